Source: an optimization exercise on an open RTL-to-GDS flow (aim: small area, a short achievable clock period and few clock cycles per item). Production flows keep margins and buffers that such runs may drop. The RTL was checked by simulation tests, not by an equivalence proof against the original design. Runs are listed by start time; runs that overlapped did not see each other's results, and the first one shown may already differ from the original design. The series may have gaps, and a smaller design here may also do less where the tests do not look.

==> flow/design.v <==
package mp_types_pkg;
   typedef logic [32-1:0] limb_t;
   typedef logic [2*32-1:0] dlimb_t;
   typedef struct packed {
      limb_t hi;
      limb_t lo;
   } limb_pair_s;
   typedef union packed {
      dlimb_t     full;
      limb_pair_s half;
   } limb_pair_u;
endpackage
package mp_ctrl_pkg;
   typedef enum logic [1:0] {
      PH_IDLE  = 2'd0,
      PH_CLEAR = 2'd1,
      PH_STEP  = 2'd2,
      PH_DRAIN = 2'd3
   } seq_phase_e;
endpackage
`timescale 1ns/1ns
module operand_sequencer (
   input  logic                clk,
   input  logic                rst,
   input  logic                a_wr,
   input  logic                b_wr,
   input  logic                start,
   input  logic                p_last,
   input  mp_types_pkg::limb_t b_limb,
   output logic                busy,
   output logic                a_shift,
   output logic                clear,
   output logic                step,
   output logic                drain,
   output mp_types_pkg::limb_t b_bcast
);
   mp_ctrl_pkg::seq_phase_e                 phase;
   logic [$clog2(4):0] cnt;
   logic                       cnt_last;
   logic                       b_shift;
   mp_types_pkg::limb_t                      b_buf [4];
   assign busy = (phase != mp_ctrl_pkg::PH_IDLE);
   assign a_shift = a_wr & ~busy;
   assign b_shift = b_wr & ~busy;
   assign clear = (phase == mp_ctrl_pkg::PH_CLEAR);
   assign step  = (phase == mp_ctrl_pkg::PH_STEP);
   assign drain = (phase == mp_ctrl_pkg::PH_DRAIN) && (cnt != 4);
   assign cnt_last = (cnt == 4 - 1);
   assign b_bcast = step ? b_buf[cnt[$clog2(4)-1:0]] : '0;
   always_ff @(posedge clk) begin
      if (b_shift) begin
         for (int i = 0; i < 4 - 1; i++) begin
            b_buf[i] <= b_buf[i + 1];
         end
         b_buf[4 - 1] <= b_limb;
      end
   end
   always_ff @(posedge clk or negedge rst) begin
      if (!rst) begin
         phase <= mp_ctrl_pkg::PH_IDLE;
         cnt   <= '0;
      end else begin
         case (phase)
            mp_ctrl_pkg::PH_IDLE: begin
               if (start) begin
                  phase <= mp_ctrl_pkg::PH_CLEAR;
                  cnt   <= '0;
               end
            end
            mp_ctrl_pkg::PH_CLEAR: begin
               phase <= mp_ctrl_pkg::PH_STEP;
               cnt   <= '0;
            end
            mp_ctrl_pkg::PH_STEP: begin
               if (cnt_last) begin
                  phase <= mp_ctrl_pkg::PH_DRAIN;
                  cnt   <= '0;
               end else begin
                  cnt <= cnt + 1'b1;
               end
            end
            mp_ctrl_pkg::PH_DRAIN: begin
               if (drain) begin
                  cnt <= cnt + 1'b1;
               end else if (p_last) begin
                  phase <= mp_ctrl_pkg::PH_IDLE;
                  cnt   <= '0;
               end
            end
            default: begin
               phase <= mp_ctrl_pkg::PH_IDLE;
               cnt   <= '0;
            end
         endcase
      end
   end
endmodule
`timescale 1ns/1ns
module limb_fma (
   input  logic                clk,
   input  logic                rst,
   input  logic                a_shift,
   input  logic                clear,
   input  logic                step,
   input  mp_types_pkg::limb_t a_in,
   input  mp_types_pkg::limb_t b_bcast,
   input  mp_types_pkg::limb_t r_next,
   output mp_types_pkg::limb_t a_out,
   output mp_types_pkg::limb_t r_out,
   output mp_types_pkg::limb_t h_out,
   output mp_types_pkg::limb_t lo_out
);
   mp_types_pkg::limb_t      a_reg;
   mp_types_pkg::limb_t      r_reg;
   mp_types_pkg::limb_t      h_reg;
   mp_types_pkg::limb_pair_u t;
   always_comb begin
      t.full = mp_types_pkg::dlimb_t'(a_reg) * mp_types_pkg::dlimb_t'(b_bcast) + mp_types_pkg::dlimb_t'(r_reg) + mp_types_pkg::dlimb_t'(h_reg);
   end
   assign a_out  = a_reg;
   assign r_out  = r_reg;
   assign h_out  = h_reg;
   assign lo_out = t.half.lo;
   always_ff @(posedge clk) begin
      if (a_shift) begin
         a_reg <= a_in;
      end
   end
   always_ff @(posedge clk or negedge rst) begin
      if (!rst) begin
         r_reg <= '0;
         h_reg <= '0;
      end else if (clear) begin
         r_reg <= '0;
         h_reg <= '0;
      end else if (step) begin
         r_reg <= r_next;
         h_reg <= t.half.hi;
      end
   end
endmodule
`timescale 1ns/1ns
module result_collector (
   input  logic                              clk,
   input  logic                              rst,
   input  logic                              step,
   input  logic                              drain,
   input  mp_types_pkg::limb_t               emit,
   input  logic [4*32-1:0]   r_vec,
   input  logic [4*32-1:0]   h_vec,
   output logic                              p_valid,
   output mp_types_pkg::limb_t               p_limb,
   output logic                              p_last
);
   logic [$clog2(4)-1:0] k;
   logic                         k_last;
   mp_types_pkg::limb_t                        carry;
   mp_types_pkg::limb_t                        r_k;
   mp_types_pkg::limb_t                        h_k;
   mp_types_pkg::limb_pair_u                   sum;
   assign r_k = r_vec[k*32 +: 32];
   assign h_k = h_vec[k*32 +: 32];
   assign k_last = (k == 4 - 1);
   always_comb begin
      sum.full = mp_types_pkg::dlimb_t'(r_k) + mp_types_pkg::dlimb_t'(h_k) + mp_types_pkg::dlimb_t'(carry);
   end
   always_ff @(posedge clk) begin
      if (step) begin
         p_limb <= emit;
      end else if (drain) begin
         p_limb <= sum.half.lo;
      end
   end
   always_ff @(posedge clk or negedge rst) begin
      if (!rst) begin
         p_valid <= 1'b0;
         p_last  <= 1'b0;
         k       <= '0;
         carry   <= '0;
      end else begin
         p_valid <= step | drain;
         p_last  <= drain & k_last;
         if (step) begin
            k     <= '0;
            carry <= '0;
         end else if (drain) begin
            k     <= k + 1'b1;
            carry <= sum.half.hi;
         end
      end
   end
endmodule
`timescale 1ns/1ns
module mp_mul_top (
   input  logic                clk,
   input  logic                rst,
   input  logic                a_wr,
   input  mp_types_pkg::limb_t a_limb,
   input  logic                b_wr,
   input  mp_types_pkg::limb_t b_limb,
   input  logic                start,
   output logic                busy,
   output logic                p_valid,
   output mp_types_pkg::limb_t p_limb,
   output logic                p_last
);
   logic                            a_shift;
   logic                            clear;
   logic                            step;
   logic                            drain;
   mp_types_pkg::limb_t                           b_bcast;
   mp_types_pkg::limb_t                           a_link [4+1];
   mp_types_pkg::limb_t                           lo_link [4+1];
   logic [4*32-1:0] r_vec;
   logic [4*32-1:0] h_vec;
   assign a_link[4]  = a_limb;
   assign lo_link[4] = '0;
   operand_sequencer u_seq (
      .clk     (clk),
      .rst     (rst),
      .a_wr    (a_wr),
      .b_wr    (b_wr),
      .start   (start),
      .p_last  (p_last),
      .b_limb  (b_limb),
      .busy    (busy),
      .a_shift (a_shift),
      .clear   (clear),
      .step    (step),
      .drain   (drain),
      .b_bcast (b_bcast)
   );
   for (genvar i = 0; i < 4; i++) begin : g_lane
      limb_fma u_lane (
         .clk     (clk),
         .rst     (rst),
         .a_shift (a_shift),
         .clear   (clear),
         .step    (step),
         .a_in    (a_link[i+1]),
         .b_bcast (b_bcast),
         .r_next  (lo_link[i+1]),
         .a_out   (a_link[i]),
         .r_out   (r_vec[i*32 +: 32]),
         .h_out   (h_vec[i*32 +: 32]),
         .lo_out  (lo_link[i])
      );
   end
   result_collector u_coll (
      .clk     (clk),
      .rst     (rst),
      .step    (step),
      .drain   (drain),
      .emit    (lo_link[0]),
      .r_vec   (r_vec),
      .h_vec   (h_vec),
      .p_valid (p_valid),
      .p_limb  (p_limb),
      .p_last  (p_last)
   );
endmodule
==> flow/run.sh <==
#!/bin/bash
# synth_recipe.tcl (not shown) runs the flow's synth.tcl, then flattens the netlist and writes it again
# the make line also repeats each setting of config.mk as NAME=value (left out here)
make -C /OpenROAD-flow-scripts/flow DESIGN_CONFIG=/design/flow/config.mk WORK_HOME=/design/flow/orfs CLKGATE_MAP_FILE= SYNTH_SCRIPT=/design/flow/synth_recipe.tcl finish
==> flow/config.mk <==
export PLATFORM = sky130hd
export DESIGN_NAME = mp_mul_top
export DESIGN_NICKNAME = mp_mul_top
export VERILOG_FILES = /design/flow/design.v
export SDC_FILE = /design/flow/constraint.sdc
export NUM_CORES = 4
export LEC_CHECK = 0
export CAP_MARGIN = 20
export CORE_MARGIN = 2
export CORE_UTILIZATION = 40
export SLEW_MARGIN = 20
==> flow/constraint.sdc <==
create_clock -name core_clock -period 12.0 [get_ports {clk}]
set_input_delay 2.4000 -clock core_clock [delete_from_list [all_inputs] [get_ports {clk}]]
set_output_delay 2.4000 -clock core_clock [all_outputs]
set_load 0.01 [all_outputs]
==> report_table.html, run 1 <==
<table>
<tr><th>Metric</th><th>Value</th></tr>
<tr><th colspan="2">Placement</th></tr>
<tr><td>Worst Setup Slack post-DPL</td><td>822 ps</td></tr>
<tr><td>HPWL after detailed placement</td><td>454000 um</td></tr>
<tr><td>Final weighted congestion of routability-driven global placement</td><td>1.02</td></tr>
<tr><td>Buffers added on ports</td><td>103</td></tr>
<tr><th colspan="2">Die</th></tr>
<tr><td>Rows</td><td>233</td></tr>
<tr><td>Starting density of the core</td><td>40.2%</td></tr>
<tr><td>Core Region</td><td>0.403 mm^2</td></tr>
<tr><td>Die outline width</td><td>640 um</td></tr>
<tr><td>IO Pins</td><td>104</td></tr>
<tr><td>Vert. Die Dim</td><td>640 um</td></tr>
<tr><td>Die Area</td><td>0.410 mm^2</td></tr>
<tr><th colspan="2">Setup path</th></tr>
<tr><td>Crit path launch type</td><td>flip-flop</td></tr>
<tr><td>Crit Path Class</td><td>reg2reg</td></tr>
<tr><td>Critical Path RT</td><td>12640 ps</td></tr>
<tr><td>Maximum cell stage delay along the critical path</td><td>750 ps</td></tr>
<tr><td>Crit. Startpoint</td><td>u_seq.cnt[1]</td></tr>
<tr><td>Worst reg2reg path depth</td><td>33</td></tr>
<tr><td>Critical path endpoint category</td><td>flip-flop</td></tr>
<tr><td>Worst Path Max Fanout</td><td>24</td></tr>
<tr><td>Worst reg-to-reg setup slack</td><td>510 ps</td></tr>
<tr><td>Critical path data arrival time</td><td>12130 ps</td></tr>
<tr><td>Capture instance of the worst register-to-register path</td><td>g_lane[3].u_lane.h_reg[23]</td></tr>
<tr><td>Cell type of the slowest stage on the worst timing path</td><td>sky130_fd_sc_hd__and2_4</td></tr>
<tr><td>Crit-path most repeated cell</td><td>sky130_fd_sc_hd__fa_1</td></tr>
<tr><td>Reg-to-reg startpoint</td><td>u_seq.cnt[1]</td></tr>
<tr><th colspan="2">STA</th></tr>
<tr><td>Measured slew at the worst slew-check pin</td><td>1280 ps</td></tr>
<tr><td>Worst slew slack as a fraction of its limit</td><td>14.5%</td></tr>
<tr><td>Final max-slew violation count</td><td>0</td></tr>
<tr><td>Fraction of the cycle the final worst path needs</td><td>95.7%</td></tr>
<tr><td>Final setup violation count</td><td>0</td></tr>
<tr><td>Maximum clock skew at final layout</td><td>135 ps</td></tr>
<tr><td>Clock period minus worst slack</td><td>11490 ps</td></tr>
<tr><td>RSZ-0062 raised after global routing</td><td>false</td></tr>
<tr><td>Setup total negative slack</td><td>0 ps</td></tr>
<tr><td>Final hold violations</td><td>0</td></tr>
<tr><td>Max Clk Rate</td><td>87.0 MHz</td></tr>
<tr><td>Fin worst setup slack</td><td>512 ps</td></tr>
<tr><td>Worst hold slack</td><td>388 ps</td></tr>
<tr><th colspan="2">Logic synthesis</th></tr>
<tr><td>Syn_area_per_cell</td><td>9.23 um^2</td></tr>
<tr><td>Syn Nets</td><td>22500</td></tr>
<tr><td>Most frequently used flop master after synthesis</td><td>sky130_fd_sc_hd__edfxtp_1</td></tr>
<tr><td>Cell area after synthesis</td><td>0.162 mm^2</td></tr>
<tr><td>Leading cell types by count after synthesis</td><td>sky130_fd_sc_hd__inv_1, sky130_fd_sc_hd__fa_1, sky130_fd_sc_hd__nand2_1, sky130_fd_sc_hd__and3_1, sky130_fd_sc_hd__clkbuf_1</td></tr>
<tr><td>Distinct cell type count after synthesis</td><td>100</td></tr>
<tr><td>Cell type contributing the most total cell area after synthesis</td><td>sky130_fd_sc_hd__fa_1</td></tr>
<tr><td>Dominant cells by area after synthesis</td><td>sky130_fd_sc_hd__fa_1, sky130_fd_sc_hd__inv_1, sky130_fd_sc_hd__ha_1</td></tr>
<tr><td>Fraction of registers with async set/reset</td><td>44.9%</td></tr>
<tr><td>Post-synth EDFFs</td><td>288</td></tr>
<tr><td>Synth Warn #</td><td>9</td></tr>
<tr><td>Number of standard cells after synthesis</td><td>17500</td></tr>
<tr><td>Post-synth top area share</td><td>47.1%</td></tr>
<tr><td>Top-count cell post-synth</td><td>sky130_fd_sc_hd__inv_1</td></tr>
<tr><td>Synthesis-stage register bit count</td><td>523</td></tr>
<tr><td>Sequential share of the synthesized area</td><td>8.98%</td></tr>
<tr><th colspan="2">Hold path</th></tr>
<tr><td>Worst Hold Endpoint</td><td>u_seq.b_buf[0][11]</td></tr>
<tr><td>Cell depth of the worst hold path</td><td>0</td></tr>
<tr><td>Min-delay src</td><td>u_seq.b_buf[1][11]</td></tr>
<tr><td>Type of the tightest min-delay check</td><td>reg2reg</td></tr>
<tr><th colspan="2">Clock network</th></tr>
<tr><td>Cts bufs inserted</td><td>80</td></tr>
<tr><td>CTS Hold Bufs</td><td>0</td></tr>
<tr><td>Clock tree buffer depth</td><td>4</td></tr>
<tr><td>Cells resized by post-CTS repair</td><td>0</td></tr>
<tr><td>CTS sink cnt</td><td>523</td></tr>
<tr><td>Total number of H-tree levels</td><td>3</td></tr>
<tr><td>Clock transition at the registers of the reported paths</td><td>60 ps</td></tr>
<tr><td>Clock tree from TritonCTS</td><td>done</td></tr>
<tr><td>Master cell of the clock root buffer</td><td>sky130_fd_sc_hd__clkbuf_16</td></tr>
<tr><td>Clock insertion delay at the later pin of the skew report</td><td>900 ps</td></tr>
<tr><th colspan="2">Finish</th></tr>
<tr><td>Share of cells above drive strength 1</td><td>3.80%</td></tr>
<tr><td>Net total in the final layout</td><td>21900</td></tr>
<tr><td>Area delta synth-&gt;final</td><td>6.14%</td></tr>
<tr><th colspan="2">Global routing</th></tr>
<tr><td>Initial antenna violation count</td><td>92</td></tr>
<tr><td>Maximum number of pins on one net before global-route repair</td><td>329</td></tr>
<tr><td>Number of global-route vias before repair</td><td>132000</td></tr>
<tr><td>Total global-route track usage</td><td>29.6%</td></tr>
<tr><td>Total overflow reported by the global router</td><td>0</td></tr>
<tr><td>Global-route wire length before repair</td><td>887000 um</td></tr>
<tr><th colspan="2">Route</th></tr>
<tr><td>Drt drc</td><td>0</td></tr>
<tr><td>Via/cell ratio</td><td>5.60</td></tr>
<tr><td>Vias after detailed routing</td><td>125000</td></tr>
<tr><td>WL final</td><td>599000 um</td></tr>
<tr><td>Number of nets with antenna violations after routing</td><td>0</td></tr>
<tr><td>Routed wire length per instance</td><td>26.8 um</td></tr>
<tr><td>First-pass iteration count of the detailed router</td><td>6</td></tr>
<tr><td>1st-iter DRT viols</td><td>12900</td></tr>
<tr><th colspan="2">Run</th></tr>
<tr><td>Number of maximum-capacitance violations</td><td>0</td></tr>
<tr><th colspan="2">Run status</th></tr>
<tr><td>Status</td><td>timing/DRC/antenna clean</td></tr>
</table>
==> through the flow <==
stage | utilization [%] | cell area, um^2 | instances
5_1_grt | 42.6 | 172000 | 22300
3_5_place_dp | 41.9 | 169000 | 22200
6_report | 42.6 | 172000 | 22400
3_3_place_gp | 41.9 | 169000 | 22200
4_1_cts | 42.6 | 172000 | 22300
2_1_floorplan | - | 162000 | 17500
==> final cells by class <==
class | count | area, um^2
Antenna cell | 61 | 153
Clock buffer | 94 | 2130
Clock inverter | 49 | 588
Fill cell | 39700 | 231000
Inverter | 4253 | 16000
Multi-Input combinational cell | 11500 | 127000
Sequential cell | 523 | 14500
Tap cell | 5405 | 6760
Timing Repair Buffer | 461 | 4320
==> layer usage <==
layer | up-vias | part of all wire (%) | GRT usage (%)
met5 | - | 0.049 | 0
met4 | 42 | 6.9 | 17.2
met3 | 1472 | 11 | 7.82
met2 | 6543 | 45 | 46.4
met1 | 65500 | 37 | 37.1
li1 | 51800 | - | -
==> how the worst max path moves through the flow <==
| stage | slack (ps) | endpoint | depth (start not counted) |
|---|---|---|---|
| 6_report | 510 | g_lane[3].u_lane.h_reg[23] | 33 |
| 5_1_grt | 10 | g_lane[3].u_lane.h_reg[23] | 33 |
| 4_1_cts | 720 | g_lane[3].u_lane.h_reg[23] | 33 |
| 3_5_place_dp | 820 | g_lane[3].u_lane.h_reg[23] | 33 |
| 3_3_place_gp | 930 | g_lane[3].u_lane.h_reg[23] | 33 |
| 2_1_floorplan | 2500 | g_lane[2].u_lane.h_reg[30] | 37 |
==> worst max-delay path, delay by kind of cell (launching register included) <==
family / cells / cell delay [ps]
AND/OR/NAND/NOR: 6 / 2050
flip-flops: 1 / 390
XOR/XNOR: 1 / 500
adder cells (fa/ha/maj): 10 / 4900
AO/OA/AOI/OAI: 7 / 1780
buffers and inverters: 9 / 1600
==> logic make-up (layout without fill, tap and decap cells) <==
| logic type | after synthesis | in the layout | share of synthesized area [%] |
|---|---|---|---|
| adder cells (fa/ha/maj) | 4944 | 4944 | 55.9 |
| AO/OA/AOI/OAI | 1291 | 1291 | 5.26 |
| buffers and inverters | 5454 | 4857 | 12.7 |
| multiplexers | 74 | 74 | 0.707 |
| XOR/XNOR | 288 | 288 | 1.56 |
| AND/OR/NAND/NOR | 4951 | 4951 | 15.0 |
| flip-flops | 523 | 523 | 8.98 |
| other | 0 | 61 | 0 |
==> what timing repair did <==
action | CTS | global route
endpoints found under the hold margin | 0 | 0
endpoints found under the setup margin | 0 | 1
setup buffers | 0 | 1
==> layout by cell type (no fill, tap or decap), types with 33 or more instances in the layout <==
cell type,instances
sky130_fd_sc_hd__nand2_1,2563
sky130_fd_sc_hd__mux2i_1,39
sky130_fd_sc_hd__xor2_1,104
sky130_fd_sc_hd__fa_1,3807
sky130_fd_sc_hd__inv_1,4252
sky130_fd_sc_hd__and3_1,1858
sky130_fd_sc_hd__dfrtp_1,233
sky130_fd_sc_hd__o21bai_1,66
sky130_fd_sc_hd__a21o_1,166
sky130_fd_sc_hd__o22ai_1,154
sky130_fd_sc_hd__xnor2_1,184
sky130_fd_sc_hd__nand4_1,51
sky130_fd_sc_hd__nor2_1,158
sky130_fd_sc_hd__nor2b_1,43
sky130_fd_sc_hd__a21oi_1,293
sky130_fd_sc_hd__diode_2,61
sky130_fd_sc_hd__o21ai_0,209
sky130_fd_sc_hd__nor3_1,52
sky130_fd_sc_hd__nand3_1,56
sky130_fd_sc_hd__clkbuf_16,82
sky130_fd_sc_hd__buf_4,311
sky130_fd_sc_hd__clkdlybuf4s50_1,102
sky130_fd_sc_hd__buf_12,44
sky130_fd_sc_hd__ha_1,1134
sky130_fd_sc_hd__o21a_1,33
sky130_fd_sc_hd__edfxtp_1,288
Testbench counts, summed over its fixed seeds: cycles 5,760, items 384.
Power of run 1 is not shown: default switching activity piles up to over one toggle a cycle in this logic, so the estimate is an artifact.
--- run 2: outline of the changes from run 1 ---
flow/design.v: 261 -> 2188 lines; modules unchanged: 0
  operand_sequencer: edited, 76 -> 136 lines
  fa_cell: new, 4 lines
  ha_dual_cell: new, 4 lines
  limb_fma: edited, 43 -> 1907 lines, shown in part
  result_collector: edited, 50 -> 33 lines
  mp_mul_top: edited, 68 -> 80 lines
==> module operand_sequencer as of run 2 <==
module operand_sequencer (
   input  logic        clk,
   input  logic        rst,
   input  logic        a_wr,
   input  logic [31:0] a_limb,
   input  logic        b_wr,
   input  logic [31:0] b_limb,
   input  logic        start,
   output logic        busy,
   output logic [4:0]  cnt,
   output logic        acc_clr,
   output logic        acc_shift,
   output logic [31:0] a_r,
   output logic [33:0] a3_r,
   output logic [15:0] sel1,
   output logic [15:0] sel2,
   output logic [15:0] sel3
);
   logic [31:0] a_q [4];
   logic [31:0] b_q [4];
   logic        a_shift;
   logic        b_shift;
   logic        a_pend;
   logic        b_pend;
   logic [31:0] a_pd;
   logic [31:0] b_pd;
   logic        busy_n;
   logic [4:0]  cnt_n;
   logic        clr_n;
   logic        shift_n;
   logic [1:0]  ia, ib, ia_n, ib_n;
   logic        bz, bz_n;
   logic [31:0] a_sel;
   logic [31:0] b_sel;
   assign a_shift = a_wr & ~busy;
   assign b_shift = b_wr & ~busy;
   always_ff @(posedge clk or negedge rst) begin
      if (!rst) begin
         a_pend <= 1'b0;
         b_pend <= 1'b0;
      end else begin
         a_pend <= a_shift;
         b_pend <= b_shift;
      end
   end
   always_ff @(posedge clk) begin
      a_pd <= a_limb;
      b_pd <= b_limb;
      if (a_pend) begin
         a_q[0] <= a_q[1];
         a_q[1] <= a_q[2];
         a_q[2] <= a_q[3];
         a_q[3] <= a_pd;
      end
      if (b_pend) begin
         b_q[0] <= b_q[1];
         b_q[1] <= b_q[2];
         b_q[2] <= b_q[3];
         b_q[3] <= b_pd;
      end
   end
   function automatic logic [4:0] prod_sel(input logic [4:0] p);
      case (p)
         5'd0:  prod_sel = {1'b0, 2'd0, 2'd0};
         5'd1:  prod_sel = {1'b0, 2'd0, 2'd1};
         5'd2:  prod_sel = {1'b0, 2'd1, 2'd0};
         5'd3:  prod_sel = {1'b0, 2'd0, 2'd2};
         5'd4:  prod_sel = {1'b0, 2'd1, 2'd1};
         5'd5:  prod_sel = {1'b0, 2'd2, 2'd0};
         5'd6:  prod_sel = {1'b0, 2'd0, 2'd3};
         5'd7:  prod_sel = {1'b0, 2'd1, 2'd2};
         5'd8:  prod_sel = {1'b0, 2'd2, 2'd1};
         5'd9:  prod_sel = {1'b0, 2'd3, 2'd0};
         5'd10: prod_sel = {1'b0, 2'd1, 2'd3};
         5'd11: prod_sel = {1'b0, 2'd2, 2'd2};
         5'd12: prod_sel = {1'b0, 2'd3, 2'd1};
         5'd13: prod_sel = {1'b0, 2'd2, 2'd3};
         5'd14: prod_sel = {1'b0, 2'd3, 2'd2};
         5'd15: prod_sel = {1'b0, 2'd3, 2'd3};
         default: prod_sel = {1'b1, 2'd0, 2'd0};
      endcase
   endfunction
   function automatic logic col_start(input logic [4:0] x);
      case (x)
         5'd1, 5'd3, 5'd6, 5'd10, 5'd13, 5'd15, 5'd16, 5'd17: col_start = 1'b1;
         default: col_start = 1'b0;
      endcase
   endfunction
   always_comb begin
      if (busy) begin
         busy_n       = (cnt != 5'd18);
         cnt_n        = cnt + 5'd1;
         clr_n        = 1'b0;
         shift_n      = col_start(cnt + 5'd1);
         {bz_n, ia_n, ib_n} = (cnt == 5'd18) ? prod_sel(5'd0) : prod_sel(cnt + 5'd2);
      end else begin
         busy_n       = start;
         cnt_n        = 5'd0;
         clr_n        = start;
         shift_n      = 1'b0;
         bz_n = 1'b0;
         ia_n = {1'b0, a_shift};
         ib_n = {1'b0, b_shift | start};
      end
   end
   always_ff @(posedge clk or negedge rst) begin
      if (!rst) begin
         busy      <= 1'b0;
         cnt       <= '0;
         acc_clr   <= 1'b0;
         acc_shift <= 1'b0;
         bz        <= 1'b0;
         ia        <= '0;
         ib        <= '0;
      end else begin
         busy      <= busy_n;
         cnt       <= cnt_n;
         acc_clr   <= clr_n;
         acc_shift <= shift_n;
         bz        <= bz_n;
         ia        <= ia_n;
         ib        <= ib_n;
      end
   end
   assign a_sel = a_q[ia];
   assign b_sel = bz ? 32'd0 : b_q[ib];
   always_ff @(posedge clk) begin
      a_r  <= a_sel;
      a3_r <= {2'b00, a_sel} + {1'b0, a_sel, 1'b0};
      for (int m = 0; m < 16; m++) begin
         sel1[m] <= ~b_sel[2*m+1] &  b_sel[2*m];
         sel2[m] <=  b_sel[2*m+1] & ~b_sel[2*m];
         sel3[m] <=  b_sel[2*m+1] &  b_sel[2*m];
      end
   end
endmodule
==> module fa_cell as of run 2 <==
module fa_cell (input logic a, input logic b, input logic c, output logic s, output logic co);
   assign s  = a ^ b ^ c;
   assign co = (a & b) | (a & c) | (b & c);
endmodule
==> module ha_dual_cell as of run 2 <==
module ha_dual_cell (input logic na, input logic nb, output logic ns, output logic nco);
   assign ns  = ~(na ^ nb);
   assign nco = na | nb;
endmodule
==> module limb_fma, changes in run 2, first 56 of 1948 lines <==
@@ -1,43 +1,1907 @@
 module limb_fma (
-   input  logic                clk,
-   input  logic                rst,
-   input  logic                a_shift,
-   input  logic                clear,
-   input  logic                step,
-   input  mp_types_pkg::limb_t a_in,
-   input  mp_types_pkg::limb_t b_bcast,
-   input  mp_types_pkg::limb_t r_next,
-   output mp_types_pkg::limb_t a_out,
-   output mp_types_pkg::limb_t r_out,
-   output mp_types_pkg::limb_t h_out,
-   output mp_types_pkg::limb_t lo_out
+   input  logic [31:0] a_r,
+   input  logic [33:0] a3_r,
+   input  logic [15:0] sel1,
+   input  logic [15:0] sel2,
+   input  logic [15:0] sel3,
+   input  logic [65:0] n_acc_s,
+   input  logic [65:0] n_acc_c,
+   output logic [65:0] n_sum_o,
+   output logic [65:0] n_car_o
 );
-   mp_types_pkg::limb_t      a_reg;
-   mp_types_pkg::limb_t      r_reg;
-   mp_types_pkg::limb_t      h_reg;
-   mp_types_pkg::limb_pair_u t;
-   always_comb begin
-      t.full = mp_types_pkg::dlimb_t'(a_reg) * mp_types_pkg::dlimb_t'(b_bcast) + mp_types_pkg::dlimb_t'(r_reg) + mp_types_pkg::dlimb_t'(h_reg);
-   end
-   assign a_out  = a_reg;
-   assign r_out  = r_reg;
-   assign h_out  = h_reg;
-   assign lo_out = t.half.lo;
-   always_ff @(posedge clk) begin
-      if (a_shift) begin
-         a_reg <= a_in;
-      end
-   end
-   always_ff @(posedge clk or negedge rst) begin
-      if (!rst) begin
-         r_reg <= '0;
-         h_reg <= '0;
-      end else if (clear) begin
-         r_reg <= '0;
-         h_reg <= '0;
-      end else if (step) begin
-         r_reg <= r_next;
-         h_reg <= t.half.hi;
-      end
-   end
+   logic [33:0] a1, a2;
+   assign a1 = {2'b00, a_r};
+   assign a2 = {1'b0, a_r, 1'b0};
+   logic [33:0] npp0;
==> module result_collector as of run 2 <==
module result_collector (
   input  logic        clk,
   input  logic        rst,
   input  logic        busy,
   input  logic [4:0]  cnt,
   input  logic        acc_shift,
   input  logic [31:0] s_lo,
   input  logic [31:0] c_lo,
   output logic        p_valid,
   output logic [31:0] p_limb,
   output logic        p_last
);
   logic        cin;
   logic [32:0] sum;
   assign sum = {1'b0, s_lo} + {1'b0, c_lo} + {32'd0, cin};
   always_ff @(posedge clk) begin
      p_limb <= sum[31:0];
      if (!busy) begin
         cin <= 1'b0;
      end else if (acc_shift) begin
         cin <= sum[32];
      end
   end
   always_ff @(posedge clk or negedge rst) begin
      if (!rst) begin
         p_valid <= 1'b0;
         p_last  <= 1'b0;
      end else begin
         p_valid <= busy & acc_shift;
         p_last  <= busy & (cnt == 5'd17);
      end
   end
endmodule
==> module mp_mul_top as of run 2 <==
module mp_mul_top (
   input  logic                clk,
   input  logic                rst,
   input  logic                a_wr,
   input  mp_types_pkg::limb_t a_limb,
   input  logic                b_wr,
   input  mp_types_pkg::limb_t b_limb,
   input  logic                start,
   output logic                busy,
   output logic                p_valid,
   output mp_types_pkg::limb_t p_limb,
   output logic                p_last
);
   logic [4:0]  cnt;
   logic        acc_clr;
   logic        acc_shift;
   logic [31:0] a_r;
   logic [33:0] a3_r;
   logic [15:0] sel1, sel2, sel3;
   logic [65:0] n_acc_s, n_acc_c;
   logic [65:0] n_in_s, n_in_c;
   logic [65:0] n_sum, n_car;
   operand_sequencer u_seq (
      .clk       (clk),
      .rst       (rst),
      .a_wr      (a_wr),
      .a_limb    (a_limb),
      .b_wr      (b_wr),
      .b_limb    (b_limb),
      .start     (start),
      .busy      (busy),
      .cnt       (cnt),
      .acc_clr   (acc_clr),
      .acc_shift (acc_shift),
      .a_r       (a_r),
      .a3_r      (a3_r),
      .sel1      (sel1),
      .sel2      (sel2),
      .sel3      (sel3)
   );
   always_comb begin
      if (acc_clr) begin
         n_in_s = '1;
         n_in_c = '1;
      end else if (acc_shift) begin
         n_in_s = {{32{1'b1}}, n_acc_s[65:32]};
         n_in_c = {{32{1'b1}}, n_acc_c[65:32]};
      end else begin
         n_in_s = n_acc_s;
         n_in_c = n_acc_c;
      end
   end
   limb_fma u_mac (
      .a_r   (a_r),
      .a3_r  (a3_r),
      .sel1    (sel1),
      .sel2    (sel2),
      .sel3    (sel3),
      .n_acc_s (n_in_s),
      .n_acc_c (n_in_c),
      .n_sum_o (n_sum),
      .n_car_o (n_car)
   );
   always_ff @(posedge clk) begin
      n_acc_s <= n_sum;
      n_acc_c <= n_car;
   end
   result_collector u_coll (
      .clk       (clk),
      .rst       (rst),
      .busy      (busy),
      .cnt       (cnt),
      .acc_shift (acc_shift),
      .s_lo      (~n_acc_s[31:0]),
      .c_lo      (~n_acc_c[31:0]),
      .p_valid   (p_valid),
      .p_limb    (p_limb),
      .p_last    (p_last)
   );
endmodule
--- a/flow/config.mk
+++ b/flow/config.mk
@@ -6,6 +6,10 @@
 export NUM_CORES = 4
 export LEC_CHECK = 0
 export CAP_MARGIN = 20
+export CELL_PAD_IN_SITES_DETAIL_PLACEMENT = 1
+export CELL_PAD_IN_SITES_GLOBAL_PLACEMENT = 2
 export CORE_MARGIN = 2
 export CORE_UTILIZATION = 40
 export SLEW_MARGIN = 20
+export SYNTH_HIERARCHICAL = 1
+export SYNTH_MINIMUM_KEEP_SIZE = 0
==> run 2 against run 1 <==
Still clean. Flip-flop and latch count grew 92. Die area shrank 74%. Via count shrank 75%. Critical path type unchanged.
==> report_table.html, run 2 <==
<table>
<tr><th>Metric</th><th>Value</th></tr>
<tr><th colspan="2">Clock network</th></tr>
<tr><td>Total number of H-tree levels</td><td>3 (unchanged)</td></tr>
<tr><td>Cells resized by post-CTS repair</td><td>0 (unchanged)</td></tr>
<tr><td>Clock tree from TritonCTS</td><td>done</td></tr>
<tr><td>Master cell of the clock root buffer</td><td>sky130_fd_sc_hd__clkbuf_16</td></tr>
<tr><td>Cts bufs inserted</td><td>76 (-5.0%)</td></tr>
<tr><td>CTS sink cnt</td><td>615 (+18%)</td></tr>
<tr><td>Clock tree buffer depth</td><td>3 (-1)</td></tr>
<tr><td>Clock transition at the registers of the reported paths</td><td>60 ps (about the same)</td></tr>
<tr><td>CTS Hold Bufs</td><td>0 (unchanged)</td></tr>
<tr><td>Clock insertion delay at the later pin of the skew report</td><td>680 ps (-220 ps)</td></tr>
<tr><td>Post-CTS setup-driven buffer insertion count</td><td>0 (unchanged)</td></tr>
<tr><th colspan="2">Die</th></tr>
<tr><td>Die Area</td><td>0.108 mm^2 (-74%)</td></tr>
<tr><td>IO Pins</td><td>104 (unchanged)</td></tr>
<tr><td>Rows</td><td>119 (-49%)</td></tr>
<tr><td>Core Region</td><td>0.105 mm^2 (-74%)</td></tr>
<tr><td>Starting density of the core</td><td>40.2% (+0.069 points)</td></tr>
<tr><td>Die outline width</td><td>329 um (-49%)</td></tr>
<tr><td>Vert. Die Dim</td><td>329 um (-49%)</td></tr>
<tr><th colspan="2">Finish</th></tr>
<tr><td>Fraction of the core area covered by cells at the end of the flow</td><td>43.1% (+0.51 points)</td></tr>
<tr><td>Net total in the final layout</td><td>3760 (-83%)</td></tr>
<tr><td>Most used cells in the layout excluding fill and tap cells</td><td>sky130_fd_sc_hd__fa_1, sky130_fd_sc_hd__a222oi_1, sky130_fd_sc_hd__dfxtp_1</td></tr>
<tr><td>Multi-input logic area</td><td>0.0233 mm^2 (-82%)</td></tr>
<tr><td>Area taken by flip-flops and latches</td><td>0.0150 mm^2 (+3.5%)</td></tr>
<tr><td>Most common cell after layout, fill and taps aside</td><td>sky130_fd_sc_hd__fa_1</td></tr>
<tr><td>Layout fillers</td><td>10700 (-73%)</td></tr>
<tr><td>Area delta synth-&gt;final</td><td>7.23%</td></tr>
<tr><td>Share of cells above drive strength 1</td><td>11.3% (+7.5 points)</td></tr>
<tr><th colspan="2">STA</th></tr>
<tr><td>RSZ-0062 raised after global routing</td><td>false</td></tr>
<tr><td>Final hold violations</td><td>0 (unchanged)</td></tr>
<tr><td>Worst slew slack as a fraction of its limit</td><td>17.0% (+2.6 points)</td></tr>
<tr><td>Clock period minus worst slack</td><td>4650 ps (-6840 ps)</td></tr>
<tr><td>Measured slew at the worst slew-check pin</td><td>1240 ps (-38.4 ps)</td></tr>
<tr><td>Max Clk Rate</td><td>215 MHz (+150%)</td></tr>
<tr><td>Maximum clock skew at final layout</td><td>49.5 ps (-85.6 ps)</td></tr>
<tr><td>Final max-slew violation count</td><td>0 (unchanged)</td></tr>
<tr><td>Final setup violation count</td><td>0 (unchanged)</td></tr>
<tr><td>Worst hold slack</td><td>395 ps (+7.41 ps)</td></tr>
<tr><td>Fraction of the cycle the final worst path needs</td><td>38.7% (-57 points)</td></tr>
<tr><td>Setup total negative slack</td><td>0 ps (unchanged)</td></tr>
<tr><th colspan="2">Global routing</th></tr>
<tr><td>Total global-route track usage</td><td>30.2% (+0.52 points)</td></tr>
<tr><td>Number of global-route vias before repair</td><td>33800 (-74%)</td></tr>
<tr><td>Met3 demand-to-capacity share in global routing</td><td>10.1% (+2.3 points)</td></tr>
<tr><td>Initial antenna violation count</td><td>4 (-96%)</td></tr>
<tr><td>Met1 Track Usage GR</td><td>38.6% (+1.5 points)</td></tr>
<tr><td>Maximum number of pins on one net before global-route repair</td><td>146 (-56%)</td></tr>
<tr><td>Fraction of met2 tracks used by global routing</td><td>44.2% (-2.1 points)</td></tr>
<tr><td>GRT busiest layer</td><td>met2</td></tr>
<tr><td>Total overflow reported by the global router</td><td>0 (unchanged)</td></tr>
<tr><td>Global-route wire length before repair</td><td>238000 um (-73%)</td></tr>
<tr><th colspan="2">Run</th></tr>
<tr><td>Number of maximum-capacitance violations</td><td>0 (unchanged)</td></tr>
<tr><th colspan="2">Route</th></tr>
<tr><td>First-pass iteration count of the detailed router</td><td>15 (+9)</td></tr>
<tr><td>Via/cell ratio</td><td>6.88 (+23%)</td></tr>
<tr><td>Number of nets with antenna violations after routing</td><td>0 (unchanged)</td></tr>
<tr><td>1st-iter DRT viols</td><td>6259 (-51%)</td></tr>
<tr><td>Routed wire length per instance</td><td>36.5 um (+36%)</td></tr>
<tr><td>Drt drc</td><td>0 (unchanged)</td></tr>
<tr><td>WL final</td><td>164000 um (-73%)</td></tr>
<tr><td>Vias after detailed routing</td><td>31000 (-75%)</td></tr>
<tr><th colspan="2">Setup path</th></tr>
<tr><td>Total stage count of the critical path</td><td>7 (-79%)</td></tr>
<tr><td>Worst Path Max Fanout</td><td>32 (+33%)</td></tr>
<tr><td>Crit-path most repeated cell</td><td>sky130_fd_sc_hd__fa_1</td></tr>
<tr><td>Worst reg2reg path depth</td><td>7 (-79%)</td></tr>
<tr><td>Crit Path Class</td><td>reg2reg</td></tr>
<tr><td>Critical path endpoint category</td><td>flip-flop</td></tr>
<tr><td>Timing endpoint of the critical path</td><td>n_acc_c[37]</td></tr>
<tr><td>Combined buffer and inverter count along the critical path</td><td>0 (-9)</td></tr>
<tr><td>Worst reg-to-reg setup slack</td><td>7350 ps (+6840 ps)</td></tr>
<tr><td>Delay-heaviest family, CP</td><td>adder cells</td></tr>
<tr><td>Reg-to-reg startpoint</td><td>u_seq.sel2[11]</td></tr>
<tr><td>Critical path data arrival time</td><td>5170 ps (-6960 ps)</td></tr>
<tr><td>Cell type of the slowest stage on the worst timing path</td><td>sky130_fd_sc_hd__dfxtp_2</td></tr>
<tr><td>Crit. Startpoint</td><td>u_seq.sel2[11]</td></tr>
<tr><td>Crit path launch type</td><td>flip-flop</td></tr>
<tr><td>Capture instance of the worst register-to-register path</td><td>n_acc_c[37]</td></tr>
<tr><td>Cell-by-cell listing of the critical path</td><td>a222oi_1 -&gt; fa_1 -&gt; fa_1 -&gt; fa_1 -&gt; fa_1 -&gt; fa_1 -&gt; fa_1</td></tr>
<tr><td>Critical Path RT</td><td>12520 ps (-120 ps)</td></tr>
<tr><td>Maximum cell stage delay along the critical path</td><td>1110 ps (+360 ps)</td></tr>
<tr><th colspan="2">Logic synthesis</th></tr>
<tr><td>Number of standard cells after synthesis</td><td>3272 (-81%)</td></tr>
<tr><td>Synth Warn #</td><td>11 (+2)</td></tr>
<tr><td>Syn Nets</td><td>3988 (-82%)</td></tr>
<tr><td>Syn_area_per_cell</td><td>12.9 um^2 (+40%)</td></tr>
<tr><td>Cell area after synthesis</td><td>0.0422 mm^2 (-74%)</td></tr>
<tr><th colspan="2">Hold path</th></tr>
<tr><td>Cell depth of the worst hold path</td><td>0 (unchanged)</td></tr>
<tr><td>Type of the tightest min-delay check</td><td>reg2reg</td></tr>
<tr><td>Min-delay src</td><td>u_seq.b_pd[6]</td></tr>
<tr><th colspan="2">Placement</th></tr>
<tr><td>Buffers added on ports</td><td>103 (unchanged)</td></tr>
<tr><td>Final weighted congestion of routability-driven global placement</td><td>0.908 (-11%)</td></tr>
<tr><td>HPWL after detailed placement</td><td>101000 um (-78%)</td></tr>
<tr><th colspan="2">Run status</th></tr>
<tr><td>Status</td><td>timing/DRC/antenna clean</td></tr>
</table>
run 2: worst min path at each step:
| stage | to | slack [ps] |
|---|---|---|
| CTS | u_seq.b_q[3][6] | 400 |
| detailed placement | u_seq.a_q[3][30] | 390 |
| floorplan | u_seq.a_q[3][0] | 390 |
| global placement | u_seq.a_q[3][16] | 390 |
| finish | u_seq.b_q[3][6] | 400 |
| global route | u_seq.a_q[3][28] | 410 |
run 2: final cells by class:
| cell class | count | share of cell area (%) |
|---|---|---|
| tap | 1391 | 3.84 |
| antenna | 1 | 0.00553 |
| timing repair buffer | 181 | 3.62 |
| clock inverter | 39 | 1.36 |
| inverter | 218 | 1.81 |
| sequential | 615 | 33.2 |
| clock buffer | 102 | 4.75 |
| multi-input combinational | 1952 | 51.4 |
run 2: metrics by stage:
step,cell area [um^2],cells,setup slack [ps]
4_1_cts,45300,4497,7300
5_1_grt,45300,4498,6980
3_3_place_gp,42500,4356,7210
6_report,45300,4499,7350
2_1_floorplan,42200,3272,7490
3_5_place_dp,42500,4356,7300
run 2: layer usage:
metal | part of all wire [%] | wire length [um]
met1 | 38 | 62400
met2 | 43 | 70200
met3 | 12 | 20200
met4 | 6.9 | 11200
met5 | 0 | 0
Testbench counts for the RTL of run 2, summed over its fixed seeds: cycles 9,216, items 384.
Power of run 2 is left out for the same reason.
==> run 3, diff against run 2 <==
--- a/flow/design.v
+++ b/flow/design.v
@@ -29,7 +29,8 @@
    input  logic        start,
    output logic        busy,
    output logic [4:0]  cnt,
-   output logic        acc_clr,
+   output logic        acc_keep_n,
+   output logic        acc_down_n,
    output logic        acc_shift,
    output logic [31:0] a_r,
    output logic [33:0] a3_r,
@@ -128,7 +129,8 @@
       if (!rst) begin
          busy      <= 1'b0;
          cnt       <= '0;
-         acc_clr   <= 1'b0;
+         acc_keep_n <= 1'b1;
+         acc_down_n <= 1'b1;
          acc_shift <= 1'b0;
          bz        <= 1'b0;
          ia        <= '0;
@@ -136,7 +138,8 @@
       end else begin
          busy      <= busy_n;
          cnt       <= cnt_n;
-         acc_clr   <= clr_n;
+         acc_keep_n <= clr_n | shift_n;
+         acc_down_n <= clr_n | ~shift_n;
          acc_shift <= shift_n;
          bz        <= bz_n;
          ia        <= ia_n;
@@ -160,9 +163,15 @@
    assign s  = a ^ b ^ c;
    assign co = (a & b) | (a & c) | (b & c);
 endmodule
+module xnor_cell (input logic a, input logic b, output logic y);
+   assign y = ~(a ^ b);
+endmodule
+module or_cell (input logic a, input logic b, output logic y);
+   assign y = a | b;
+endmodule
 module ha_dual_cell (input logic na, input logic nb, output logic ns, output logic nco);
-   assign ns  = ~(na ^ nb);
-   assign nco = na | nb;
+   xnor_cell u_x (.a(na), .b(nb), .y(ns));
+   or_cell   u_o (.a(na), .b(nb), .y(nco));
 endmodule
 module limb_fma (
    input  logic [31:0] a_r,
@@ -2078,21 +2087,21 @@
    input  logic        busy,
    input  logic [4:0]  cnt,
    input  logic        acc_shift,
-   input  logic [31:0] s_lo,
-   input  logic [31:0] c_lo,
+   input  logic [31:0] n_s_lo,
+   input  logic [31:0] n_c_lo,
    output logic        p_valid,
    output logic [31:0] p_limb,
    output logic        p_last
 );
-   logic        cin;
-   logic [32:0] sum;
-   assign sum = {1'b0, s_lo} + {1'b0, c_lo} + {32'd0, cin};
+   logic        ncin;
+   logic [32:0] t;
+   assign t = {1'b0, n_s_lo} + {1'b0, n_c_lo} + {32'd0, ncin};
    always_ff @(posedge clk) begin
-      p_limb <= sum[31:0];
+      p_limb <= ~t[31:0];
       if (!busy) begin
-         cin <= 1'b0;
+         ncin <= 1'b1;
       end else if (acc_shift) begin
-         cin <= sum[32];
+         ncin <= t[32];
       end
    end
    always_ff @(posedge clk or negedge rst) begin
@@ -2120,7 +2129,8 @@
    output logic                p_last
 );
    logic [4:0]  cnt;
-   logic        acc_clr;
+   logic        acc_keep_n;
+   logic        acc_down_n;
    logic        acc_shift;
    logic [31:0] a_r;
    logic [33:0] a3_r;
@@ -2138,7 +2148,8 @@
       .start     (start),
       .busy      (busy),
       .cnt       (cnt),
-      .acc_clr   (acc_clr),
+      .acc_keep_n (acc_keep_n),
+      .acc_down_n (acc_down_n),
       .acc_shift (acc_shift),
       .a_r       (a_r),
       .a3_r      (a3_r),
@@ -2147,15 +2158,14 @@
       .sel3      (sel3)
    );
    always_comb begin
-      if (acc_clr) begin
-         n_in_s = '1;
-         n_in_c = '1;
-      end else if (acc_shift) begin
-         n_in_s = {{32{1'b1}}, n_acc_s[65:32]};
-         n_in_c = {{32{1'b1}}, n_acc_c[65:32]};
-      end else begin
-         n_in_s = n_acc_s;
-         n_in_c = n_acc_c;
+      for (int j = 0; j < 66; j++) begin
+         if (j < 34) begin
+            n_in_s[j] = (acc_keep_n | n_acc_s[j]) & (acc_down_n | n_acc_s[j+32]);
+            n_in_c[j] = (acc_keep_n | n_acc_c[j]) & (acc_down_n | n_acc_c[j+32]);
+         end else begin
+            n_in_s[j] = acc_keep_n | n_acc_s[j];
+            n_in_c[j] = acc_keep_n | n_acc_c[j];
+         end
       end
    end
    limb_fma u_mac (
@@ -2179,8 +2189,8 @@
       .busy      (busy),
       .cnt       (cnt),
       .acc_shift (acc_shift),
-      .s_lo      (~n_acc_s[31:0]),
-      .c_lo      (~n_acc_c[31:0]),
+      .n_s_lo    (n_acc_s[31:0]),
+      .n_c_lo    (n_acc_c[31:0]),
       .p_valid   (p_valid),
       .p_limb    (p_limb),
       .p_last    (p_last)
==> run 3 against run 2 <==
Synthesized area shrank 1.8%. Synthesized cell count decreased by 6.9%. Register-to-register slack about the same. Fmax is 4.1% lower. Worst setup slack worse by 200 ps. Wire length is 1.3% lower. Sequential share of layout area rose by 0.80 points. Clock skew fell by 21 ps. Utilization fell by 0.20 points. Non-clock buffer count decreased by 1. Hold slack gained 5.7 ps. Critical path type is now reg2out. Critical endpoint is now busy.
==> report_table.html, run 3 <==
<table>
<tr><th>Metric</th><th>Value</th></tr>
<tr><th colspan="2">Route</th></tr>
<tr><td>1st-iter DRT viols</td><td>6540 (+4.5%)</td></tr>
<tr><td>Number of nets with antenna violations after routing</td><td>0 (unchanged)</td></tr>
<tr><td>Via/cell ratio</td><td>7.14 (+3.7%)</td></tr>
<tr><td>Drt drc</td><td>0 (unchanged)</td></tr>
<tr><td>WL final</td><td>162000 um (-1.3%)</td></tr>
<tr><td>First-pass iteration count of the detailed router</td><td>15 (unchanged)</td></tr>
<tr><td>Vias after detailed routing</td><td>30500 (-1.5%)</td></tr>
<tr><td>Routed wire length per instance</td><td>37.9 um (+3.9%)</td></tr>
<tr><th colspan="2">STA</th></tr>
<tr><td>Setup total negative slack</td><td>0 ps (unchanged)</td></tr>
<tr><td>Clock period minus worst slack</td><td>4850 ps (+198 ps)</td></tr>
<tr><td>Measured slew at the worst slew-check pin</td><td>1280 ps (+33.1 ps)</td></tr>
<tr><td>Maximum clock skew at final layout</td><td>28.3 ps (-21.3 ps)</td></tr>
<tr><td>RSZ-0062 raised after global routing</td><td>false</td></tr>
<tr><td>Final max-slew violation count</td><td>0 (unchanged)</td></tr>
<tr><td>Fraction of the cycle the final worst path needs</td><td>40.4% (+1.7 points)</td></tr>
<tr><td>Max Clk Rate</td><td>206 MHz (-4.1%)</td></tr>
<tr><td>Final hold violations</td><td>0 (unchanged)</td></tr>
<tr><td>Final setup violation count</td><td>0 (unchanged)</td></tr>
<tr><td>Worst slew slack as a fraction of its limit</td><td>14.8% (-2.2 points)</td></tr>
<tr><th colspan="2">Die</th></tr>
<tr><td>Starting density of the core</td><td>40.2% (-0.055 points)</td></tr>
<tr><td>Vert. Die Dim</td><td>326 um (-0.90%)</td></tr>
<tr><td>Die Area</td><td>0.106 mm^2 (-1.8%)</td></tr>
<tr><td>Die outline width</td><td>326 um (-0.90%)</td></tr>
<tr><td>IO Pins</td><td>104 (unchanged)</td></tr>
<tr><td>Core Region</td><td>0.103 mm^2 (-1.7%)</td></tr>
<tr><td>Rows</td><td>118 (-0.84%)</td></tr>
<tr><th colspan="2">Clock network</th></tr>
<tr><td>Clock tree from TritonCTS</td><td>done</td></tr>
<tr><td>Post-CTS setup-driven buffer insertion count</td><td>0 (unchanged)</td></tr>
<tr><td>Cts bufs inserted</td><td>74 (-2.6%)</td></tr>
<tr><td>Clock tree buffer depth</td><td>3 (unchanged)</td></tr>
<tr><td>Master cell of the clock root buffer</td><td>sky130_fd_sc_hd__clkbuf_16</td></tr>
<tr><td>CTS Hold Bufs</td><td>0 (unchanged)</td></tr>
<tr><td>Cells resized by post-CTS repair</td><td>0 (unchanged)</td></tr>
<tr><td>Clock insertion delay at the later pin of the skew report</td><td>680 ps (about the same)</td></tr>
<tr><td>CTS sink cnt</td><td>616 (+0.16%)</td></tr>
<tr><td>Total number of H-tree levels</td><td>3 (unchanged)</td></tr>
<tr><td>Clock transition at the registers of the reported paths</td><td>60 ps (about the same)</td></tr>
<tr><th colspan="2">Logic synthesis</th></tr>
<tr><td>Syn_area_per_cell</td><td>13.6 um^2 (+5.5%)</td></tr>
<tr><td>Syn Nets</td><td>3729 (-6.5%)</td></tr>
<tr><td>Cell area after synthesis</td><td>0.0415 mm^2 (-1.8%)</td></tr>
<tr><td>Synth Warn #</td><td>11 (unchanged)</td></tr>
<tr><td>Number of standard cells after synthesis</td><td>3046 (-6.9%)</td></tr>
<tr><th colspan="2">Finish</th></tr>
<tr><td>Most common cell after layout, fill and taps aside</td><td>sky130_fd_sc_hd__fa_1</td></tr>
<tr><td>Net total in the final layout</td><td>3507 (-6.7%)</td></tr>
<tr><td>Fraction of the core area covered by cells at the end of the flow</td><td>42.9% (-0.20 points)</td></tr>
<tr><td>Area delta synth-&gt;final</td><td>6.88%</td></tr>
<tr><td>Most used cells in the layout excluding fill and tap cells</td><td>sky130_fd_sc_hd__fa_1, sky130_fd_sc_hd__a222oi_1, sky130_fd_sc_hd__dfxtp_1</td></tr>
<tr><td>Share of cells above drive strength 1</td><td>13.7% (+2.4 points)</td></tr>
<tr><th colspan="2">Hold path</th></tr>
<tr><td>Cell depth of the worst hold path</td><td>0 (unchanged)</td></tr>
<tr><td>Type of the tightest min-delay check</td><td>reg2reg</td></tr>
<tr><th colspan="2">Setup path</th></tr>
<tr><td>Cell type of the slowest stage on the worst timing path</td><td>sky130_fd_sc_hd__dfrtp_1</td></tr>
<tr><td>Total stage count of the critical path</td><td>1 (-6)</td></tr>
<tr><td>Worst Path Max Fanout</td><td>18 (-44%)</td></tr>
<tr><td>Maximum cell stage delay along the critical path</td><td>1080 ps (-30 ps)</td></tr>
<tr><td>Critical path data arrival time</td><td>2450 ps (-2720 ps)</td></tr>
<tr><td>Crit Path Class</td><td>reg2out</td></tr>
<tr><td>Delay-heaviest family, CP</td><td>flip-flops</td></tr>
<tr><td>Critical Path RT</td><td>9600 ps (-2920 ps)</td></tr>
<tr><td>Combined buffer and inverter count along the critical path</td><td>1 (+1)</td></tr>
<tr><td>Worst reg2reg path depth</td><td>7 (unchanged)</td></tr>
<tr><td>Cell-by-cell listing of the critical path</td><td>clkdlybuf4s50_1</td></tr>
<tr><td>Critical path endpoint category</td><td>output port</td></tr>
<tr><td>Crit path launch type</td><td>flip-flop</td></tr>
<tr><th colspan="2">Global routing</th></tr>
<tr><td>Maximum number of pins on one net before global-route repair</td><td>77 (-47%)</td></tr>
<tr><td>Number of global-route vias before repair</td><td>32900 (-2.6%)</td></tr>
<tr><td>Initial antenna violation count</td><td>9 (+5)</td></tr>
<tr><td>Total global-route track usage</td><td>30.0% (-0.13 points)</td></tr>
<tr><td>Global-route wire length before repair</td><td>234000 um (-1.7%)</td></tr>
<tr><td>Total overflow reported by the global router</td><td>0 (unchanged)</td></tr>
<tr><th colspan="2">Placement</th></tr>
<tr><td>Final weighted congestion of routability-driven global placement</td><td>0.898 (-1.1%)</td></tr>
<tr><td>HPWL after detailed placement</td><td>99200 um (-1.9%)</td></tr>
<tr><td>Buffers added on ports</td><td>103 (unchanged)</td></tr>
<tr><th colspan="2">Run status</th></tr>
<tr><td>Status</td><td>timing/DRC/antenna clean</td></tr>
<tr><th colspan="2">Run</th></tr>
<tr><td>Number of maximum-capacitance violations</td><td>0 (unchanged)</td></tr>
</table>
[run 3: changes by cell type in the layout (fill, tap and decap cells not counted), sizes merged, moves of 9 or more]
cell,before,now
nor2,42,51
o211ai,68,7
or2,5,99
o22a,0,68
inv,219,25
ha,101,68
or3,66,2
xnor2,35,60
nand2,123,57
[run 3: worst paths after layout]
kind                       slack, ps            from          endpoint
min in group asynchronous       2220             rst       u_seq.ia[0]
min reg2reg                      400  u_seq.a_pd[14]  u_seq.a_q[3][14]
min                              400  u_seq.a_pd[14]  u_seq.a_q[3][14]
max                             7150      u_seq.busy              busy
max reg2reg                     7350   u_seq.sel3[3]       n_acc_c[26]
max in group asynchronous       9170             rst      u_seq.b_pend
[run 3: layer usage]
layer  global-route usage, %  part of all wire (%)  routed length, um  up-vias
li1                        -                     -                  -    11400
met1                    38.3                    38              61200    15900
met2                    44.5                    43              70100     2554
met3                    11.5                    13              21600      652
met4                    15.2                   5.5               8850       15
met5                   0.399                  0.11                177        -
[run 3: layout make-up]
class	count	area (um^2)
diodes	6	15.0
clock buffers	104	2130
clock inverters	33	470
fillers	10300	58900
inverters	20	75.1
multi-input cells	1932	23200
flip-flops and latches	616	15100
well taps	1380	1730
repair buffers	180	1610
[run 3: per-stage QoR]
stage               cells  hold WS [ps]  worst slack [ps]  cell area [um^2]
floorplan            3046           386              7490             41500
global placement     4128           386              7280             41700
detailed placement   4128           390              7320             41700
CTS                  4265           404              7160             44300
global route         4265           408              7020             44300
finish               4271           401              7150             44300
Testbench counts for the RTL of run 3, summed over its fixed seeds: cycles 9,216, items 384.
Power of run 3 is left out for the same reason.
==> run 4, diff against run 3 <==
--- a/flow/design.v
+++ b/flow/design.v
@@ -28,6 +28,7 @@
    input  logic [31:0] b_limb,
    input  logic        start,
    output logic        busy,
+   output logic        busy_nx,
    output logic [4:0]  cnt,
    output logic        acc_keep_n,
    output logic        acc_down_n,
@@ -42,45 +43,31 @@
    logic [31:0] b_q [4];
    logic        a_shift;
    logic        b_shift;
-   logic        a_pend;
-   logic        b_pend;
-   logic [31:0] a_pd;
-   logic [31:0] b_pd;
    logic        busy_n;
    logic [4:0]  cnt_n;
    logic        clr_n;
    logic        shift_n;
-   logic [1:0]  ia, ib, ia_n, ib_n;
-   logic        bz, bz_n;
+   logic [1:0]  ia_n, ib_n;
+   logic        bz_n;
    logic [31:0] a_sel;
    logic [31:0] b_sel;
    assign a_shift = a_wr & ~busy;
    assign b_shift = b_wr & ~busy;
-   always_ff @(posedge clk or negedge rst) begin
-      if (!rst) begin
-         a_pend <= 1'b0;
-         b_pend <= 1'b0;
-      end else begin
-         a_pend <= a_shift;
-         b_pend <= b_shift;
-      end
-   end
    always_ff @(posedge clk) begin
-      a_pd <= a_limb;
-      b_pd <= b_limb;
-      if (a_pend) begin
+      if (a_shift) begin
          a_q[0] <= a_q[1];
          a_q[1] <= a_q[2];
          a_q[2] <= a_q[3];
-         a_q[3] <= a_pd;
+         a_q[3] <= a_limb;
       end
-      if (b_pend) begin
+      if (b_shift) begin
          b_q[0] <= b_q[1];
          b_q[1] <= b_q[2];
          b_q[2] <= b_q[3];
-         b_q[3] <= b_pd;
+         b_q[3] <= b_limb;
       end
    end
+   assign busy_nx = busy_n;
    function automatic logic [4:0] prod_sel(input logic [4:0] p);
       case (p)
          5'd0:  prod_sel = {1'b0, 2'd0, 2'd0};
@@ -121,8 +108,8 @@
          clr_n        = start;
          shift_n      = 1'b0;
          bz_n = 1'b0;
-         ia_n = {1'b0, a_shift};
-         ib_n = {1'b0, b_shift | start};
+         ia_n = 2'd0;
+         ib_n = {1'b0, start};
       end
    end
    always_ff @(posedge clk or negedge rst) begin
@@ -132,30 +119,39 @@
          acc_keep_n <= 1'b1;
          acc_down_n <= 1'b1;
          acc_shift <= 1'b0;
-         bz        <= 1'b0;
-         ia        <= '0;
-         ib        <= '0;
       end else begin
          busy      <= busy_n;
          cnt       <= cnt_n;
          acc_keep_n <= clr_n | shift_n;
          acc_down_n <= clr_n | ~shift_n;
          acc_shift <= shift_n;
-         bz        <= bz_n;
-         ia        <= ia_n;
-         ib        <= ib_n;
       end
    end
-   assign a_sel = a_q[ia];
-   assign b_sel = bz ? 32'd0 : b_q[ib];
+   logic [4:0] osel_q [4];
+   for (genvar g = 0; g < 4; g++) begin : g_osel
+      ctl_reg #(.W(5)) u_osel (.clk(clk), .rst(rst), .d({bz_n, ia_n, ib_n}), .q(osel_q[g]));
+      assign a_sel[8*g +: 8] = a_q[osel_q[g][3:2]][8*g +: 8];
+      assign b_sel[8*g +: 8] = osel_q[g][4] ? 8'd0 : b_q[osel_q[g][1:0]][8*g +: 8];
+   end
    always_ff @(posedge clk) begin
       a_r  <= a_sel;
-      a3_r <= {2'b00, a_sel} + {1'b0, a_sel, 1'b0};
       for (int m = 0; m < 16; m++) begin
          sel1[m] <= ~b_sel[2*m+1] &  b_sel[2*m];
          sel2[m] <=  b_sel[2*m+1] & ~b_sel[2*m];
          sel3[m] <=  b_sel[2*m+1] &  b_sel[2*m];
       end
+      a3_r <= {2'b00, a_sel} + {1'b0, a_sel, 1'b0};
+   end
+endmodule
+module ctl_reg #(parameter int W = 1) (
+   input  logic         clk,
+   input  logic         rst,
+   input  logic [W-1:0] d,
+   output logic [W-1:0] q
+);
+   always_ff @(posedge clk or negedge rst) begin
+      if (!rst) q <= '0;
+      else      q <= d;
    end
 endmodule
 `timescale 1ns/1ns
@@ -2085,6 +2081,8 @@
    input  logic        clk,
    input  logic        rst,
    input  logic        busy,
+   input  logic        busy_nx,
+   output logic        busy_o,
    input  logic [4:0]  cnt,
    input  logic        acc_shift,
    input  logic [31:0] n_s_lo,
@@ -2108,7 +2106,9 @@
       if (!rst) begin
          p_valid <= 1'b0;
          p_last  <= 1'b0;
+         busy_o  <= 1'b0;
       end else begin
+         busy_o  <= busy_nx;
          p_valid <= busy & acc_shift;
          p_last  <= busy & (cnt == 5'd17);
       end
@@ -2129,6 +2129,8 @@
    output logic                p_last
 );
    logic [4:0]  cnt;
+   logic        busy_i;
+   logic        busy_nx;
    logic        acc_keep_n;
    logic        acc_down_n;
    logic        acc_shift;
@@ -2146,7 +2148,8 @@
       .b_wr      (b_wr),
       .b_limb    (b_limb),
       .start     (start),
-      .busy      (busy),
+      .busy      (busy_i),
+      .busy_nx   (busy_nx),
       .cnt       (cnt),
       .acc_keep_n (acc_keep_n),
       .acc_down_n (acc_down_n),
@@ -2186,7 +2189,9 @@
    result_collector u_coll (
       .clk       (clk),
       .rst       (rst),
-      .busy      (busy),
+      .busy      (busy_i),
+      .busy_nx   (busy_nx),
+      .busy_o    (busy),
       .cnt       (cnt),
       .acc_shift (acc_shift),
       .n_s_lo    (n_acc_s[31:0]),
--- a/flow/config.mk
+++ b/flow/config.mk
@@ -10,6 +10,8 @@
 export CELL_PAD_IN_SITES_GLOBAL_PLACEMENT = 2
 export CORE_MARGIN = 2
 export CORE_UTILIZATION = 40
-export SLEW_MARGIN = 20
+export CTS_CLUSTER_DIAMETER = 70
+export CTS_CLUSTER_SIZE = 25
+export SLEW_MARGIN = 45
 export SYNTH_HIERARCHICAL = 1
 export SYNTH_MINIMUM_KEEP_SIZE = 0
==> run 4 against run 3 <==
First-iteration DRC count grew 3.1%. Synthesized cell count up 0.69%. Global-route usage grew 0.79 points. Clock skew grew 15 ps. Synthesized area decreased by 1.3%. Wire length is essentially flat. Via count is 1.5% lower. Sequential share of layout area decreased by 1.0 points. Hold slack better by 42 ps. Critical path depth is 6 higher. Clock-buffer cell count is 46 lower. Still clean on timing, DRC and antenna. Final cell count is 1.0% lower.
==> report_table.html, run 4 <==
<table>
<tr><th>Metric</th><th>Value</th></tr>
<tr><th colspan="2">Clock network</th></tr>
<tr><td>Total number of H-tree levels</td><td>2 (-1)</td></tr>
<tr><td>Clock insertion delay at the later pin of the skew report</td><td>680 ps (about the same)</td></tr>
<tr><td>Cells resized by post-CTS repair</td><td>0 (unchanged)</td></tr>
<tr><td>Cts bufs inserted</td><td>49 (-34%)</td></tr>
<tr><td>CTS sink cnt</td><td>566 (-8.1%)</td></tr>
<tr><td>Master cell of the clock root buffer</td><td>sky130_fd_sc_hd__clkbuf_16</td></tr>
<tr><td>Clock tree buffer depth</td><td>3 (unchanged)</td></tr>
<tr><td>CTS Hold Bufs</td><td>0 (unchanged)</td></tr>
<tr><td>Clock tree from TritonCTS</td><td>done</td></tr>
<tr><td>Clock transition at the registers of the reported paths</td><td>100 ps (+40 ps)</td></tr>
<tr><td>Post-CTS setup-driven buffer insertion count</td><td>0 (unchanged)</td></tr>
<tr><th colspan="2">Die</th></tr>
<tr><td>Rows</td><td>117 (-0.85%)</td></tr>
<tr><td>Die Area</td><td>0.105 mm^2 (-1.2%)</td></tr>
<tr><td>Die outline width</td><td>324 um (-0.62%)</td></tr>
<tr><td>Vert. Die Dim</td><td>324 um (-0.62%)</td></tr>
<tr><td>IO Pins</td><td>104 (unchanged)</td></tr>
<tr><td>Starting density of the core</td><td>40.3% (+0.12 points)</td></tr>
<tr><td>Core Region</td><td>0.102 mm^2 (-1.6%)</td></tr>
<tr><th colspan="2">Global routing</th></tr>
<tr><td>Total overflow reported by the global router</td><td>0 (unchanged)</td></tr>
<tr><td>Initial antenna violation count</td><td>9 (unchanged)</td></tr>
<tr><td>Maximum number of pins on one net before global-route repair</td><td>90 (+17%)</td></tr>
<tr><td>Total global-route track usage</td><td>30.8% (+0.79 points)</td></tr>
<tr><td>Global-route wire length before repair</td><td>234000 um (+0.18%)</td></tr>
<tr><td>Number of global-route vias before repair</td><td>32700 (-0.60%)</td></tr>
<tr><th colspan="2">STA</th></tr>
<tr><td>Final max-slew violation count</td><td>0 (unchanged)</td></tr>
<tr><td>Measured slew at the worst slew-check pin</td><td>767 ps (-511 ps)</td></tr>
<tr><td>Clock period minus worst slack</td><td>4550 ps (-298 ps)</td></tr>
<tr><td>Maximum clock skew at final layout</td><td>42.8 ps (+14.5 ps)</td></tr>
<tr><td>Setup total negative slack</td><td>0 ps (unchanged)</td></tr>
<tr><td>Fraction of the cycle the final worst path needs</td><td>37.9% (-2.5 points)</td></tr>
<tr><td>Worst slew slack as a fraction of its limit</td><td>48.9% (+34 points)</td></tr>
<tr><td>Max Clk Rate</td><td>220 MHz (+6.5%)</td></tr>
<tr><td>Final setup violation count</td><td>0 (unchanged)</td></tr>
<tr><td>Final hold violations</td><td>0 (unchanged)</td></tr>
<tr><td>RSZ-0062 raised after global routing</td><td>false</td></tr>
<tr><th colspan="2">Placement</th></tr>
<tr><td>Buffers added on ports</td><td>103 (unchanged)</td></tr>
<tr><td>Final weighted congestion of routability-driven global placement</td><td>0.906 (+0.88%)</td></tr>
<tr><td>HPWL after detailed placement</td><td>103000 um (+3.8%)</td></tr>
<tr><th colspan="2">Logic synthesis</th></tr>
<tr><td>Cell area after synthesis</td><td>0.0409 mm^2 (-1.3%)</td></tr>
<tr><td>Syn_area_per_cell</td><td>13.3 um^2 (-1.9%)</td></tr>
<tr><td>Number of standard cells after synthesis</td><td>3067 (+0.69%)</td></tr>
<tr><td>Synth Warn #</td><td>15 (+4)</td></tr>
<tr><td>Syn Nets</td><td>3750 (+0.56%)</td></tr>
<tr><th colspan="2">Route</th></tr>
<tr><td>Routed wire length per instance</td><td>38.3 um (+0.95%)</td></tr>
<tr><td>Drt drc</td><td>0 (unchanged)</td></tr>
<tr><td>First-pass iteration count of the detailed router</td><td>17 (+2)</td></tr>
<tr><td>Number of nets with antenna violations after routing</td><td>0 (unchanged)</td></tr>
<tr><td>Via/cell ratio</td><td>7.11 (-0.45%)</td></tr>
<tr><td>WL final</td><td>162000 um (about the same)</td></tr>
<tr><td>1st-iter DRT viols</td><td>6742 (+3.1%)</td></tr>
<tr><td>Vias after detailed routing</td><td>30000 (-1.5%)</td></tr>
<tr><th colspan="2">Setup path</th></tr>
<tr><td>Critical Path RT</td><td>12540 ps (+2940 ps)</td></tr>
<tr><td>Crit Path Class</td><td>reg2reg</td></tr>
<tr><td>Crit path launch type</td><td>flip-flop</td></tr>
<tr><td>Worst Path Max Fanout</td><td>40 (+22)</td></tr>
<tr><td>Critical path endpoint category</td><td>flip-flop</td></tr>
<tr><td>Reg-to-reg startpoint</td><td>u_seq.acc_down_n</td></tr>
<tr><td>Worst reg-to-reg setup slack</td><td>7450 ps (+100 ps)</td></tr>
<tr><td>Worst reg2reg path depth</td><td>7 (unchanged)</td></tr>
<tr><td>Capture instance of the worst register-to-register path</td><td>n_acc_c[30]</td></tr>
<tr><td>Critical path data arrival time</td><td>5090 ps (+2640 ps)</td></tr>
<tr><th colspan="2">Finish</th></tr>
<tr><td>Area delta synth-&gt;final</td><td>5.19%</td></tr>
<tr><td>Most used cells in the layout excluding fill and tap cells</td><td>sky130_fd_sc_hd__fa_1, sky130_fd_sc_hd__a222oi_1, sky130_fd_sc_hd__edfxtp_1</td></tr>
<tr><td>Share of cells above drive strength 1</td><td>12.6% (-1.1 points)</td></tr>
<tr><td>Most common cell after layout, fill and taps aside</td><td>sky130_fd_sc_hd__fa_1</td></tr>
<tr><td>Net total in the final layout</td><td>3500 (-0.20%)</td></tr>
<tr><td>Layout fillers</td><td>10300 (+0.78%)</td></tr>
<tr><th colspan="2">Hold path</th></tr>
<tr><td>Worst Hold Endpoint</td><td>u_seq.b_q[1][11]</td></tr>
<tr><td>Min-delay src</td><td>u_seq.b_q[2][11]</td></tr>
<tr><td>Cell depth of the worst hold path</td><td>0 (unchanged)</td></tr>
<tr><td>Type of the tightest min-delay check</td><td>reg2reg</td></tr>
<tr><th colspan="2">Run</th></tr>
<tr><td>Number of maximum-capacitance violations</td><td>0 (unchanged)</td></tr>
<tr><th colspan="2">Run status</th></tr>
<tr><td>Status</td><td>timing/DRC/antenna clean</td></tr>
</table>
## run 4: per-layer routing
layer / GRT usage [%] / part of all wire [%]
met5: 0.509 / 0.075
met4: 16.0 / 6.2
met3: 10.3 / 13
met2: 46.8 / 44
met1: 39.0 / 37
## run 4: through the flow
step	hold slack, ps	setup WS, ps	utilization, %	instance area, um^2	instances
after floorplan	417	3420	-	40900	3067
after global placement	424	6940	40.5	41100	4132
after detailed placement	427	7390	40.6	41300	4134
after CTS	447	7500	42.4	43100	4225
after global routing	450	7320	42.4	43100	4226
final	443	7450	42.4	43100	4227
## run 4: area by class of cell
class / instances / area, um^2 / area share (%)
flip-flops and latches: 566 / 14200 / 33.0
repair buffers: 190 / 1710 / 3.96
inverters: 16 / 60.1 / 0.139
well taps: 1368 / 1710 / 3.97
multi-input cells: 1994 / 23600 / 54.8
diodes: 2 / 5.00 / 0.0116
clock buffers: 58 / 1310 / 3.05
clock inverters: 33 / 473 / 1.10
## run 4: worst max path at each step
| stage | startpoint | to | slack [ps] | cells after the start |
|---|---|---|---|---|
| final | u_seq.acc_down_n | n_acc_c[30] | 7450 | 7 |
| after detailed placement | b_wr | u_seq.b_q[3][30] | 7390 | 4 |
| after global placement | a_wr | u_seq.a_q[0][29] | 6940 | 3 |
| after floorplan | a_wr | u_seq.a_q[0][0] | 3420 | 1 |
| after global routing | u_seq.acc_down_n | n_acc_c[30] | 7320 | 7 |
| after CTS | u_seq.acc_down_n | n_acc_c[30] | 7500 | 7 |
## run 4: critical path: stages (launching register included)
cell and delay [ps]:
sky130_fd_sc_hd__dfstp_2 970, sky130_fd_sc_hd__buf_4 540, sky130_fd_sc_hd__o22a_1 390, sky130_fd_sc_hd__fa_1 500, sky130_fd_sc_hd__fa_1 500, sky130_fd_sc_hd__fa_1 510, sky130_fd_sc_hd__fa_1 550, sky130_fd_sc_hd__fa_1 410
Testbench counts for the RTL of run 4, summed over its fixed seeds: cycles 9,216, items 384.
Power of run 4 is left out for the same reason.
==> run 5, diff against run 4 <==
==> flow/flow/run.sh (new file) <==
#!/bin/bash
set -euo pipefail
export BUFFER_PORTS_ARGS="-buffer_cell sky130_fd_sc_hd__buf_2"
bash standard.sh > standard.log 2>&1
==> flow/standard.sh (new file) <==
#!/bin/bash
# synth_recipe.tcl (not shown) runs the flow's synth.tcl, then flattens the netlist and writes it again
# the make line also repeats each setting of config.mk as NAME=value (left out here)
make -C /OpenROAD-flow-scripts/flow DESIGN_CONFIG=/design/flow/config.mk WORK_HOME=/design/flow/orfs CLKGATE_MAP_FILE= SYNTH_SCRIPT=/design/flow/synth_recipe.tcl "${@:-finish}"
removed: flow/run.sh
==> run 5 against run 4 <==
Clock skew shrank 6.5 ps. Clock-buffer cell count fell by 6. Worst setup slack improved by 91 ps. Utilization decreased by 0.59 points. Die area is the same. Wire length down 0.86%. Critical path depth increased by 1. Flip-flop and latch count unchanged. Final cell count barely moved. Critical endpoint is now n_acc_c[29].
==> report_table.html, run 5 <==
<table>
<tr><th>Metric</th><th>Value</th></tr>
<tr><th colspan="2">Route</th></tr>
<tr><td>First-pass iteration count of the detailed router</td><td>15 (-2)</td></tr>
<tr><td>Vias after detailed routing</td><td>29900 (-0.52%)</td></tr>
<tr><td>Routed wire length per instance</td><td>38.0 um (-0.84%)</td></tr>
<tr><td>1st-iter DRT viols</td><td>6834 (+1.4%)</td></tr>
<tr><td>Via/cell ratio</td><td>7.07 (-0.50%)</td></tr>
<tr><td>WL final</td><td>160000 um (-0.86%)</td></tr>
<tr><td>Number of nets with antenna violations after routing</td><td>0 (unchanged)</td></tr>
<tr><td>Drt drc</td><td>0 (unchanged)</td></tr>
<tr><th colspan="2">Die</th></tr>
<tr><td>Rows</td><td>117 (unchanged)</td></tr>
<tr><td>Die Area</td><td>0.105 mm^2 (unchanged)</td></tr>
<tr><td>Starting density of the core</td><td>40.3% (unchanged)</td></tr>
<tr><td>Die outline width</td><td>324 um (unchanged)</td></tr>
<tr><td>Core Region</td><td>0.102 mm^2 (unchanged)</td></tr>
<tr><td>IO Pins</td><td>104 (unchanged)</td></tr>
<tr><td>Vert. Die Dim</td><td>324 um (unchanged)</td></tr>
<tr><th colspan="2">Placement</th></tr>
<tr><td>HPWL after detailed placement</td><td>102000 um (-0.87%)</td></tr>
<tr><td>Final weighted congestion of routability-driven global placement</td><td>0.897 (-1.0%)</td></tr>
<tr><td>Buffers added on ports</td><td>103 (unchanged)</td></tr>
<tr><th colspan="2">STA</th></tr>
<tr><td>Maximum clock skew at final layout</td><td>36.3 ps (-6.52 ps)</td></tr>
<tr><td>Measured slew at the worst slew-check pin</td><td>793 ps (+25.7 ps)</td></tr>
<tr><td>RSZ-0062 raised after global routing</td><td>false</td></tr>
<tr><td>Setup total negative slack</td><td>0 ps (unchanged)</td></tr>
<tr><td>Final setup violation count</td><td>0 (unchanged)</td></tr>
<tr><td>Max Clk Rate</td><td>224 MHz (+2.0%)</td></tr>
<tr><td>Worst slew slack as a fraction of its limit</td><td>45.8% (-3.1 points)</td></tr>
<tr><td>Final hold violations</td><td>0 (unchanged)</td></tr>
<tr><td>Clock period minus worst slack</td><td>4460 ps (-90.8 ps)</td></tr>
<tr><td>Final max-slew violation count</td><td>0 (unchanged)</td></tr>
<tr><td>Fraction of the cycle the final worst path needs</td><td>37.1% (-0.76 points)</td></tr>
<tr><th colspan="2">Setup path</th></tr>
<tr><td>Cell-by-cell listing of the critical path</td><td>buf_4 -&gt; a222oi_1 -&gt; fa_1 -&gt; fa_1 -&gt; fa_1 -&gt; fa_1 -&gt; fa_1 -&gt; fa_1</td></tr>
<tr><td>Crit-path most repeated cell</td><td>sky130_fd_sc_hd__fa_1</td></tr>
<tr><td>Maximum cell stage delay along the critical path</td><td>720 ps (-250 ps)</td></tr>
<tr><td>Critical path data arrival time</td><td>4990 ps (-100 ps)</td></tr>
<tr><td>Critical path endpoint category</td><td>flip-flop</td></tr>
<tr><td>Worst Path Max Fanout</td><td>32 (-20%)</td></tr>
<tr><td>Critical Path RT</td><td>12530 ps (about the same)</td></tr>
<tr><td>Cell type of the slowest stage on the worst timing path</td><td>sky130_fd_sc_hd__a222oi_1</td></tr>
<tr><td>Crit Path Class</td><td>reg2reg</td></tr>
<tr><td>Crit path launch type</td><td>flip-flop</td></tr>
<tr><th colspan="2">Clock network</th></tr>
<tr><td>Clock tree from TritonCTS</td><td>done</td></tr>
<tr><td>Cts bufs inserted</td><td>46 (-6.1%)</td></tr>
<tr><td>Clock tree buffer depth</td><td>3 (unchanged)</td></tr>
<tr><td>CTS sink cnt</td><td>566 (unchanged)</td></tr>
<tr><td>Cells resized by post-CTS repair</td><td>0 (unchanged)</td></tr>
<tr><td>Clock insertion delay at the later pin of the skew report</td><td>680 ps (about the same)</td></tr>
<tr><td>Master cell of the clock root buffer</td><td>sky130_fd_sc_hd__clkbuf_16</td></tr>
<tr><td>Total number of H-tree levels</td><td>2 (unchanged)</td></tr>
<tr><td>Post-CTS setup-driven buffer insertion count</td><td>0 (unchanged)</td></tr>
<tr><td>CTS Hold Bufs</td><td>0 (unchanged)</td></tr>
<tr><td>Clock transition at the registers of the reported paths</td><td>90 ps (about the same)</td></tr>
<tr><th colspan="2">Global routing</th></tr>
<tr><td>Total global-route track usage</td><td>30.4% (-0.39 points)</td></tr>
<tr><td>Maximum number of pins on one net before global-route repair</td><td>90 (unchanged)</td></tr>
<tr><td>Initial antenna violation count</td><td>7 (-2)</td></tr>
<tr><td>Global-route wire length before repair</td><td>231000 um (-1.3%)</td></tr>
<tr><td>Total overflow reported by the global router</td><td>0 (unchanged)</td></tr>
<tr><td>Number of global-route vias before repair</td><td>32400 (-1.1%)</td></tr>
<tr><th colspan="2">Finish</th></tr>
<tr><td>Layout fillers</td><td>10400 (+0.33%)</td></tr>
<tr><td>Area taken by flip-flops and latches</td><td>0.0142 mm^2 (about the same)</td></tr>
<tr><td>Multi-input logic area</td><td>0.0236 mm^2 (about the same)</td></tr>
<tr><td>Net total in the final layout</td><td>3500 (unchanged)</td></tr>
<tr><td>Share of cells above drive strength 1</td><td>16.0% (+3.4 points)</td></tr>
<tr><td>Most common cell after layout, fill and taps aside</td><td>sky130_fd_sc_hd__fa_1</td></tr>
<tr><td>Area delta synth-&gt;final</td><td>3.71%</td></tr>
<tr><td>Most used cells in the layout excluding fill and tap cells</td><td>sky130_fd_sc_hd__fa_1, sky130_fd_sc_hd__a222oi_1, sky130_fd_sc_hd__edfxtp_1</td></tr>
<tr><th colspan="2">Logic synthesis</th></tr>
<tr><td>Cell area after synthesis</td><td>0.0409 mm^2 (unchanged)</td></tr>
<tr><td>Syn_area_per_cell</td><td>13.3 um^2 (unchanged)</td></tr>
<tr><td>Synth Warn #</td><td>15 (unchanged)</td></tr>
<tr><td>Syn Nets</td><td>3750 (unchanged)</td></tr>
<tr><td>Number of standard cells after synthesis</td><td>3067 (unchanged)</td></tr>
<tr><th colspan="2">Hold path</th></tr>
<tr><td>Type of the tightest min-delay check</td><td>reg2reg</td></tr>
<tr><th colspan="2">Run</th></tr>
<tr><td>Number of maximum-capacitance violations</td><td>0 (unchanged)</td></tr>
<tr><th colspan="2">Run status</th></tr>
<tr><td>Status</td><td>timing/DRC/antenna clean</td></tr>
</table>
run 5: cell types whose count changed in the layout (fill, tap and decap cells not counted), moves of 3 or more:
| cell | delta |
|---|---|
| sky130_fd_sc_hd__clkbuf_16 | -4 |
| sky130_fd_sc_hd__dfxtp_2 | -4 |
| sky130_fd_sc_hd__clkdlybuf4s50_1 | -102 |
| sky130_fd_sc_hd__buf_2 | +102 |
| sky130_fd_sc_hd__dfxtp_1 | +6 |
| sky130_fd_sc_hd__clkinv_8 | -5 |
| sky130_fd_sc_hd__clkbuf_1 | -3 |
| sky130_fd_sc_hd__inv_6 | +4 |
run 5: path summary, 6_finish.rpt:
kind / startpoint / endpoint / slack, ps / cells after the start
worst max-delay path: u_seq.a_r[20] / n_acc_c[29] / 7540 / 8
worst min-delay path: u_seq.a_q[2][5] / u_seq.a_q[1][5] / 450 / 0
worst max register to register: u_seq.a_r[20] / n_acc_c[29] / 7540 / 8
worst min register to register: u_seq.a_q[2][5] / u_seq.a_q[1][5] / 450 / 0
max in group asynchronous: rst / u_seq.acc_down_n / 9970 / 1
min in group asynchronous: rst / u_coll.p_valid / 1670 / 1
run 5: layer usage:
metal	wire, um	track usage [%]
met1	61100	39.1
met2	69700	45.9
met3	19900	9.89
met4	9590	15.4
met5	70	0.417
run 5: metrics by stage:
stage	hold slack (ps)	setup WS, ps	std cells	instance area (um^2)	utilization (%)
after floorplan	417	3420	3067	40900	-
after global placement	424	7300	4134	40600	40.0
after detailed placement	427	7720	4137	40800	40.1
after CTS	451	7670	4223	42400	41.8
after global routing	464	7530	4223	42500	41.8
final	447	7540	4226	42500	41.8
run 5: layout make-up:
cell class | count | area share [%]
antenna | 3 | 0.0177
multi-input combinational | 1994 | 55.6
clock inverter | 34 | 1.07
timing repair buffer | 193 | 2.89
inverter | 16 | 0.141
sequential | 566 | 33.4
tap | 1368 | 4.03
clock buffer | 52 | 2.86
run 5: worst max-delay path, delay by kind of cell (launching register included):
kind            cells  cell delay [ps]
fa+ha+maj           6             2930
compound gates      1              720
flops               1              330
buf+inv             1              280
Power of run 5 is left out for the same reason.
==> run 6, diff against run 5 <==
--- a/flow/design.v
+++ b/flow/design.v
@@ -30,8 +30,8 @@
    output logic        busy,
    output logic        busy_nx,
    output logic [4:0]  cnt,
-   output logic        acc_keep_n,
-   output logic        acc_down_n,
+   output logic [5:0]  acc_keep_n,
+   output logic [2:0]  acc_down_n,
    output logic        acc_shift,
    output logic [31:0] a_r,
    output logic [33:0] a3_r,
@@ -116,17 +116,19 @@
       if (!rst) begin
          busy      <= 1'b0;
          cnt       <= '0;
-         acc_keep_n <= 1'b1;
-         acc_down_n <= 1'b1;
          acc_shift <= 1'b0;
       end else begin
          busy      <= busy_n;
          cnt       <= cnt_n;
-         acc_keep_n <= clr_n | shift_n;
-         acc_down_n <= clr_n | ~shift_n;
          acc_shift <= shift_n;
       end
    end
+   for (genvar g = 0; g < 6; g++) begin : g_keep
+      ctl_reg #(.W(1), .RV(1'b1)) u_keep (.clk(clk), .rst(rst), .d(clr_n | shift_n), .q(acc_keep_n[g]));
+   end
+   for (genvar g = 0; g < 3; g++) begin : g_down
+      ctl_reg #(.W(1), .RV(1'b1)) u_down (.clk(clk), .rst(rst), .d(clr_n | ~shift_n), .q(acc_down_n[g]));
+   end
    logic [4:0] osel_q [4];
    for (genvar g = 0; g < 4; g++) begin : g_osel
       ctl_reg #(.W(5)) u_osel (.clk(clk), .rst(rst), .d({bz_n, ia_n, ib_n}), .q(osel_q[g]));
@@ -143,14 +145,14 @@
       a3_r <= {2'b00, a_sel} + {1'b0, a_sel, 1'b0};
    end
 endmodule
-module ctl_reg #(parameter int W = 1) (
+module ctl_reg #(parameter int W = 1, parameter logic RV = 1'b0) (
    input  logic         clk,
    input  logic         rst,
    input  logic [W-1:0] d,
    output logic [W-1:0] q
 );
    always_ff @(posedge clk or negedge rst) begin
-      if (!rst) q <= '0;
+      if (!rst) q <= {W{RV}};
       else      q <= d;
    end
 endmodule
@@ -2131,8 +2133,8 @@
    logic [4:0]  cnt;
    logic        busy_i;
    logic        busy_nx;
-   logic        acc_keep_n;
-   logic        acc_down_n;
+   logic [5:0]  acc_keep_n;
+   logic [2:0]  acc_down_n;
    logic        acc_shift;
    logic [31:0] a_r;
    logic [33:0] a3_r;
@@ -2163,11 +2165,11 @@
    always_comb begin
       for (int j = 0; j < 66; j++) begin
          if (j < 34) begin
-            n_in_s[j] = (acc_keep_n | n_acc_s[j]) & (acc_down_n | n_acc_s[j+32]);
-            n_in_c[j] = (acc_keep_n | n_acc_c[j]) & (acc_down_n | n_acc_c[j+32]);
+            n_in_s[j] = (acc_keep_n[j/11] | n_acc_s[j]) & (acc_down_n[j/12] | n_acc_s[j+32]);
+            n_in_c[j] = (acc_keep_n[j/11] | n_acc_c[j]) & (acc_down_n[j/12] | n_acc_c[j+32]);
          end else begin
-            n_in_s[j] = acc_keep_n | n_acc_s[j];
-            n_in_c[j] = acc_keep_n | n_acc_c[j];
+            n_in_s[j] = acc_keep_n[j/11] | n_acc_s[j];
+            n_in_c[j] = acc_keep_n[j/11] | n_acc_c[j];
          end
       end
    end
==> flow/run.sh (new file) <==
#!/bin/bash
# synth_recipe.tcl (not shown) runs the flow's synth.tcl, then flattens the netlist and writes it again
# the make line also repeats each setting of config.mk as NAME=value (left out here)
make -C /OpenROAD-flow-scripts/flow DESIGN_CONFIG=/design/flow/config.mk WORK_HOME=/design/flow/orfs CLKGATE_MAP_FILE= SYNTH_SCRIPT=/design/flow/synth_recipe.tcl finish
removed: flow/flow/run.sh
removed: flow/standard.sh
==> run 6 against run 5 <==
Still clean on timing, DRC and antenna. Register-to-register slack better by 210 ps. Cell area increased by 1.7%. Non-clock buffer count down 23. Largest cell class unchanged.
==> report_table.html, run 6 <==
<table>
<tr><th>Metric</th><th>Value</th></tr>
<tr><th colspan="2">Setup path</th></tr>
<tr><td>Capture instance of the worst register-to-register path</td><td>n_acc_c[27]</td></tr>
<tr><td>Crit Path Class</td><td>reg2reg</td></tr>
<tr><td>Critical path endpoint category</td><td>flip-flop</td></tr>
<tr><td>Critical path data arrival time</td><td>4790 ps (-200 ps)</td></tr>
<tr><td>Critical Path RT</td><td>12550 ps (+20 ps)</td></tr>
<tr><td>Worst reg-to-reg setup slack</td><td>7760 ps (+210 ps)</td></tr>
<tr><td>Worst reg2reg path depth</td><td>8 (unchanged)</td></tr>
<tr><td>Crit path launch type</td><td>flip-flop</td></tr>
<tr><td>Worst Path Max Fanout</td><td>32 (unchanged)</td></tr>
<tr><td>Reg-to-reg startpoint</td><td>u_seq.sel2[1]</td></tr>
<tr><th colspan="2">Finish</th></tr>
<tr><td>Net total in the final layout</td><td>3486 (-0.40%)</td></tr>
<tr><td>Cell area after layout</td><td>0.0432 mm^2 (+1.7%)</td></tr>
<tr><td>Share of cells above drive strength 1</td><td>14.1% (-1.9 points)</td></tr>
<tr><td>Layout fillers</td><td>10300 (-0.62%)</td></tr>
<tr><td>Area delta synth-&gt;final</td><td>4.86%</td></tr>
<tr><td>Most common cell after layout, fill and taps aside</td><td>sky130_fd_sc_hd__fa_1</td></tr>
<tr><td>Most used cells in the layout excluding fill and tap cells</td><td>sky130_fd_sc_hd__fa_1, sky130_fd_sc_hd__a222oi_1, sky130_fd_sc_hd__edfxtp_1</td></tr>
<tr><th colspan="2">STA</th></tr>
<tr><td>Final max-slew violation count</td><td>0 (unchanged)</td></tr>
<tr><td>Max Clk Rate</td><td>236 MHz (+5.0%)</td></tr>
<tr><td>Measured slew at the worst slew-check pin</td><td>862 ps (+68.9 ps)</td></tr>
<tr><td>Final hold violations</td><td>0 (unchanged)</td></tr>
<tr><td>Clock period minus worst slack</td><td>4240 ps (-214 ps)</td></tr>
<tr><td>Maximum clock skew at final layout</td><td>29.8 ps (-6.43 ps)</td></tr>
<tr><td>Worst slew slack as a fraction of its limit</td><td>41.1% (-4.7 points)</td></tr>
<tr><td>RSZ-0062 raised after global routing</td><td>false</td></tr>
<tr><td>Final setup violation count</td><td>0 (unchanged)</td></tr>
<tr><td>Fraction of the cycle the final worst path needs</td><td>35.4% (-1.8 points)</td></tr>
<tr><td>Setup total negative slack</td><td>0 ps (unchanged)</td></tr>
<tr><th colspan="2">Hold path</th></tr>
<tr><td>Min-delay src</td><td>u_seq.a_q[2][2]</td></tr>
<tr><td>Worst Hold Endpoint</td><td>u_seq.a_q[1][2]</td></tr>
<tr><td>Cell depth of the worst hold path</td><td>0 (unchanged)</td></tr>
<tr><td>Type of the tightest min-delay check</td><td>reg2reg</td></tr>
<tr><th colspan="2">Placement</th></tr>
<tr><td>Instance area after placement</td><td>0.0414 mm^2 (+1.5%)</td></tr>
<tr><td>HPWL after detailed placement</td><td>99900 um (-2.1%)</td></tr>
<tr><td>Final weighted congestion of routability-driven global placement</td><td>0.914 (+2.0%)</td></tr>
<tr><td>Buffers added on ports</td><td>103 (unchanged)</td></tr>
<tr><th colspan="2">Clock network</th></tr>
<tr><td>Total number of H-tree levels</td><td>2 (unchanged)</td></tr>
<tr><td>Cts bufs inserted</td><td>48 (+4.3%)</td></tr>
<tr><td>Clock tree from TritonCTS</td><td>done</td></tr>
<tr><td>Clock transition at the registers of the reported paths</td><td>90 ps (about the same)</td></tr>
<tr><td>CTS Hold Bufs</td><td>0 (unchanged)</td></tr>
<tr><td>Master cell of the clock root buffer</td><td>sky130_fd_sc_hd__clkbuf_16</td></tr>
<tr><td>Cells resized by post-CTS repair</td><td>0 (unchanged)</td></tr>
<tr><td>Clock tree buffer depth</td><td>3 (unchanged)</td></tr>
<tr><td>CTS sink cnt</td><td>573 (+1.2%)</td></tr>
<tr><td>Clock insertion delay at the later pin of the skew report</td><td>680 ps (about the same)</td></tr>
<tr><td>Post-CTS setup-driven buffer insertion count</td><td>0 (unchanged)</td></tr>
<tr><th colspan="2">Route</th></tr>
<tr><td>Routed wire length per instance</td><td>36.8 um (-2.9%)</td></tr>
<tr><td>Drt drc</td><td>0 (unchanged)</td></tr>
<tr><td>Via/cell ratio</td><td>6.98 (-1.3%)</td></tr>
<tr><td>Vias after detailed routing</td><td>29400 (-1.6%)</td></tr>
<tr><td>1st-iter DRT viols</td><td>5772 (-16%)</td></tr>
<tr><td>Number of nets with antenna violations after routing</td><td>0 (unchanged)</td></tr>
<tr><td>WL final</td><td>155000 um (-3.2%)</td></tr>
<tr><td>First-pass iteration count of the detailed router</td><td>17 (+2)</td></tr>
<tr><th colspan="2">Global routing</th></tr>
<tr><td>Global-route wire length before repair</td><td>227000 um (-1.8%)</td></tr>
<tr><td>Number of global-route vias before repair</td><td>32500 (+0.56%)</td></tr>
<tr><td>Fraction of met2 tracks used by global routing</td><td>44.0% (-2.0 points)</td></tr>
<tr><td>Met3 demand-to-capacity share in global routing</td><td>8.92% (-0.97 points)</td></tr>
<tr><td>Maximum number of pins on one net before global-route repair</td><td>96 (+6.7%)</td></tr>
<tr><td>Total overflow reported by the global router</td><td>0 (unchanged)</td></tr>
<tr><td>Initial antenna violation count</td><td>4 (-3)</td></tr>
<tr><td>GRT busiest layer</td><td>met2</td></tr>
<tr><td>Met1 Track Usage GR</td><td>36.5% (-2.6 points)</td></tr>
<tr><td>Total global-route track usage</td><td>29.0% (-1.4 points)</td></tr>
<tr><th colspan="2">Logic synthesis</th></tr>
<tr><td>Synth Warn #</td><td>16 (+1)</td></tr>
<tr><td>Number of standard cells after synthesis</td><td>3070 (+0.098%)</td></tr>
<tr><td>Syn_area_per_cell</td><td>13.4 um^2 (+0.47%)</td></tr>
<tr><td>Cell area after synthesis</td><td>0.0412 mm^2 (+0.57%)</td></tr>
<tr><td>Syn Nets</td><td>3753 (+0.080%)</td></tr>
<tr><th colspan="2">Die</th></tr>
<tr><td>IO Pins</td><td>104 (unchanged)</td></tr>
<tr><td>Starting density of the core</td><td>40.4% (+0.11 points)</td></tr>
<tr><td>Rows</td><td>117 (unchanged)</td></tr>
<tr><td>Vert. Die Dim</td><td>325 um (+0.28%)</td></tr>
<tr><td>Core Region</td><td>0.102 mm^2 (+0.29%)</td></tr>
<tr><td>Die Area</td><td>0.106 mm^2 (+0.56%)</td></tr>
<tr><td>Die outline width</td><td>325 um (+0.28%)</td></tr>
<tr><th colspan="2">Run</th></tr>
<tr><td>Number of maximum-capacitance violations</td><td>0 (unchanged)</td></tr>
<tr><th colspan="2">Run status</th></tr>
<tr><td>Status</td><td>timing/DRC/antenna clean</td></tr>
</table>
run 6: critical path: stages (launching register included):
cell and delay (ps):
sky130_fd_sc_hd__dfxtp_1 320, sky130_fd_sc_hd__buf_4 260, sky130_fd_sc_hd__a222oi_1 550, sky130_fd_sc_hd__fa_1 530
sky130_fd_sc_hd__fa_1 570, sky130_fd_sc_hd__fa_1 460, sky130_fd_sc_hd__fa_1 420, sky130_fd_sc_hd__fa_1 530
sky130_fd_sc_hd__fa_1 430
run 6: area by class of cell:
type	instances	area (um^2)	area share, %
Sequential cell	573	14400	33.4
Clock inverter	37	534	1.24
Timing Repair Buffer	170	1550	3.60
Inverter	16	60.1	0.139
Clock buffer	53	1250	2.90
Multi-Input combinational cell	1994	23600	54.8
Tap cell	1368	1710	3.96
Antenna cell	1	2.50	0.00580
run 6: worst max-delay path by stage:
stage,from,to,slack [ps],cells after the start
2_1_floorplan,a_wr,u_seq.a_q[0][0],3420,1
4_1_cts,u_seq.a_r[31],n_acc_c[33],7690,7
3_3_place_gp,b_wr,u_seq.b_q[0][0],7020,3
5_1_grt,u_seq.sel2[1],n_acc_c[33],7620,8
6_report,u_seq.sel2[1],n_acc_c[27],7760,8
3_5_place_dp,a_wr,u_seq.a_q[3][29],7400,4
run 6: metal layers:
layer / vias up / part of all wire, %
li1: 11400 / -
met1: 15300 / 38
met2: 2167 / 45
met3: 507 / 11
met4: 0 / 6.3
met5: - / 0
run 6: stage by stage:
step | util (%) | instances | hold slack, ps | setup slack [ps]
floorplan | - | 3070 | 417 | 3420
finish | 42.4 | 4212 | 436 | 7760
global route | 42.4 | 4212 | 442 | 7620
detailed placement | 40.6 | 4121 | 429 | 7400
CTS | 42.4 | 4211 | 434 | 7690
global placement | 40.5 | 4120 | 423 | 7020
Testbench counts for the RTL of run 6, summed over its fixed seeds: cycles 9,216, items 384.
Power of run 6 is left out for the same reason.
==> run 7, diff against run 6 <==
==> flow/flow/run.sh (new file) <==
#!/bin/bash
set -euo pipefail
export BUFFER_PORTS_ARGS="-buffer_cell sky130_fd_sc_hd__buf_2"
bash standard.sh > standard.log 2>&1
==> flow/standard.sh (new file) <==
#!/bin/bash
# synth_recipe.tcl (not shown) runs the flow's synth.tcl, then flattens the netlist and writes it again
# the make line also repeats each setting of config.mk as NAME=value (left out here)
make -C /OpenROAD-flow-scripts/flow DESIGN_CONFIG=/design/flow/config.mk WORK_HOME=/design/flow/orfs CLKGATE_MAP_FILE= SYNTH_SCRIPT=/design/flow/synth_recipe.tcl "${@:-finish}"
removed: flow/run.sh
==> run 7 against run 6 <==
Still clean. Flip-flop and latch count did not move. Register-to-register slack got worse by 50 ps. Non-clock buffer count did not move. Utilization fell by 0.43 points. Global-route usage barely moved. Final cell count barely moved. Worst setup slack got worse by 48 ps. First-iteration DRC count fell by 0.95%. Hold slack improved by 5.2 ps. Critical path type unchanged.
==> report_table.html, run 7 <==
<table>
<tr><th>Metric</th><th>Value</th></tr>
<tr><th colspan="2">STA</th></tr>
<tr><td>Final setup violation count</td><td>0 (unchanged)</td></tr>
<tr><td>Max Clk Rate</td><td>233 MHz (-1.1%)</td></tr>
<tr><td>Measured slew at the worst slew-check pin</td><td>774 ps (-87.2 ps)</td></tr>
<tr><td>RSZ-0062 raised after global routing</td><td>false</td></tr>
<tr><td>Final max-slew violation count</td><td>0 (unchanged)</td></tr>
<tr><td>Setup total negative slack</td><td>0 ps (unchanged)</td></tr>
<tr><td>Worst slew slack as a fraction of its limit</td><td>47.0% (+6.0 points)</td></tr>
<tr><td>Maximum clock skew at final layout</td><td>68.9 ps (+39.1 ps)</td></tr>
<tr><td>Final hold violations</td><td>0 (unchanged)</td></tr>
<tr><td>Clock period minus worst slack</td><td>4290 ps (+48.3 ps)</td></tr>
<tr><td>Fin worst setup slack</td><td>7710 ps (-48.3 ps)</td></tr>
<tr><td>Fraction of the cycle the final worst path needs</td><td>35.8% (+0.40 points)</td></tr>
<tr><th colspan="2">Die</th></tr>
<tr><td>IO Pins</td><td>104 (unchanged)</td></tr>
<tr><td>Starting density of the core</td><td>40.4% (unchanged)</td></tr>
<tr><td>Vert. Die Dim</td><td>325 um (unchanged)</td></tr>
<tr><td>Rows</td><td>117 (unchanged)</td></tr>
<tr><td>Die Area</td><td>0.106 mm^2 (unchanged)</td></tr>
<tr><td>Die outline width</td><td>325 um (unchanged)</td></tr>
<tr><td>Core Region</td><td>0.102 mm^2 (unchanged)</td></tr>
<tr><th colspan="2">Clock network</th></tr>
<tr><td>Post-CTS setup-driven buffer insertion count</td><td>0 (unchanged)</td></tr>
<tr><td>Cells resized by post-CTS repair</td><td>0 (unchanged)</td></tr>
<tr><td>Cts bufs inserted</td><td>50 (+4.2%)</td></tr>
<tr><td>CTS sink cnt</td><td>573 (unchanged)</td></tr>
<tr><td>Total number of H-tree levels</td><td>2 (unchanged)</td></tr>
<tr><td>CTS Hold Bufs</td><td>0 (unchanged)</td></tr>
<tr><td>Master cell of the clock root buffer</td><td>sky130_fd_sc_hd__clkbuf_16</td></tr>
<tr><td>Clock tree buffer depth</td><td>3 (unchanged)</td></tr>
<tr><td>Clock transition at the registers of the reported paths</td><td>90 ps (about the same)</td></tr>
<tr><td>Clock tree from TritonCTS</td><td>done</td></tr>
<tr><td>Clock insertion delay at the later pin of the skew report</td><td>690 ps (about the same)</td></tr>
<tr><th colspan="2">Global routing</th></tr>
<tr><td>Global-route wire length before repair</td><td>226000 um (-0.47%)</td></tr>
<tr><td>GRT busiest layer</td><td>met2</td></tr>
<tr><td>Initial antenna violation count</td><td>4 (unchanged)</td></tr>
<tr><td>Met3 demand-to-capacity share in global routing</td><td>8.29% (-0.63 points)</td></tr>
<tr><td>Total global-route track usage</td><td>29.0% (-0.033 points)</td></tr>
<tr><td>Met1 Track Usage GR</td><td>37.3% (+0.74 points)</td></tr>
<tr><td>Total overflow reported by the global router</td><td>0 (unchanged)</td></tr>
<tr><td>Maximum number of pins on one net before global-route repair</td><td>86 (-10%)</td></tr>
<tr><td>Number of global-route vias before repair</td><td>32100 (-1.3%)</td></tr>
<tr><td>Fraction of met2 tracks used by global routing</td><td>43.8% (-0.24 points)</td></tr>
<tr><th colspan="2">Logic synthesis</th></tr>
<tr><td>Syn_area_per_cell</td><td>13.4 um^2 (unchanged)</td></tr>
<tr><td>Synth Warn #</td><td>16 (unchanged)</td></tr>
<tr><td>Number of standard cells after synthesis</td><td>3070 (unchanged)</td></tr>
<tr><td>Syn Nets</td><td>3753 (unchanged)</td></tr>
<tr><td>Cell area after synthesis</td><td>0.0412 mm^2 (unchanged)</td></tr>
<tr><th colspan="2">Finish</th></tr>
<tr><td>Layout fillers</td><td>10300 (+0.28%)</td></tr>
<tr><td>Antenna Cells</td><td>0 (-1)</td></tr>
<tr><td>Post-route insts no fill</td><td>4214 (+0.047%)</td></tr>
<tr><td>Net total in the final layout</td><td>3488 (+0.057%)</td></tr>
<tr><td>Most used cells in the layout excluding fill and tap cells</td><td>sky130_fd_sc_hd__fa_1, sky130_fd_sc_hd__a222oi_1, sky130_fd_sc_hd__edfxtp_1</td></tr>
<tr><td>Area taken by flip-flops and latches</td><td>0.0144 mm^2 (about the same)</td></tr>
<tr><td>Area delta synth-&gt;final</td><td>3.80%</td></tr>
<tr><td>Most common cell after layout, fill and taps aside</td><td>sky130_fd_sc_hd__fa_1</td></tr>
<tr><td>Fraction of the core area covered by cells at the end of the flow</td><td>41.9% (-0.43 points)</td></tr>
<tr><td>Share of cells above drive strength 1</td><td>18.0% (+3.9 points)</td></tr>
<tr><td>Multi-input logic area</td><td>0.0236 mm^2 (about the same)</td></tr>
<tr><th colspan="2">Setup path</th></tr>
<tr><td>Worst reg2reg path depth</td><td>8 (unchanged)</td></tr>
<tr><td>Worst Path Max Fanout</td><td>34 (+6.3%)</td></tr>
<tr><td>Reg-to-reg startpoint</td><td>u_seq.sel3[5]</td></tr>
<tr><td>Critical path data arrival time</td><td>4800 ps (about the same)</td></tr>
<tr><td>Critical path endpoint category</td><td>flip-flop</td></tr>
<tr><td>Worst reg-to-reg setup slack</td><td>7710 ps (-50 ps)</td></tr>
<tr><td>Crit path launch type</td><td>flip-flop</td></tr>
<tr><td>Crit. Startpoint</td><td>u_seq.sel3[5]</td></tr>
<tr><td>Capture instance of the worst register-to-register path</td><td>n_acc_c[42]</td></tr>
<tr><td>Timing endpoint of the critical path</td><td>n_acc_c[42]</td></tr>
<tr><td>Crit Path Class</td><td>reg2reg</td></tr>
<tr><td>Critical Path RT</td><td>12510 ps (-40 ps)</td></tr>
<tr><th colspan="2">Run status</th></tr>
<tr><td>Status</td><td>timing/DRC/antenna clean</td></tr>
<tr><th colspan="2">Placement</th></tr>
<tr><td>Final weighted congestion of routability-driven global placement</td><td>0.889 (-2.8%)</td></tr>
<tr><td>Buffers added on ports</td><td>103 (unchanged)</td></tr>
<tr><td>Cell Count Post-Placement</td><td>4121 (unchanged)</td></tr>
<tr><td>HPWL after detailed placement</td><td>101000 um (+0.91%)</td></tr>
<tr><td>Worst Setup Slack post-DPL</td><td>7670 ps (+271 ps)</td></tr>
<tr><th colspan="2">Route</th></tr>
<tr><td>Vias after detailed routing</td><td>29600 (+0.49%)</td></tr>
<tr><td>1st-iter DRT viols</td><td>5717 (-0.95%)</td></tr>
<tr><td>Routed wire length per instance</td><td>36.8 um (about the same)</td></tr>
<tr><td>Via/cell ratio</td><td>7.01 (+0.44%)</td></tr>
<tr><td>Number of nets with antenna violations after routing</td><td>0 (unchanged)</td></tr>
<tr><td>Drt drc</td><td>0 (unchanged)</td></tr>
<tr><td>WL final</td><td>155000 um (about the same)</td></tr>
<tr><td>First-pass iteration count of the detailed router</td><td>17 (unchanged)</td></tr>
<tr><th colspan="2">Hold path</th></tr>
<tr><td>Type of the tightest min-delay check</td><td>reg2reg</td></tr>
<tr><th colspan="2">Run</th></tr>
<tr><td>Number of maximum-capacitance violations</td><td>0 (unchanged)</td></tr>
</table>
run 7: worst min-delay path by stage:
| stage | from | to | slack, ps | cells after the start |
|---|---|---|---|---|
| 2_1_floorplan | u_seq.a_q[2][0] | u_seq.a_q[1][0] | 420 | 0 |
| 3_3_place_gp | u_seq.a_q[2][4] | u_seq.a_q[1][4] | 420 | 0 |
| 3_5_place_dp | u_seq.a_q[2][0] | u_seq.a_q[1][0] | 430 | 0 |
| 4_1_cts | u_seq.a_q[2][0] | u_seq.a_q[1][0] | 440 | 0 |
| 5_1_grt | u_seq.a_q[2][0] | u_seq.a_q[1][0] | 450 | 0 |
| 6_report | u_seq.a_q[2][5] | u_seq.a_q[1][5] | 440 | 0 |
run 7: final cells by class:
| cell class | count | area share, % |
|---|---|---|
| clock inverters | 42 | 1.31 |
| multi-input cells | 1994 | 55.3 |
| inverters | 16 | 0.141 |
| repair buffers | 170 | 2.54 |
| clock buffers | 51 | 2.96 |
| flip-flops and latches | 573 | 33.7 |
| well taps | 1368 | 4.00 |
run 7: routing by layer:
layer	part of all wire, %	wire length (um)
met5	0.023	36
met4	6.2	9700
met3	12	18200
met2	44	68500
met1	38	58800
run 7: through the flow:
stage | cell area [um^2] | hold slack (ps)
global placement | 40700 | 422
finish | 42700 | 441
CTS | 42700 | 444
detailed placement | 40900 | 428
global route | 42700 | 447
floorplan | 41200 | 417
run 7: critical path: stages (launching register included):
cell                       delay, ps
sky130_fd_sc_hd__dfxtp_1         310
sky130_fd_sc_hd__buf_4           270
sky130_fd_sc_hd__a222oi_1        540
sky130_fd_sc_hd__fa_1            590
sky130_fd_sc_hd__fa_1            550
sky130_fd_sc_hd__fa_1            440
sky130_fd_sc_hd__fa_1            430
sky130_fd_sc_hd__fa_1            520
sky130_fd_sc_hd__fa_1            410
Power of run 7 is left out for the same reason.

[separate check: timing with driven ports]
No port has a modelled driver above. Below, the same layouts with a new extraction and two added sets of constraints.
Step 1: set_driving_cell puts a clkbuf_16 on clk and a buf_2 on each other input, an assumption about the parent block.
Step 2 also shifts input and output timing later by t, the mid clock arrival at the registers, as if the neighbouring blocks saw the same clock.
a / b / c = ideal ports / drivers / drivers and shift; a / b = the first two.
| run | t, ns | setup WS [ns] | worst setup path after step 2 | clock arrival spread, ns | worst register clock-pin slew, ns |
|---|---|---|---|---|---|
| run 1 | 0.926 | 0.512 / 0.512 / 0.512 | register to register | 0.135 / 0.135 | 0.08 / 0.08 |
| run 2 | 0.720 | 7.352 / 7.352 / 7.352 | register to register | 0.050 / 0.049 | 0.07 / 0.07 |
| run 3 | 0.738 | 7.154 / 7.077 / 7.354 | register to register | 0.029 / 0.029 | 0.07 / 0.07 |
| run 4 | 0.736 | 7.452 / 7.452 / 7.391 | input to register | 0.045 / 0.045 | 0.10 / 0.10 |
| run 5 | 0.737 | 7.542 / 7.542 / 7.542 | register to register | 0.038 / 0.038 | 0.10 / 0.10 |
| run 6 | 0.739 | 7.757 / 7.757 / 7.408 | input to register | 0.038 / 0.038 | 0.10 / 0.10 |
| run 7 | 0.736 | 7.708 / 7.708 / 7.708 | register to register | 0.072 / 0.072 | 0.09 / 0.09 |
After both steps setup and hold are still met in every run listed. For run 6, which loses most, drivers alone change the setup slack by 0.000 ns; drivers and shift together by -0.349 ns.
